This is an optimization exercise on Yosys and OpenROAD, whose aim is small area, a short achievable clock period and few clock cycles per item, not a production implementation. Where RTL was checked, it was by simulation tests only, not by an equivalence proof against the original. Runs are listed by start time; runs that overlapped did not see each other's results, and the first one shown may already differ from the original design. The series may have gaps, and a smaller design here may also do less where the tests do not look. Only the layout flow was run in run 1; the RTL was not checked for function there. Power figures rest on the tool's default switching activity, not on a simulated workload.

==> design/flow/design.v <==
`default_nettype none
module qspi_xip_line_cache #(
    parameter int NUM_LINES  = 32,
    parameter int LINE_WORDS = 4,
    parameter int ADDR_W     = 24
) (
    input  wire logic              HCLK,
    input  wire logic              HRESETn,
    input  wire logic              HSEL,
    input  wire logic              HREADY,
    input  wire logic [1:0]        HTRANS,
    input  wire logic              HWRITE,
    input  wire logic [ADDR_W-1:0] HADDR,
    output logic                   HREADYOUT,
    output logic                   HRESP,
    output logic [31:0]            HRDATA,
    input  wire logic              flush,
    output logic                   fill_req,
    output logic [ADDR_W-1:0]      fill_addr,
    input  wire logic              fill_valid,
    input  wire logic [31:0]       fill_rdata
);
    localparam int c_WORD_W  = $clog2(LINE_WORDS);
    localparam int c_IDX_W   = $clog2(NUM_LINES);
    localparam int c_TAG_LSB = 2 + c_WORD_W + c_IDX_W;
    localparam int c_TAG_W   = ADDR_W - c_TAG_LSB;
    localparam int c_LINE_W  = ADDR_W - c_WORD_W - 2;
    typedef enum logic [2:0] {
        S_IDLE  = 3'd0,    
        S_WAIT  = 3'd1,    
        S_QUEUE = 3'd2,    
        S_ERR1  = 3'd3,
        S_ERR2  = 3'd4
    } state_t;
    state_t                  r_state;
    logic                    r_hreadyout;
    logic                    r_hresp;
    logic [31:0]             r_hrdata;
    logic                    r_take;       
    logic [c_LINE_W-1:0]     r_line;       
    logic [c_WORD_W-1:0]     r_word;
    logic                    r_q_look;     
    logic                    r_q_end;      
    logic                    r_fill_req;
    logic [c_LINE_W-1:0]     r_f_line;
    logic [c_WORD_W-1:0]     r_f_cnt;
    logic                    r_f_look;
    logic                    r_f_end;
    logic [NUM_LINES-1:0]    r_valid;
    logic [c_TAG_W-1:0]      r_tag_mem  [NUM_LINES];
    logic [31:0]             r_data_mem [NUM_LINES*LINE_WORDS];
    logic                    w_acc;
    logic                    w_accept;
    logic [c_WORD_W-1:0]     w_word;
    logic [c_IDX_W-1:0]      w_idx;
    logic [c_TAG_W-1:0]      w_tag;
    logic [c_IDX_W-1:0]      f_idx;
    logic [c_TAG_W-1:0]      f_tag;
    logic                    w_ov;
    logic                    w_hit;
    logic                    w_fword;      
    logic                    w_fdone;      
    logic                    w_now;        
    logic                    w_have;       
    logic                    w_start_new;  
    logic                    w_start_q;    
    logic [c_WORD_W-1:0]     w_cnt_nxt;
    logic                    w_done_rd;    
    logic                    w_unused_bits;
    assign w_acc   = HSEL & HREADY & HTRANS[1];
    assign w_word  = HADDR[c_WORD_W+1:2];
    assign w_idx   = HADDR[c_TAG_LSB-1:c_WORD_W+2];
    assign w_tag   = HADDR[ADDR_W-1:c_TAG_LSB];
    assign f_idx   = r_f_line[c_IDX_W-1:0];
    assign f_tag   = r_f_line[c_LINE_W-1:c_IDX_W];
    assign w_unused_bits = &{1'b0, HADDR[1:0], HTRANS[0]};
    assign w_fword   = r_fill_req & fill_valid;
    assign w_fdone   = w_fword & (r_f_cnt == c_WORD_W'(LINE_WORDS - 1));
    assign w_done_rd = r_take & fill_valid;
    assign w_ov   = r_fill_req & (w_idx == f_idx);
    assign w_hit  = w_ov ? (r_f_look & (w_tag == f_tag))
                         : (r_valid[w_idx] & (r_tag_mem[w_idx] == w_tag));
    assign w_now  = w_ov & fill_valid & (r_f_cnt == w_word);
    assign w_have = (r_f_cnt > w_word) | w_now;
    assign w_accept = w_acc & ((r_state == S_IDLE) | (r_state == S_ERR2) |
                               ((r_state == S_WAIT) & w_done_rd));
    assign w_start_new = w_accept & ~HWRITE & ~w_hit & ~r_fill_req;
    assign w_start_q   = (r_state == S_QUEUE) & ~r_fill_req;
    assign w_cnt_nxt   = r_f_cnt + c_WORD_W'(w_fword);
    assign HREADYOUT = r_hreadyout | w_done_rd;
    assign HRESP     = r_hresp;
    assign HRDATA    = r_take ? fill_rdata : r_hrdata;
    assign fill_req  = r_fill_req;
    assign fill_addr = {r_f_line, {(c_WORD_W+2){1'b0}}};
    always_ff @(posedge HCLK or negedge HRESETn) begin
        if (!HRESETn) begin
            r_state     <= S_IDLE;
            r_hreadyout <= 1'b1;
            r_hresp     <= 1'b0;
            r_hrdata    <= '0;
            r_take      <= 1'b0;
            r_line      <= '0;
            r_word      <= '0;
            r_q_look    <= 1'b0;
            r_q_end     <= 1'b0;
        end else begin
            if (flush) begin
                r_q_look <= 1'b0;
                r_q_end  <= 1'b0;
            end
            case (r_state)
                S_WAIT: begin
                    if (fill_valid) r_take <= (w_cnt_nxt == r_word);
                    if (w_done_rd) begin
                        r_state     <= S_IDLE;
                        r_hreadyout <= 1'b1;
                        r_take      <= 1'b0;
                    end
                end
                S_QUEUE: begin
                    if (w_start_q) begin
                        r_state <= S_WAIT;
                        r_take  <= (r_word == '0);
                    end
                end
                S_ERR1: begin
                    r_state     <= S_ERR2;
                    r_hreadyout <= 1'b1;
                    r_hresp     <= 1'b1;
                end
                default: begin
                    r_state     <= S_IDLE;
                    r_hreadyout <= 1'b1;
                    r_hresp     <= 1'b0;
                end
            endcase
            if (w_accept) begin
                r_line   <= {w_tag, w_idx};
                r_word   <= w_word;
                r_take   <= 1'b0;
                r_hrdata <= w_now ? fill_rdata : r_data_mem[{w_idx, w_word}];
                if (HWRITE) begin
                    r_state     <= S_ERR1;
                    r_hreadyout <= 1'b0;
                    r_hresp     <= 1'b1;
                end else if (w_hit) begin
                    r_hresp <= 1'b0;
                    if (w_ov & ~w_have) begin
                        r_state     <= S_WAIT;
                        r_hreadyout <= 1'b0;
                        r_take      <= (w_cnt_nxt == w_word);
                    end else begin
                        r_state     <= S_IDLE;
                        r_hreadyout <= 1'b1;
                    end
                end else begin
                    r_hresp     <= 1'b0;
                    r_hreadyout <= 1'b0;
                    r_q_look    <= ~flush;
                    r_q_end     <= 1'b1;
                    if (r_fill_req) begin
                        r_state <= S_QUEUE;
                    end else begin
                        r_state <= S_WAIT;
                        r_take  <= (w_word == '0);
                    end
                end
            end
        end
    end
    always_ff @(posedge HCLK or negedge HRESETn) begin
        if (!HRESETn) begin
            r_fill_req <= 1'b0;
            r_f_line   <= '0;
            r_f_cnt    <= '0;
            r_f_look   <= 1'b0;
            r_f_end    <= 1'b0;
        end else begin
            if (flush) begin
                r_f_look <= 1'b0;
                r_f_end  <= 1'b0;
            end
            if (w_fword) begin
                r_f_cnt <= w_cnt_nxt;
                if (w_fdone) r_fill_req <= 1'b0;
            end
            if (w_start_new) begin
                r_fill_req <= 1'b1;
                r_f_line   <= {w_tag, w_idx};
                r_f_cnt    <= '0;
                r_f_look   <= ~flush;
                r_f_end    <= 1'b1;
            end else if (w_start_q) begin
                r_fill_req <= 1'b1;
                r_f_line   <= r_line;
                r_f_cnt    <= '0;
                r_f_look   <= r_q_look & ~flush;
                r_f_end    <= r_q_end & ~flush;
            end
        end
    end
    always_ff @(posedge HCLK or negedge HRESETn) begin
        if (!HRESETn) begin
            r_valid <= '0;
        end else if (flush) begin
            r_valid <= '0;
        end else if (w_fdone) begin
            r_valid[f_idx] <= r_f_end;
        end
    end
    always_ff @(posedge HCLK) begin
        if (w_fword) begin
            r_data_mem[{f_idx, r_f_cnt}] <= fill_rdata;
            if (w_fdone) r_tag_mem[f_idx] <= f_tag;
        end
    end
endmodule
`default_nettype wire
==> design/flow/run.sh <==
#!/bin/bash
# synth_recipe.tcl (not shown) runs the flow's synth.tcl, then flattens the netlist and writes it again
# the make line also repeats each setting of config.mk as NAME=value (left out here)
make -C /OpenROAD-flow-scripts/flow DESIGN_CONFIG=/design/flow/config.mk WORK_HOME=/design/flow/orfs CLKGATE_MAP_FILE= SYNTH_SCRIPT=/design/flow/synth_recipe.tcl finish
==> design/flow/config.mk <==
export PLATFORM = sky130hd
export DESIGN_NAME = qspi_xip_line_cache
export DESIGN_NICKNAME = qspi_xip_line_cache
export VERILOG_FILES = /design/flow/design.v
export SDC_FILE = /design/flow/constraint.sdc
export NUM_CORES = 4
export LEC_CHECK = 0
export CAP_MARGIN = 20
export CORE_MARGIN = 2
export CORE_UTILIZATION = 40
export SLEW_MARGIN = 20
export SYNTH_MEMORY_MAX_BITS = 8192
==> design/flow/constraint.sdc <==
create_clock -name core_clock -period 5.0 [get_ports {HCLK}]
set_input_delay 1.0000 -clock core_clock [delete_from_list [all_inputs] [get_ports {HCLK}]]
set_output_delay 1.0000 -clock core_clock [all_outputs]
set_load 0.01 [all_outputs]
==> results.cfg, run 1 <==
[status]
outcome = no timing/DRC/antenna violations

[routing]
drt_wl_total_um = 484000
dr.pass1.iters = 6
drc = 0
antenna_left = 0
wl_per_cell_um = 33.2
vias_per_cell = 5.86
initialDrtViolationCount = 11200
via_count = 85600

[timing]
finalClockSkew_ns = 0.0677
fin_ws_ns = 0.729
tightest_slew_ns = 1.19
final.min_clock_period_ns = 4.27
tns_ns = 0
rsz0062_at_grt = no
setup_viol = 0
max_freq_mhz = 234
relSlewSlack_pct = 20.5
finalCritPeriodShare_pct = 85.4
hold_ws_ns = 0.0956
final-hold-violation-count = 0
finalMaxSlewViolations = 0

[cts]
insertion_delay_ns = 1.02
cts.sinks = 4695
cts_hold_buf = 0
cts_setup_buffers = 0
cts_tree = done
ctsLongestPathBuffers = 4
cts_buffers = 466
clk_pin_slew_ns = 0.06
clockRootBuffer = clkbuf_16
htreeDepth = 5
cts_resized = 0

[pwr]
peakVddDrop_v = 0.000346
powerDensity_mw_per_mm2 = 417
p_leak_nw = 64.9

[critical_path]
cp-startpoint = r_take
critPathLaunchType = register
worst-setup-path-type = register to primary output
crit_end = HRDATA[21]
cp-end-kind = primary output
reg2regPathDepth = 4
r2r_slack_ns = 1.46
regToRegEndpoint = r_data_mem[102][16]
cp_max_fo = 20
required_ns = 4.00
r2r-start = r_f_line[3]
crit_arrival_ns = 3.27

[yosys]
synth_flop_cell = edfxtp_1
syn_avg_cell_area_um2 = 23.8
ys_seq_elements = 4695
ys_types = 67
synth_cells = 7618
syn_area_mm2 = 0.181
ys_seq_area_share_pct = 77.5
ys_warn_count = 1
async_flop_share_pct = 2.53
synth-edff-count = 4576

[floorplanning]
rows = 247
initial_utilization_pct = 40.1
fp.coreArea_mm2 = 0.452
io_pins = 124
die_x_um = 677
dieHeight_um = 677
die_area_mm2 = 0.458

[cells_and_area]
n_fill_cell = 36500
layout.cells.non_filler = 14600
layout_commonest_cell = edfxtp_1
area_delta_synth_final_pct = 15.1
drive_above_1_share_pct = 31.6
fin_nets = 8279
regArea_mm2 = 0.140
multi_input_area_mm2 = 0.0396
final_cell_mix = edfxtp_1 (4576), mux4_2 (1418), clkbuf_16 (471)

[grt]
overflow = 0
grt_start_max_net_pins = 98
grt_pass1_wl_um = 674000
grt_antenna_before_repair = 50
grt_pass1_vias = 86800
grt.total_usage_pct = 20.8

[place]
dp_cells = 13700
gp_congestion = 0.793
port_buffers = 116
dpl.hpwl_um = 276000
pre_cts_ws_ns = 0.312

[worst_hold_path]
hold_path_class = primary input to asynchronous set/reset pin

[flow_run]
maxCapViolCount = 0
==> kinds of logic after synthesis <==
group,Yosys count,synth area share (%)
other cells,1,0.00207
compound gates,270,1.01
xor+xnor,42,0.203
flops,4695,77.5
mux,1593,18.6
simple gates,574,1.44
fa+ha+maj,8,0.0553
buf+inv,435,1.12
==> through the flow <==
stage / total power, mW / instance area (um^2) / utilization (%)
after global placement: 53.4 / 193000 / 42.8
after CTS: 87.6 / 208000 / 46.1
after global routing: 89.5 / 208000 / 46.2
after detailed placement: 53.6 / 193000 / 42.8
final: 87.0 / 208000 / 46.2
after floorplan: 49.4 / 181000 / -
==> cells in the mapped netlist (all sizes together) (13+ instances only) <==
cell    count  area (um^2)
edfxtp   4576       137000
mux4     1418        31900
clkbuf    218          820
nand2     206          773
buf       202         1150
nor2      194          738
mux2i     142         1420
dfrtp     118         2950
o21ai      94          470
nand3      43          215
a22oi      41          308
mux2       33          372
nand4      29          181
xnor2      28          245
o22ai      25          156
a21oi      19          106
a22o       19          166
nor2b      19          119
a21o       18          135
a32o       17          170
nor3       14         75.1
xor2       14          123
inv        13         48.8
nand2b     13         81.3
nor4       13          103
==> routing by layer <==
metal | up-vias | global-route usage (%) | part of all wire, %
met2 | 4043 | 33.7 | 48
met1 | 46900 | 29.4 | 40
li1 | 34000 | - | -
met4 | 6 | 5.36 | 2.7
met3 | 609 | 3.36 | 8.6
met5 | - | 0 | 0.0074
==> worst max-delay path: stages, from the launching register on <==
cell	delay, ns
dfrtp_2	0.92
buf_12	0.29
mux2_2	0.42
clkdlybuf4s50_1	0.57
==> power by group <==
group          leakage, nW  internal [mW]  total (mW)  switching, mW
registers             42.7           44.4        45.1          0.680
logic                 14.9           2.73        7.65           4.91
clock network         7.29           19.5        34.3           14.8
total                 64.9           66.6        87.0           20.4
==> cell type report <==
type,count,share of cell area [%]
sequential,4695,67.4
tap,5976,3.59
inverter,15,0.0270
clock inverter,279,1.26
antenna,13,0.0156
multi-input combinational,2491,19.0
clock buffer,583,5.89
timing repair buffer,537,2.85
==> sequential cells by signal, indices dropped and copies added (netlist names), 2 cells and up <==
| signal | count |
|---|---|
| r_data_mem | 4096 |
| r_f_cnt | 2 |
| r_f_line | 20 |
| r_hrdata | 32 |
| r_line | 20 |
| r_state | 3 |
| r_tag_mem | 480 |
| r_valid | 32 |
| r_word | 2 |
==> worst min-delay path by stage <==
stage	startpoint	endpoint	slack, ns
floorplan	r_hrdata[0]	r_hrdata[0]	0.45
global placement	r_hrdata[21]	r_hrdata[21]	0.46
detailed placement	r_line[5]	r_line[5]	0.46
CTS	HRESETn	r_line[6]	0.05
global route	HRESETn	r_line[6]	0.11
finish	HRESETn	r_f_line[7]	0.1
==> run 2, diff against run 1 <==
--- a/design/flow/design.v
+++ b/design/flow/design.v
@@ -27,13 +27,15 @@
     localparam int c_LINE_W  = ADDR_W - c_WORD_W - 2;
     typedef enum logic [2:0] {
         S_IDLE  = 3'd0,    
-        S_WAIT  = 3'd1,    
-        S_QUEUE = 3'd2,    
-        S_ERR1  = 3'd3,
-        S_ERR2  = 3'd4
+        S_RESP  = 3'd1,    
+        S_WAIT  = 3'd2,    
+        S_QUEUE = 3'd3,    
+        S_ERR1  = 3'd4,
+        S_ERR2  = 3'd5
     } state_t;
     state_t                  r_state;
-    logic                    r_hreadyout;
+    logic                    r_rdy0;       
+    logic                    r_rdy1;       
     logic                    r_hresp;
     logic [31:0]             r_hrdata;
     logic                    r_take;       
@@ -66,6 +68,7 @@
     logic                    w_start_q;    
     logic [c_WORD_W-1:0]     w_cnt_nxt;
     logic                    w_done_rd;    
+    logic [31:0]             w_rd;
     logic                    w_unused_bits;
     assign w_acc   = HSEL & HREADY & HTRANS[1];
     assign w_word  = HADDR[c_WORD_W+1:2];
@@ -78,91 +81,118 @@
     assign w_fdone   = w_fword & (r_f_cnt == c_WORD_W'(LINE_WORDS - 1));
     assign w_done_rd = r_take & fill_valid;
     assign w_ov   = r_fill_req & (w_idx == f_idx);
-    assign w_hit  = w_ov ? (r_f_look & (w_tag == f_tag))
-                         : (r_valid[w_idx] & (r_tag_mem[w_idx] == w_tag));
+    logic [NUM_LINES-1:0] w_eq;
+    always_comb begin
+        for (int i = 0; i < NUM_LINES; i++)
+            w_eq[i] = r_valid[i] & (r_tag_mem[i] == w_tag);
+    end
+    assign w_hit  = w_ov ? (r_f_look & (w_tag == f_tag)) : w_eq[w_idx];
     assign w_now  = w_ov & fill_valid & (r_f_cnt == w_word);
     assign w_have = (r_f_cnt > w_word) | w_now;
-    assign w_accept = w_acc & ((r_state == S_IDLE) | (r_state == S_ERR2) |
-                               ((r_state == S_WAIT) & w_done_rd));
+    always_comb begin
+        w_rd = '0;
+        for (int i = 0; i < NUM_LINES*LINE_WORDS; i++)
+            w_rd = w_rd | (r_data_mem[i] & {32{HADDR[c_TAG_LSB-1:2] == (c_IDX_W+c_WORD_W)'(i)}});
+    end
+    assign w_accept = w_acc & HREADYOUT;
     assign w_start_new = w_accept & ~HWRITE & ~w_hit & ~r_fill_req;
     assign w_start_q   = (r_state == S_QUEUE) & ~r_fill_req;
     assign w_cnt_nxt   = r_f_cnt + c_WORD_W'(w_fword);
-    assign HREADYOUT = r_hreadyout | w_done_rd;
+    assign HREADYOUT = fill_valid ? r_rdy1 : r_rdy0;
     assign HRESP     = r_hresp;
-    assign HRDATA    = r_take ? fill_rdata : r_hrdata;
+    assign HRDATA    = fill_valid ? fill_rdata : r_hrdata;
     assign fill_req  = r_fill_req;
     assign fill_addr = {r_f_line, {(c_WORD_W+2){1'b0}}};
     always_ff @(posedge HCLK or negedge HRESETn) begin
         if (!HRESETn) begin
-            r_state     <= S_IDLE;
-            r_hreadyout <= 1'b1;
-            r_hresp     <= 1'b0;
-            r_hrdata    <= '0;
-            r_take      <= 1'b0;
-            r_line      <= '0;
-            r_word      <= '0;
-            r_q_look    <= 1'b0;
-            r_q_end     <= 1'b0;
+            r_state  <= S_IDLE;
+            r_rdy0   <= 1'b1;
+            r_rdy1   <= 1'b1;
+            r_hresp  <= 1'b0;
+            r_hrdata <= '0;
+            r_take   <= 1'b0;
+            r_line   <= '0;
+            r_word   <= '0;
+            r_q_look <= 1'b0;
+            r_q_end  <= 1'b0;
         end else begin
             if (flush) begin
                 r_q_look <= 1'b0;
                 r_q_end  <= 1'b0;
             end
             case (r_state)
+                S_RESP: begin
+                    if (!fill_valid) begin
+                        r_state <= S_IDLE;
+                        r_rdy1  <= 1'b1;
+                    end
+                end
                 S_WAIT: begin
-                    if (fill_valid) r_take <= (w_cnt_nxt == r_word);
+                    if (fill_valid) begin
+                        r_take <= (w_cnt_nxt == r_word);
+                        r_rdy1 <= (w_cnt_nxt == r_word);
+                    end
                     if (w_done_rd) begin
-                        r_state     <= S_IDLE;
-                        r_hreadyout <= 1'b1;
-                        r_take      <= 1'b0;
+                        r_state <= S_IDLE;
+                        r_rdy0  <= 1'b1;
+                        r_rdy1  <= 1'b1;
+                        r_take  <= 1'b0;
                     end
                 end
                 S_QUEUE: begin
                     if (w_start_q) begin
                         r_state <= S_WAIT;
                         r_take  <= (r_word == '0);
+                        r_rdy1  <= (r_word == '0);
                     end
                 end
                 S_ERR1: begin
-                    r_state     <= S_ERR2;
-                    r_hreadyout <= 1'b1;
-                    r_hresp     <= 1'b1;
+                    r_state <= S_ERR2;
+                    r_rdy0  <= 1'b1;
+                    r_rdy1  <= 1'b1;
+                    r_hresp <= 1'b1;
                 end
                 default: begin
-                    r_state     <= S_IDLE;
-                    r_hreadyout <= 1'b1;
-                    r_hresp     <= 1'b0;
+                    r_state <= S_IDLE;
+                    r_rdy0  <= 1'b1;
+                    r_rdy1  <= 1'b1;
+                    r_hresp <= 1'b0;
                 end
             endcase
             if (w_accept) begin
                 r_line   <= {w_tag, w_idx};
                 r_word   <= w_word;
                 r_take   <= 1'b0;
-                r_hrdata <= w_now ? fill_rdata : r_data_mem[{w_idx, w_word}];
+                r_hrdata <= w_now ? fill_rdata : w_rd;
                 if (HWRITE) begin
-                    r_state     <= S_ERR1;
-                    r_hreadyout <= 1'b0;
-                    r_hresp     <= 1'b1;
+                    r_state <= S_ERR1;
+                    r_rdy0  <= 1'b0;
+                    r_rdy1  <= 1'b0;
+                    r_hresp <= 1'b1;
                 end else if (w_hit) begin
                     r_hresp <= 1'b0;
                     if (w_ov & ~w_have) begin
-                        r_state     <= S_WAIT;
-                        r_hreadyout <= 1'b0;
-                        r_take      <= (w_cnt_nxt == w_word);
+                        r_state <= S_WAIT;
+                        r_rdy0  <= 1'b0;
+                        r_take  <= (w_cnt_nxt == w_word);
+                        r_rdy1  <= (w_cnt_nxt == w_word);
                     end else begin
-                        r_state     <= S_IDLE;
-                        r_hreadyout <= 1'b1;
+                        r_state <= S_RESP;
+                        r_rdy0  <= 1'b1;
+                        r_rdy1  <= 1'b0;
                     end
                 end else begin
-                    r_hresp     <= 1'b0;
-                    r_hreadyout <= 1'b0;
-                    r_q_look    <= ~flush;
-                    r_q_end     <= 1'b1;
+                    r_hresp  <= 1'b0;
+                    r_rdy0   <= 1'b0;
+                    r_q_look <= ~flush;
+                    r_q_end  <= 1'b1;
                     if (r_fill_req) begin
                         r_state <= S_QUEUE;
+                        r_rdy1  <= 1'b0;
                     end else begin
                         r_state <= S_WAIT;
                         r_take  <= (w_word == '0);
+                        r_rdy1  <= (w_word == '0);
                     end
                 end
             end
@@ -184,19 +214,19 @@
                 r_f_cnt <= w_cnt_nxt;
                 if (w_fdone) r_fill_req <= 1'b0;
             end
-            if (w_start_new) begin
-                r_fill_req <= 1'b1;
-                r_f_line   <= {w_tag, w_idx};
-                r_f_cnt    <= '0;
-                r_f_look   <= ~flush;
-                r_f_end    <= 1'b1;
-            end else if (w_start_q) begin
-                r_fill_req <= 1'b1;
-                r_f_line   <= r_line;
-                r_f_cnt    <= '0;
-                r_f_look   <= r_q_look & ~flush;
-                r_f_end    <= r_q_end & ~flush;
-            end
+            if (!r_fill_req) begin
+                r_f_cnt <= '0;
+                if (r_state == S_QUEUE) begin
+                    r_f_line <= r_line;
+                    r_f_look <= r_q_look & ~flush;
+                    r_f_end  <= r_q_end & ~flush;
+                end else if (w_accept & ~HWRITE) begin
+                    r_f_line <= {w_tag, w_idx};
+                    r_f_look <= ~flush;
+                    r_f_end  <= 1'b1;
+                end
+            end
+            if (w_start_new | w_start_q) r_fill_req <= 1'b1;
         end
     end
     always_ff @(posedge HCLK or negedge HRESETn) begin
@@ -204,8 +234,8 @@
             r_valid <= '0;
         end else if (flush) begin
             r_valid <= '0;
-        end else if (w_fdone) begin
-            r_valid[f_idx] <= r_f_end;
+        end else begin
+            if (w_fdone) r_valid[f_idx] <= r_f_end;
         end
     end
     always_ff @(posedge HCLK) begin
--- a/design/flow/config.mk
+++ b/design/flow/config.mk
@@ -7,6 +7,9 @@
 export LEC_CHECK = 0
 export CAP_MARGIN = 20
 export CORE_MARGIN = 2
-export CORE_UTILIZATION = 40
+export CORE_UTILIZATION = 45
+export CTS_CLUSTER_DIAMETER = 80
+export CTS_CLUSTER_SIZE = 30
+export SETUP_SLACK_MARGIN = 2.6
 export SLEW_MARGIN = 20
 export SYNTH_MEMORY_MAX_BITS = 8192
==> run 2 against run 1 <==
- synthesized cell count up 31%
- the run now fails in global routing (5_1_grt)
- area after synthesis fell by 3.2%
==> results.cfg, run 2 <==
[status]
outcome = stopped before the end
haltStage = global routing (5_1_grt)
error = [ERROR GRT-0232] Routing congestion too high. Check the congestion heatmap in the GUI.

[floorplanning]
rows = 229
initial_utilization_pct = 45.1
dieHeight_um = 628
die_x_um = 628
io_pins = 124

[yosys]
ys_warn_count = 1
yosys.area_share.xor_xnor_pct = 2.57
synth.area.mux_share_pct = 0.439
async_flop_share_pct = 2.56
syn_avg_cell_area_um2 = 17.6
yosysMostFrequentCell = edfxtp_1
synthTopCellsByCount = edfxtp_1 (4576), a22oi_1 (1730), nand2_1 (487)
ys_seq_area_share_pct = 80.1
synth_compound_gate_area_share_pct = 10.3
ys_seq_elements = 4696
synth_cells = 9982
synth_flop_cell = edfxtp_1
yosys.area_share.simple_pct = 4.79
synth_area_leaders = edfxtp_1 (78%), a22oi_1 (7.4%), dfrtp_1 (1.7%)
yosysTopAreaCellShare_pct = 78.4
ys_types = 96
yosys.area.top_type = edfxtp_1
synth_comb_area_leader = compound AO/OA/AOI/OAI gates
syn_area_mm2 = 0.175
synth-edff-count = 4576
synthAdderAreaFrac_pct = 0.0500

[grt]
grt_start_max_net_pins = 103
overflow = 1
grt.total_usage_pct = 58.0

[place]
dp_cells = 15800
postPlaceCellArea_mm2 = 0.194
pre_cts_ws_ns = -0.247
gp_congestion = 1.03
dpl.hpwl_um = 578000
port_buffers = 116

[cts]
cts.sinks = 4696
cts_buffers = 197
clockRootBuffer = clkbuf_16
cts_hold_buf = 0
ctsLongestPathBuffers = 4
htreeDepth = 4
[run 2: cell count changes after synthesis, sizes merged, moves of 91 or more]
cell    before   now
nand2      206   487
a22oi       41  1730
nor3        14   109
buf        202   337
xor2        14   265
mux4      1418     0
nor4        13   169
mux2i      142    33
nand4       29   281
a222oi       0    91
xnor2       28   247
nor2       194   421
o22ai       25   149
[run 2: per-layer routing]
| layer | GRT overflow | track usage, % |
|---|---|---|
| met5 | 0 | 31.3 |
| met4 | 1 | 51.8 |
| met1 | 0 | 60.3 |
| met3 | 0 | 48.4 |
| met2 | 0 | 68.3 |
[run 2: how the worst max path moves through the flow]
stage                         start      endpoint  slack, ns  cells past startpoint
after floorplan           HADDR[16]    r_state[1]       1.98                     10
after global placement     HADDR[4]  r_hrdata[20]      -0.25                     15
after detailed placement   HADDR[4]  r_hrdata[20]      -0.25                     15
after CTS                  HADDR[8]  r_hrdata[20]       1.62                     14
[run 2: what timing repair did]
item                       4_1_cts
setup buffers                  803
gates cloned                    88
setup endpoints to repair     4701
pin swaps                      311
gates resized for setup       1251
[run 2: logic make-up after synthesis]
family	count (synthesis)
buffers and inverters	588
other	1
and+or+nand+nor	1695
xor gates and xnor gates	512
adders and majority gates	7
muxes	72
AOI/OAI and AO/OA	2411
DFF	4696
[run 2: power groups by stage]
stage	registers [mW]	logic, mW	clock network (mW)
CTS	45.0	9.49	20.7
detailed placement	46.2	7.01	0
global placement	46.2	6.96	0
floorplan	46.0	2.74	0
Testbench counts for the RTL of run 2, summed over its fixed seeds: cycles 132,401, reads 24,000.
==> run 3, diff against run 2 <==
--- a/design/flow/design.v
+++ b/design/flow/design.v
@@ -89,11 +89,7 @@
     assign w_hit  = w_ov ? (r_f_look & (w_tag == f_tag)) : w_eq[w_idx];
     assign w_now  = w_ov & fill_valid & (r_f_cnt == w_word);
     assign w_have = (r_f_cnt > w_word) | w_now;
-    always_comb begin
-        w_rd = '0;
-        for (int i = 0; i < NUM_LINES*LINE_WORDS; i++)
-            w_rd = w_rd | (r_data_mem[i] & {32{HADDR[c_TAG_LSB-1:2] == (c_IDX_W+c_WORD_W)'(i)}});
-    end
+    assign w_rd = r_data_mem[{w_idx, w_word}];
     assign w_accept = w_acc & HREADYOUT;
     assign w_start_new = w_accept & ~HWRITE & ~w_hit & ~r_fill_req;
     assign w_start_q   = (r_state == S_QUEUE) & ~r_fill_req;
--- a/design/flow/config.mk
+++ b/design/flow/config.mk
@@ -7,9 +7,7 @@
 export LEC_CHECK = 0
 export CAP_MARGIN = 20
 export CORE_MARGIN = 2
-export CORE_UTILIZATION = 45
-export CTS_CLUSTER_DIAMETER = 80
-export CTS_CLUSTER_SIZE = 30
+export CORE_UTILIZATION = 40
 export SETUP_SLACK_MARGIN = 2.6
 export SLEW_MARGIN = 20
 export SYNTH_MEMORY_MAX_BITS = 8192
==> run 3 against run 2 <==
- the run now finishes clean
- synthesized cell count fell by 21%
- area after synthesis grew 3.9%
==> results.cfg, run 3 <==
[floorplanning]
die_area_mm2 = 0.461
fp.coreArea_mm2 = 0.453
rows = 247
initial_utilization_pct = 40.2
dieHeight_um = 679
io_pins = 124
die_x_um = 679

[grt]
grt_pass1_wl_um = 736000
grt_start_max_net_pins = 130
grt_pass1_vias = 89900
overflow = 0
grt.total_usage_pct = 23.0
grt_antenna_before_repair = 47

[cells_and_area]
largest_register_ffs = 4096
layout_commonest_cell = edfxtp_1
drive_above_1_share_pct = 35.4
n_fill_cell = 35900
final_cell_mix = edfxtp_1 (4576), mux4_2 (1344), clkbuf_16 (522)
top_regs = r_data_mem: 4096 flops, r_tag_mem: 480 flops
multi_input_area_mm2 = 0.0418
final_design_area_no_fill_mm2 = 0.220
area_delta_synth_final_pct = 20.6
regArea_mm2 = 0.140
top_register = r_data_mem
fin_nets = 8994

[yosys]
async_flop_share_pct = 2.56
synth-edff-count = 4576
yosys.area.top_type = edfxtp_1
synth_cells = 7879
ys_types = 49
yosys.area_share.simple_pct = 1.67
synthAdderAreaFrac_pct = 0.0550
yosys.area_share.xor_xnor_pct = 2.46
syn_avg_cell_area_um2 = 23.1
yosysMostFrequentCell = edfxtp_1
ys_warn_count = 1
yosysTopAreaCellShare_pct = 75.5
synthTopCellsByCount = edfxtp_1 (4576), mux4_2 (1344), xor2_1 (487)
ys_seq_area_share_pct = 77.1
syn_area_mm2 = 0.182
synth_flop_cell = edfxtp_1
synth_area_leaders = edfxtp_1 (75%), mux4_2 (17%), xor2_1 (2.3%)
ys_seq_elements = 4696
synth_compound_gate_area_share_pct = 0.552
synth_comb_area_leader = multiplexers
synth.area.mux_share_pct = 17.1

[worst_hold_path]
hold_path_class = primary input to register
whs_path_depth = 3
hp-start = HADDR[5]

[cts]
cts_tree = done
cts_buffers = 461
clk_pin_slew_ns = 0.06
clockRootBuffer = clkbuf_16
cts.sinks = 4696
ctsLongestPathBuffers = 4
htreeDepth = 5
insertion_delay_ns = 1.02

[critical_path]
max_stage_delay_ns = 0.37
cp-end-kind = primary output
cp_max_fo = 6
path_common_cell = buf_16
cp-startpoint = fill_valid
r2r-start = r_tag_mem[28][14]
worst-setup-path-type = primary input to primary output
critPathLaunchType = primary input
crit_path_cell_trace = buf_16 -> buf_16 -> buf_12 -> mux2_4 -> buf_6
required_ns = 4.00
reg2regPathDepth = 10
slowest_stage = mux2_4
crit_arrival_ns = 2.04

[pwr]
pwr-share-seq_pct = 49.8
powerDensity_mw_per_mm2 = 411
power_mw = 90.2
pwr-share-clk_pct = 38.0
intPower_mw = 67.8
peakVddDrop_v = 0.000391
p_leak_nw = 69.9
switching_power_mw = 22.3
p_sw_share_pct = 24.8
combPwrFrac_pct = 12.1

[timing]
max_freq_mhz = 329
tns_ns = 0
final-hold-violation-count = 0
setup_viol = 0
final.min_clock_period_ns = 3.04
finalCritPeriodShare_pct = 60.8
finalMaxSlewViolations = 0
tightest_slew_ns = 1.14
rsz0062_at_grt = yes
finalClockSkew_ns = 0.0780
relSlewSlack_pct = 24.2

[routing]
drt_wl_total_um = 550000
wl_per_cell_um = 35.9
initialDrtViolationCount = 12900
antenna_left = 0
drc = 0
vias_per_cell = 5.94
dr.pass1.iters = 8
via_count = 91100

[flow_run]
maxCapViolCount = 0

[place]
port_buffers = 116
dpl.hpwl_um = 290000
gp_congestion = 0.823
postPlaceCellArea_mm2 = 0.195

[status]
outcome = no timing/DRC/antenna violations
run 3: cell types whose count changed after synthesis, moves of 95 or more:
cell and change:
o22ai_1 -147, nand3_1 -104, nand2_1 -342, xnor2_1 -222
xor2_1 +222, nor2_1 -180, mux4_2 +1344, buf_2 -124
nor3_1 -95, a22oi_1 -1698, a22o_1 -100, nand4_1 -229
run 3: what timing repair did:
item,in CTS,in global routing
gates resized for setup,798,162
endpoints found under the hold margin,36,0
endpoints found under the setup margin,4711,1475
hold buffers,1,0
pin swaps,83,68
setup buffers,262,86
cloned,62,61
run 3: cell type report:
cell class | instances | share of cell area, %
sequential | 4696 | 64.0
multi-input combinational | 2743 | 19.0
timing repair buffer | 1008 | 6.78
clock buffer | 584 | 5.60
tap | 5976 | 3.40
clock inverter | 272 | 1.13
antenna | 43 | 0.0490
inverter | 11 | 0.0279
run 3: final timing paths:
check,end,slack (ns)
min,r_line[1],0.33
max reg2reg,r_take,2.29
max in group asynchronous,r_hrdata[15],3.29
max,HRDATA[31],1.96
min reg2reg,r_line[1],0.48
min in group asynchronous,r_line[5],0.46
run 3: cell families (layout without fill, tap and decap cells):
kind of cell	after synthesis	count (layout)
flip-flops	4696	4696
other	1	47
AND/OR/NAND/NOR	627	627
adder cells (fa/ha/maj)	8	8
multiplexers	1434	1434
buffers and inverters	443	1875
XOR/XNOR	511	511
AO/OA/AOI/OAI	159	159
run 3: stage by stage:
stage	hold slack [ns]	std cells	utilization [%]	setup WS (ns)
floorplan	0.445	7882	-	1.77
global placement	0.468	14000	43.0	0.652
detailed placement	0.463	14000	43.0	0.682
CTS	0.260	15100	47.7	1.93
global route	0.315	15300	48.5	1.98
finish	0.335	15300	48.5	1.96
run 3: metal layers:
metal  track usage (%)  part of all wire (%)  up-vias
met3              3.99                   9.1      838
li1                  -                     -    35500
met1              31.2                    38    49800
met5                 0                 0.013        -
met4              8.86                   4.3       12
met2              37.2                    48     4956
run 3: critical path, delay by kind of cell:
kind	cells	cell delay, ns
buffers and inverters	4	0.62
muxes	1	0.37
run 3: power by group through the flow:
| stage | clock (mW) | combinational, mW | sequential (mW) |
|---|---|---|---|
| after floorplan | 0 | 4.08 | 45.9 |
| after global placement | 0 | 8.40 | 46.0 |
| after detailed placement | 0 | 8.54 | 46.0 |
| after CTS | 34.7 | 10.4 | 44.9 |
| after global routing | 36.2 | 11.2 | 45.0 |
| final | 34.3 | 10.9 | 44.9 |
Testbench counts for the RTL of run 3, summed over its fixed seeds: cycles 132,401, reads 24,000.
==> run 4, diff against run 3 <==
--- a/design/flow/config.mk
+++ b/design/flow/config.mk
@@ -8,6 +8,6 @@
 export CAP_MARGIN = 20
 export CORE_MARGIN = 2
 export CORE_UTILIZATION = 40
-export SETUP_SLACK_MARGIN = 2.6
+export SETUP_SLACK_MARGIN = 3.0
 export SLEW_MARGIN = 20
 export SYNTH_MEMORY_MAX_BITS = 8192
==> run 4 against run 3 <==
- still clean on timing, DRC and antenna
- sequential power hardly changed
- die area is the same
- count of clock-buffer cells in the layout rose by 3
- core utilization grew 4.8 points
- hold slack lost 0.081 ns
- sequential share of layout area fell by 5.7 points
- synthesized cell count is the same
- area after synthesis unchanged
- wire length is 17% higher
- largest cell class unchanged
==> results.cfg, run 4 <==
[timing]
final.min_clock_period_ns = 3.07
finalMaxSlewViolations = 0
tightest_slew_ns = 1.12
relSlewSlack_pct = 25.5
max_freq_mhz = 325
final-hold-violation-count = 0
finalClockSkew_ns = 0.0987
setup_viol = 0
tns_ns = 0
finalCritPeriodShare_pct = 61.5
rsz0062_at_grt = yes

[yosys]
synth_area_leaders = edfxtp_1 (75%), mux4_2 (17%), xor2_1 (2.3%)
synthTopCellsByCount = edfxtp_1 (4576), mux4_2 (1344), xor2_1 (487)
synth_flop_cell = edfxtp_1
yosysTopAreaCellShare_pct = 75.5
yosys.area.top_type = edfxtp_1
syn_area_mm2 = 0.182
ys_warn_count = 1
syn_avg_cell_area_um2 = 23.1
ys_seq_elements = 4696
ys_seq_area_share_pct = 77.1
synth_cells = 7879
ys_types = 49
yosysMostFrequentCell = edfxtp_1
synth-edff-count = 4576
async_flop_share_pct = 2.56

[critical_path]
crit_buf_inv = 4
required_ns = 4.00
slowest_stage = mux2_4
critPathTopFamily = buffers and inverters
cp-end-kind = primary output
crit_arrival_ns = 2.07
path_common_cell = buf_16
worst-setup-path-type = primary input to primary output
cp-startpoint = fill_valid
r2r-start = r_f_line[3]
cp_max_fo = 7
max_stage_delay_ns = 0.40
crit_path_cell_trace = buf_16 -> buf_16 -> buf_12 -> mux2_4 -> buf_6
critPathLaunchType = primary input

[pwr]
power_mw = 94.2
powerDensity_mw_per_mm2 = 391
peakVddDrop_v = 0.000720
p_leak_nw = 79.2

[cells_and_area]
final_cell_mix = edfxtp_1 (4576), mux4_2 (1344), buf_12 (550)
top_register = r_data_mem
top_regs = r_data_mem: 4096 flops, r_tag_mem: 480 flops
multi_input_area_mm2 = 0.0423
regArea_mm2 = 0.140
n_fill_cell = 33100
fin_nets = 10000
largest_register_ffs = 4096
area_delta_synth_final_pct = 32.4
layout_commonest_cell = edfxtp_1
drive_above_1_share_pct = 42.2

[routing]
drc = 0
initialDrtViolationCount = 17300
dr.pass1.iters = 6
antenna_left = 0
wl_per_cell_um = 39.4
vias_per_cell = 6.17
via_count = 101000
drt_wl_total_um = 644000

[grt]
grt_start_max_net_pins = 123
grt_antenna_before_repair = 66
overflow = 0
grt_pass1_vias = 97000
grt.total_usage_pct = 27.0
grt_pass1_wl_um = 847000

[floorplanning]
fp.coreArea_mm2 = 0.453
initial_utilization_pct = 40.2
io_pins = 124
rows = 247
die_area_mm2 = 0.461
die_x_um = 679
dieHeight_um = 679

[cts]
cts_buffers = 465
clockRootBuffer = clkbuf_16
cts_tree = done
clk_pin_slew_ns = 0.06
htreeDepth = 5
insertion_delay_ns = 1.09
ctsLongestPathBuffers = 4
cts.sinks = 4696

[worst_hold_path]
hold_path_class = primary input to register
hp-start = HADDR[17]

[place]
gp_congestion = 0.794
dpl.hpwl_um = 288000
port_buffers = 116

[status]
outcome = no timing/DRC/antenna violations

[flow_run]
maxCapViolCount = 0
==> run 4: cell counts after synthesis <==
Identical to the previous run, type by type.
==> run 4: final timing paths <==
| kind | cells past startpoint | end | slack [ns] |
|---|---|---|---|
| max in group asynchronous | 3 | r_hrdata[15] | 3.40 |
| setup reg to reg | 12 | r_data_mem[83][19] | 2.26 |
| min in group asynchronous | 2 | r_f_line[0] | 0.54 |
| setup / recovery | 5 | HRDATA[31] | 1.93 |
| hold reg to reg | 2 | r_line[12] | 0.48 |
| hold / removal | 3 | r_line[13] | 0.25 |
==> run 4: per-stage QoR <==
| stage | hold slack, ns | util [%] | setup WS [ns] | area (um^2) | instances |
|---|---|---|---|---|---|
| 4_1_cts | 0.228 | 52.2 | 1.94 | 237000 | 16100 |
| 2_1_floorplan | 0.444 | - | 1.77 | 186000 | 7882 |
| 3_3_place_gp | 0.464 | 43.0 | 0.693 | 195000 | 14000 |
| 5_1_grt | 0.244 | 53.2 | 1.95 | 241000 | 16300 |
| 3_5_place_dp | 0.471 | 43.0 | 0.662 | 195000 | 14000 |
| 6_report | 0.253 | 53.2 | 1.93 | 241000 | 16300 |
==> run 4: kinds of logic (layout without fill, tap and decap cells) <==
kind of cell / after synthesis / count (layout) / share of synthesized area (%)
multiplexers: 1434 / 1434 / 17.1
flip-flops: 4696 / 4696 / 77.1
other: 1 / 32 / 0.00206
adder cells (fa/ha/maj): 8 / 8 / 0.0550
AO/OA/AOI/OAI: 159 / 160 / 0.552
XOR/XNOR: 511 / 511 / 2.46
AND/OR/NAND/NOR: 627 / 628 / 1.67
buffers and inverters: 443 / 2882 / 1.02
==> run 4: worst register-to-register path: stages (launching register included) <==
cell	delay, ns
dfrtp_4	0.49
buf_12	0.15
buf_6	0.12
buf_12	0.13
buf_12	0.13
nand3b_1	0.17
buf_6	0.16
buf_8	0.14
nand2b_4	0.24
buf_12	0.19
nor2_4	0.10
buf_12	0.17
buf_12	0.16
==> run 4: cell type report <==
class | instances | share of cell area [%]
flip-flops and latches | 4696 | 58.3
multi-input cells | 2745 | 17.5
repair buffers | 2008 | 14.7
clock buffers | 587 | 5.10
well taps | 5976 | 3.10
clock inverters | 276 | 1.22
inverters | 11 | 0.0301
diodes | 28 | 0.0291
==> run 4: timing repair <==
action,CTS,global route
pin swaps,181,144
endpoints found under the hold margin,63,0
gates cloned,425,48
hold buffers,1,0
setup endpoints to repair,4850,5455
gates resized for setup,1841,326
setup buffers,836,172
==> run 4: report_power, final <==
group | switching [mW] | internal [mW] | leakage, nW
Combinational | 8.11 | 5.73 | 29.1
Sequential | 0.316 | 44.6 | 42.7
Clock | 15.5 | 19.9 | 7.42
Total | 23.9 | 70.3 | 79.2
==> run 4: layer usage <==
| layer | GRT usage (%) | vias up | routed length, um | share of wire (%) |
|---|---|---|---|---|
| li1 | - | 37700 | - | - |
| met1 | 35.0 | 53800 | 222000 | 34 |
| met2 | 42.4 | 7588 | 301000 | 47 |
| met3 | 6.31 | 1569 | 76400 | 12 |
| met4 | 14.6 | 26 | 43800 | 6.8 |
| met5 | 0 | - | 168 | 0.026 |
==> run 5, diff against run 4 <==
--- a/design/flow/config.mk
+++ b/design/flow/config.mk
@@ -8,6 +8,8 @@
 export CAP_MARGIN = 20
 export CORE_MARGIN = 2
 export CORE_UTILIZATION = 40
-export SETUP_SLACK_MARGIN = 3.0
+export CTS_CLUSTER_DIAMETER = 70
+export CTS_CLUSTER_SIZE = 24
+export SETUP_SLACK_MARGIN = 2.8
 export SLEW_MARGIN = 20
 export SYNTH_MEMORY_MAX_BITS = 8192
==> run 5 against run 4 <==
- critical path type is now primary input to register
- core utilization shrank 2.2 points
- still clean on timing, DRC and antenna
- via count shrank 1.9%
- register-to-register slack lost 0.09 ns
- count of clock-buffer cells in the layout shrank 293
- die area is the same
- cell count shrank 3.4%
- non-clock buffer count shrank 80
==> results.cfg, run 5 <==
[floorplanning]
rows = 247
io_pins = 124
dieHeight_um = 679
die_x_um = 679
fp.coreArea_mm2 = 0.453
die_area_mm2 = 0.461
initial_utilization_pct = 40.2

[yosys]
synthTopCellsByCount = edfxtp_1 (4576), mux4_2 (1344), xor2_1 (487)
ys_seq_area_share_pct = 77.1
yosysMostFrequentCell = edfxtp_1
synth.area.mux_share_pct = 17.1
synth_compound_gate_area_share_pct = 0.552
yosys.area_share.simple_pct = 1.67
yosys.area.top_type = edfxtp_1
ys_seq_elements = 4696
async_flop_share_pct = 2.56
yosysTopAreaCellShare_pct = 75.5
yosys.area_share.xor_xnor_pct = 2.46
synth-edff-count = 4576
synth_flop_cell = edfxtp_1
ys_types = 49
synthAdderAreaFrac_pct = 0.0550
synth_area_leaders = edfxtp_1 (75%), mux4_2 (17%), xor2_1 (2.3%)
synth_comb_area_leader = multiplexers
syn_avg_cell_area_um2 = 23.1
syn_area_mm2 = 0.182
synth_cells = 7879
ys_warn_count = 1

[routing]
wl_met2_um = 293000
dr.pass1.iters = 6
drt_wl_total_um = 633000
wl_per_cell_um = 40.2
drc = 0
dr.max_layer_used = met5
initialDrtViolationCount = 17000
antenna_left = 0
dr_wl_met3_um = 76300
wl_met1_um = 222000
via_count = 98800
vias_per_cell = 6.27

[critical_path]
max_stage_delay_ns = 0.63
worst-setup-path-type = primary input to register
critPathLaunchType = primary input
slowest_stage = mux4_2
cp-end-kind = register
crit_path_cell_trace = buf_16 -> buf_16 -> buf_16 -> buf_16 -> buf_12 -> buf_16 -> mux4_2 -> mux4_2 -> mux4_2 -> mux2i_1 -> o21ai_1
required_ns = 5.91
crit_arrival_ns = 3.98
path_common_cell = buf_16
cp_max_fo = 8

[cells_and_area]
top_register = r_data_mem
regArea_mm2 = 0.140
drive_above_1_share_pct = 40.5
n_fill_cell = 34100
layout_commonest_cell = edfxtp_1
fin_nets = 9702
multi_input_area_mm2 = 0.0423
top_regs = r_data_mem: 4096 flops, r_tag_mem: 480 flops
area_delta_synth_final_pct = 27.1
layout.cells.non_filler = 15800
final_cell_mix = edfxtp_1 (4576), mux4_2 (1344), buf_12 (495)
largest_register_ffs = 4096

[cts]
clk_pin_slew_ns = 0.11
clockRootBuffer = clkbuf_16
htreeDepth = 4
cts.sinks = 4696
insertion_delay_ns = 1.05
cts_buffers = 244
ctsLongestPathBuffers = 4
cts_tree = done

[timing]
tns_ns = 0
tightest_slew_ns = 1.14
max_freq_mhz = 326
fin_ws_ns = 1.93
relSlewSlack_pct = 24.2
setup_viol = 0
finalMaxSlewViolations = 0
final.min_clock_period_ns = 3.07
rsz0062_at_grt = yes
finalClockSkew_ns = 0.111
finalCritPeriodShare_pct = 61.4
final-hold-violation-count = 0

[grt]
grt_pass1_wl_um = 820000
grt_start_max_net_pins = 130
grt_pass1_vias = 92900
grt_antenna_before_repair = 63
overflow = 0
grt.total_usage_pct = 26.2

[place]
port_buffers = 116
gp_congestion = 0.823
dp_cells = 13900
dpl.hpwl_um = 287000
pre_cts_ws_ns = 0.711

[status]
outcome = no timing/DRC/antenna violations

[pwr]
peakVddDrop_v = 0.000582
powerDensity_mw_per_mm2 = 356
p_leak_nw = 74.6

[flow_run]
maxCapViolCount = 0

[worst_hold_path]
hold_path_class = primary input to register
-- run 5: cell counts after synthesis --
No cell type changed its count.
-- run 5: where the power goes --
part / internal [mW] / switching (mW) / total (mW)
Clock: 9.71 / 13.1 / 22.8
Combinational: 6.23 / 8.57 / 14.8
Sequential: 44.5 / 0.332 / 44.8
Total: 60.5 / 22.0 / 82.5
-- run 5: layer usage --
layer,vias up,GRT usage [%]
met1,53200,35.0
li1,36800,-
met3,1375,5.72
met5,-,0
met4,32,12.8
met2,7389,40.9
-- run 5: worst paths after layout --
| check | start | end | slack [ns] | cells after the start |
|---|---|---|---|---|
| worst max-delay path | HADDR[2] | r_hrdata[27] | 1.93 | 11 |
| worst min-delay path | fill_rdata[0] | r_data_mem[120][0] | 0.41 | 1 |
| worst max register to register | r_f_line[4] | r_data_mem[36][16] | 2.17 | 15 |
| worst min register to register | r_line[13] | r_line[13] | 0.48 | 2 |
| max in group asynchronous | HRESETn | r_f_line[0] | 3.08 | 3 |
| min in group asynchronous | HRESETn | r_fill_req | 0.60 | 2 |
-- run 5: worst max-delay path, delay by kind of cell --
kind | cells | cell delay (ns)
AO/OA/AOI/OAI | 1 | 0.08
buffers and inverters | 6 | 0.91
multiplexers | 4 | 1.93
-- run 5: repair_timing --
action                                   CTS  global route
cloned                                   381            77
gates resized for setup                 1698           325
endpoints found under the hold margin      9             0
pin swaps                                171           136
setup buffers                            791           171
hold buffers                               1             0
endpoints found under the setup margin  4713          4757
-- run 5: final cells by class --
| class | instances | share of cell area (%) |
|---|---|---|
| Antenna cell | 19 | 0.0205 |
| Clock buffer | 294 | 2.76 |
| Clock inverter | 97 | 0.512 |
| Inverter | 11 | 0.0308 |
| Multi-Input combinational cell | 2748 | 18.3 |
| Sequential cell | 4696 | 60.7 |
| Tap cell | 5976 | 3.23 |
| Timing Repair Buffer | 1928 | 14.5 |
-- run 5: cells by family (layout without fill, tap and decap cells) --
logic type	count (synthesis)	count (layout)
other	1	23
and+or+nand+nor	627	629
xor gates and xnor gates	511	513
buffers and inverters	443	2330
DFF	4696	4696
AOI/OAI and AO/OA	159	160
adders and majority gates	8	8
muxes	1434	1434
-- run 5: per-stage QoR --
| stage | util (%) | total power [mW] | hold WS [ns] | area, um^2 |
|---|---|---|---|---|
| floorplan | - | 50.1 | 0.445 | 186000 |
| global placement | 43.0 | 54.4 | 0.466 | 195000 |
| detailed placement | 43.0 | 54.6 | 0.462 | 195000 |
| CTS | 50.0 | 81.2 | 0.364 | 226000 |
| global route | 51.1 | 84.1 | 0.387 | 231000 |
| finish | 51.1 | 82.5 | 0.406 | 231000 |
==> run 6, diff against run 5 <==
--- a/design/flow/design.v
+++ b/design/flow/design.v
@@ -81,12 +81,8 @@
     assign w_fdone   = w_fword & (r_f_cnt == c_WORD_W'(LINE_WORDS - 1));
     assign w_done_rd = r_take & fill_valid;
     assign w_ov   = r_fill_req & (w_idx == f_idx);
-    logic [NUM_LINES-1:0] w_eq;
-    always_comb begin
-        for (int i = 0; i < NUM_LINES; i++)
-            w_eq[i] = r_valid[i] & (r_tag_mem[i] == w_tag);
-    end
-    assign w_hit  = w_ov ? (r_f_look & (w_tag == f_tag)) : w_eq[w_idx];
+    assign w_hit  = w_ov ? (r_f_look & (w_tag == f_tag))
+                         : (r_valid[w_idx] & (r_tag_mem[w_idx] == w_tag));
     assign w_now  = w_ov & fill_valid & (r_f_cnt == w_word);
     assign w_have = (r_f_cnt > w_word) | w_now;
     assign w_rd = r_data_mem[{w_idx, w_word}];
--- a/design/flow/config.mk
+++ b/design/flow/config.mk
@@ -10,6 +10,6 @@
 export CORE_UTILIZATION = 40
 export CTS_CLUSTER_DIAMETER = 70
 export CTS_CLUSTER_SIZE = 24
-export SETUP_SLACK_MARGIN = 2.8
+export SETUP_SLACK_MARGIN = 2.6
 export SLEW_MARGIN = 20
 export SYNTH_MEMORY_MAX_BITS = 8192
==> run 6 against run 5 <==
- still clean
- clock skew is 0.044 ns lower
- non-clock buffer count is 981 lower
- hold slack worse by 0.30 ns
- synthesized cell count is 3.9% lower
- wire length is 20% lower
==> results.cfg, run 6 <==
[timing]
tns_ns = 0
final-hold-violation-count = 0
finalClockSkew_ns = 0.0667
relSlewSlack_pct = 20.5
hold_ws_ns = 0.109
finalMaxSlewViolations = 0
tightest_slew_ns = 1.19
final.min_clock_period_ns = 3.14
rsz0062_at_grt = yes
max_freq_mhz = 318
setup_viol = 0
finalCritPeriodShare_pct = 62.9

[yosys]
synth-edff-count = 4576
synth_cells = 7573
syn_avg_cell_area_um2 = 23.9
yosysMostFrequentCell = edfxtp_1
synth_flop_cell = edfxtp_1
ys_seq_elements = 4696
synth_area_leaders = edfxtp_1 (76%), mux4_2 (18%), dfrtp_1 (1.6%)
yosysTopAreaCellShare_pct = 75.9
synthTopCellsByCount = edfxtp_1 (4576), mux4_2 (1440), nor2_1 (254)
ys_seq_area_share_pct = 77.6
ys_types = 58
ys_warn_count = 1
syn_area_mm2 = 0.181
async_flop_share_pct = 2.56
yosys.area.top_type = edfxtp_1

[critical_path]
worst-setup-path-type = primary input to register
max_stage_delay_ns = 0.67
crit_arrival_ns = 4.01
cp_max_fo = 8
required_ns = 5.87
critPathLaunchType = primary input
slowest_stage = mux4_2
cp-end-kind = register
crit_path_cell_trace = buf_16 -> buf_16 -> buf_16 -> buf_12 -> buf_16 -> mux4_2 -> mux4_2 -> mux4_2 -> mux2i_1 -> nor2_1 -> a21oi_1 -> o21ai_1
path_common_cell = buf_16

[routing]
antenna_left = 0
via_count = 86400
dr.pass1.iters = 5
drc = 0
vias_per_cell = 5.95
wl_per_cell_um = 35.0
drt_wl_total_um = 507000
initialDrtViolationCount = 12200

[grt]
grt_pass1_wl_um = 693000
overflow = 0
grt_start_max_net_pins = 121
grt_pass1_vias = 85700
grt.total_usage_pct = 21.6
grt_antenna_before_repair = 53

[place]
port_buffers = 116
gp_congestion = 0.794
dpl.hpwl_um = 277000

[cells_and_area]
top_register = r_data_mem
n_fill_cell = 36300
final_cell_mix = edfxtp_1 (4576), mux4_2 (1440), buf_4 (392)
layout_commonest_cell = edfxtp_1
largest_register_ffs = 4096
post-route-util_pct = 46.4
top_regs = r_data_mem: 4096 flops, r_tag_mem: 480 flops
fin_nets = 8428
drive_above_1_share_pct = 35.6
area_delta_synth_final_pct = 15.8

[cts]
cts_tree = done
htreeDepth = 4
ctsLongestPathBuffers = 4
cts.sinks = 4696
cts_hold_buf = 0
cts_buffers = 241
insertion_delay_ns = 1.02
clockRootBuffer = clkbuf_16
clk_pin_slew_ns = 0.10

[pwr]
switching_power_mw = 19.0
power_mw = 77.3
p_sw_share_pct = 24.6
peakVddDrop_v = 0.000430
p_leak_nw = 65.2
pwr-share-clk_pct = 29.3
combPwrFrac_pct = 12.7
pwr-share-seq_pct = 58.0
powerDensity_mw_per_mm2 = 369
intPower_mw = 58.3

[floorplanning]
die_area_mm2 = 0.458
initial_utilization_pct = 40.1
fp.coreArea_mm2 = 0.452
dieHeight_um = 677
die_x_um = 677
io_pins = 124
rows = 247

[worst_hold_path]
hold_path_class = primary input to asynchronous set/reset pin

[flow_run]
maxCapViolCount = 0

[status]
outcome = no timing/DRC/antenna violations
## run 6: cell count changes after synthesis, moves of 20 or more
cell      delta
nor4_1     -123
mux2i_1     +83
a21oi_1     +35
clkbuf_1    -69
nor2_1      +45
mux4_2      +96
nand4_1     -36
buf_2       +40
xor2_1     -477
nand2_1     +20
## run 6: logic make-up (layout without fill, tap and decap cells)
family	count (synthesis)	after routing	share of synthesized area [%]
AO/OA/AOI/OAI	244	247	0.860
XOR/XNOR	39	40	0.189
adder cells (fa/ha/maj)	8	8	0.0553
buffers and inverters	426	1358	1.09
flip-flops	4696	4696	77.6
multiplexers	1622	1622	19.0
other	1	29	0.00207
AND/OR/NAND/NOR	537	537	1.28
## run 6: final cells by class
cell class	instances	area (um^2)	share of cell area, %
clock buffers	318	6520	3.11
clock inverters	82	1090	0.522
well taps	5976	7480	3.57
inverters	11	58.8	0.0280
flip-flops and latches	4696	140000	67.0
multi-input cells	2458	40700	19.4
diodes	25	62.6	0.0298
repair buffers	947	13400	6.38
## run 6: worst paths after layout
path	depth (start not counted)	slack, ns	from	end
min in group core_clock	1	0.39	fill_rdata[22]	r_data_mem[110][22]
worst min register to register	2	0.49	r_line[11]	r_line[11]
worst min-delay path	2	0.11	HRESETn	r_line[12]
worst max register to register	10	1.93	r_tag_mem[22][8]	r_state[0]
max in group asynchronous	2	4.10	HRESETn	r_hrdata[13]
worst max-delay path	12	1.86	HADDR[2]	r_hrdata[5]
## run 6: metal layers
layer  part of all wire, %  global-route usage [%]
met4                   3.0                    5.53
met2                    48                    34.9
met1                    40                    30.4
met3                   8.8                    4.00
met5                 0.011                       0
## run 6: metrics by stage
| stage | std cells | area [um^2] | setup WS (ns) |
|---|---|---|---|
| 2_1_floorplan | 7576 | 183000 | 1.61 |
| 5_1_grt | 14500 | 210000 | 1.89 |
| 6_report | 14500 | 210000 | 1.86 |
| 3_3_place_gp | 13700 | 193000 | 0.261 |
| 3_5_place_dp | 13700 | 193000 | 0.286 |
| 4_1_cts | 14400 | 208000 | 1.94 |
## run 6: power by group through the flow
| stage | registers, mW | logic (mW) | clock network, mW |
|---|---|---|---|
| 6_report | 44.8 | 9.81 | 22.7 |
| 4_1_cts | 44.8 | 9.34 | 23.1 |
| 3_5_place_dp | 46.2 | 7.42 | 0 |
| 3_3_place_gp | 46.1 | 7.31 | 0 |
| 5_1_grt | 44.9 | 10.2 | 24.3 |
| 2_1_floorplan | 45.9 | 4.05 | 0 |
## run 6: timing repair
| action | in CTS | in global routing |
|---|---|---|
| cloned | 63 | 21 |
| gates resized for setup | 755 | 143 |
| setup buffers | 242 | 104 |
| pin swaps | 57 | 46 |
| endpoints found under the setup margin | 4699 | 2298 |
## run 6: critical path, delay by kind of cell
family | cells | cell delay (ns)
and+or+nand+nor | 1 | 0.07
AOI/OAI and AO/OA | 2 | 0.20
buffers and inverters | 5 | 0.74
muxes | 4 | 1.94
Testbench counts for the RTL of run 6, summed over its fixed seeds: cycles 132,401, reads 24,000.
==> run 7, diff against run 6 <==
--- a/design/flow/config.mk
+++ b/design/flow/config.mk
@@ -8,8 +8,6 @@
 export CAP_MARGIN = 20
 export CORE_MARGIN = 2
 export CORE_UTILIZATION = 40
-export CTS_CLUSTER_DIAMETER = 70
-export CTS_CLUSTER_SIZE = 24
-export SETUP_SLACK_MARGIN = 2.6
+export SETUP_SLACK_MARGIN = 2.4
 export SLEW_MARGIN = 20
 export SYNTH_MEMORY_MAX_BITS = 8192
==> run 7 against run 6 <==
- via count rose by 0.55%
- synthesized cell count did not move
- wire length fell by 0.83%
- global-route usage fell by 0.14 points
- cell area rose by 1.8%
- sequential power barely moved
- die area did not move
- register-to-register slack improved by 0.05 ns
- area after synthesis did not move
- still clean on timing, DRC and antenna
==> results.cfg, run 7 <==
[yosys]
synth_cells = 7573
yosys.area.top_type = edfxtp_1
syn_avg_cell_area_um2 = 23.9
synthAdderAreaFrac_pct = 0.0553
synthTopCellsByCount = edfxtp_1 (4576), mux4_2 (1440), nor2_1 (254)
synth_compound_gate_area_share_pct = 0.860
yosys.area_share.simple_pct = 1.28
syn_area_mm2 = 0.181
ys_warn_count = 1
ys_seq_elements = 4696
synth.area.mux_share_pct = 19.0
synth-edff-count = 4576
synth_flop_cell = edfxtp_1
ys_types = 58
synth_comb_area_leader = multiplexers
yosys.area_share.xor_xnor_pct = 0.189
yosysMostFrequentCell = edfxtp_1
synth_area_leaders = edfxtp_1 (76%), mux4_2 (18%), dfrtp_1 (1.6%)
yosysTopAreaCellShare_pct = 75.9
ys_seq_area_share_pct = 77.6
async_flop_share_pct = 2.56

[cells_and_area]
drive_above_1_share_pct = 36.2
n_fill_cell = 35900
largest_register_ffs = 4096
top_regs = r_data_mem: 4096 flops, r_tag_mem: 480 flops
regArea_mm2 = 0.140
final_cell_mix = edfxtp_1 (4576), mux4_2 (1440), clkbuf_16 (469)
top_register = r_data_mem
area_delta_synth_final_pct = 18.0
fin_nets = 8544
layout_commonest_cell = edfxtp_1
post-route-util_pct = 47.3
multi_input_area_mm2 = 0.0403

[critical_path]
crit_buf_inv = 5
required_ns = 5.83
critPathLaunchType = primary input
path_common_cell = buf_16
cp-end-kind = register
cp_max_fo = 7
reg2regPathDepth = 10
max_stage_delay_ns = 0.62
critPathTopFamily = multiplexers
slowest_stage = mux4_2
worst-setup-path-type = primary input to register
worst-path-stages = 12
crit_path_cell_trace = buf_16 -> buf_16 -> buf_16 -> buf_12 -> buf_16 -> mux4_2 -> mux4_2 -> mux4_2 -> mux2i_1 -> nor2_1 -> a21oi_1 -> o21ai_1
crit_arrival_ns = 4.10

[floorplanning]
dieHeight_um = 677
initial_utilization_pct = 40.1
die_area_mm2 = 0.458
die_x_um = 677
rows = 247
fp.coreArea_mm2 = 0.452
io_pins = 124

[routing]
wl_per_cell_um = 33.9
dr.pass1.iters = 6
via_count = 86900
vias_per_cell = 5.86
drt_wl_total_um = 503000
initialDrtViolationCount = 11700
drc = 0
antenna_left = 0

[place]
dpl.hpwl_um = 283000
port_buffers = 116
gp_congestion = 0.815

[timing]
rsz0062_at_grt = yes
relSlewSlack_pct = 19.3
setup_viol = 0
tns_ns = 0
finalMaxSlewViolations = 0
finalCritPeriodShare_pct = 65.4
final.min_clock_period_ns = 3.27
tightest_slew_ns = 1.21
finalClockSkew_ns = 0.0464
max_freq_mhz = 306
final-hold-violation-count = 0

[grt]
grt_start_max_net_pins = 119
grt_pass1_vias = 87300
grt_pass1_wl_um = 691000
grt.total_usage_pct = 21.5
overflow = 0
grt_antenna_before_repair = 39

[pwr]
p_leak_nw = 67.5
powerDensity_mw_per_mm2 = 410
peakVddDrop_v = 0.000403

[worst_hold_path]
hold_path_class = primary input to asynchronous set/reset pin

[cts]
cts_tree = done
insertion_delay_ns = 0.99
clockRootBuffer = clkbuf_16
clk_pin_slew_ns = 0.06
htreeDepth = 5
cts_hold_buf = 0
cts_buffers = 453
cts.sinks = 4696
ctsLongestPathBuffers = 4

[flow_run]
maxCapViolCount = 0

[status]
outcome = no timing/DRC/antenna violations
## run 7: cell counts after synthesis
Identical to the previous run, type by type.
## run 7: metal layers
layer  vias to the layer above  global-route usage, %  wire length, um
met1                     47800                   28.9           197000
met5                         -                      0               25
met3                       688                   3.22            37800
met2                      3935                   35.5           247000
li1                      34400                      -                -
met4                         4                   8.09            21400
## run 7: cells by family after synthesis
| family | count (synthesis) |
|---|---|
| flops | 4696 |
| mux | 1622 |
| fa+ha+maj | 8 |
| compound gates | 244 |
| buf+inv | 426 |
| simple gates | 537 |
| xor+xnor | 39 |
| other cells | 1 |
## run 7: path summary, 6_finish.rpt
| kind | slack [ns] | end | from |
|---|---|---|---|
| max in group asynchronous | 3.83 | r_hrdata[22] | HRESETn |
| worst max-delay path | 1.73 | r_hrdata[0] | HADDR[2] |
| min in group core_clock | 0.42 | r_data_mem[37][8] | fill_rdata[8] |
| worst min-delay path | 0.06 | r_f_line[16] | HRESETn |
| worst max register to register | 1.98 | r_take | r_tag_mem[23][9] |
| worst min register to register | 0.48 | r_line[19] | r_line[19] |
## run 7: layout make-up
| type | instances | share of cell area, % |
|---|---|---|
| sequential | 4696 | 65.8 |
| multi-input combinational | 2455 | 18.9 |
| clock buffer | 559 | 5.57 |
| timing repair buffer | 854 | 5.19 |
| tap | 5976 | 3.50 |
| clock inverter | 270 | 1.06 |
| inverter | 11 | 0.0281 |
| antenna | 10 | 0.0117 |
## run 7: report_power, final
| group | leakage, nW | switching [mW] | internal [mW] |
|---|---|---|---|
| clock | 6.94 | 14.5 | 18.5 |
| sequential | 42.7 | 0.311 | 44.6 |
| combinational | 17.8 | 5.94 | 3.75 |
| total | 67.5 | 20.8 | 66.9 |
## run 7: timing repair
item | 4_1_cts | 5_1_grt
pin swaps | 37 | 16
gates cloned | 45 | 11
endpoints found under the setup margin | 4589 | 2582
endpoints found under the hold margin | 0 | 0
gates resized for setup | 627 | 146
setup buffers | 153 | 73
## run 7: per-stage QoR
stage               instances  power, mW  setup slack [ns]  instance area, um^2  hold slack (ns)
floorplan                7576       49.8              1.61               183000            0.436
global placement        13700       53.4             0.434               193000            0.472
detailed placement      13700       53.6             0.453               194000            0.467
CTS                     14700       87.8              1.87               212000           0.0806
global route            14800       90.0              1.74               214000            0.154
finish                  14800       87.6              1.73               214000           0.0627
==> run 8, diff against run 7 <==
--- a/design/flow/config.mk
+++ b/design/flow/config.mk
@@ -7,7 +7,9 @@
 export LEC_CHECK = 0
 export CAP_MARGIN = 20
 export CORE_MARGIN = 2
-export CORE_UTILIZATION = 40
-export SETUP_SLACK_MARGIN = 2.4
+export CORE_UTILIZATION = 55
+export CTS_CLUSTER_DIAMETER = 70
+export CTS_CLUSTER_SIZE = 24
+export SETUP_SLACK_MARGIN = 2.6
 export SLEW_MARGIN = 20
 export SYNTH_MEMORY_MAX_BITS = 8192
==> run 8 against run 7 <==
- register-to-register slack better by 0.08 ns
- sequential power about the same
- cell area down 3.7%
- cell count down 14%
- maximum frequency up 4.6%
==> results.cfg, run 8 <==
[cts]
insertion_delay_ns = 0.98
cts.sinks = 4696
htreeDepth = 4
ctsLongestPathBuffers = 4
clockRootBuffer = clkbuf_16
clk_pin_slew_ns = 0.09
cts_tree = done
cts_buffers = 235

[critical_path]
reg2regPathDepth = 10
required_ns = 5.85
critPathLaunchType = primary input
regToRegEndpoint = r_hrdata[21]
crit_path_cell_trace = buf_16 -> buf_12 -> buf_16 -> buf_12 -> buf_12 -> mux4_2 -> mux4_2 -> mux4_2 -> mux2i_1 -> nor2_1 -> a21oi_2 -> o21ai_2
slowest_stage = mux4_2
max_stage_delay_ns = 0.63
crit_arrival_ns = 3.98
r2r_slack_ns = 2.06
cp-end-kind = register
r2r-start = r_f_line[1]
worst-setup-path-type = primary input to register
cp_max_fo = 8

[yosys]
ys_types = 58
async_flop_share_pct = 2.56
ys_seq_elements = 4696
synth_area_leaders = edfxtp_1 (76%), mux4_2 (18%), dfrtp_1 (1.6%)
syn_area_mm2 = 0.181
yosysTopAreaCellShare_pct = 75.9
yosysMostFrequentCell = edfxtp_1
synth_cells = 7573
ys_warn_count = 1
ys_seq_area_share_pct = 77.6
synthTopCellsByCount = edfxtp_1 (4576), mux4_2 (1440), nor2_1 (254)
syn_avg_cell_area_um2 = 23.9
synth-edff-count = 4576
yosys.area.top_type = edfxtp_1
synth_flop_cell = edfxtp_1

[cells_and_area]
final_design_area_no_fill_mm2 = 0.206
layout_commonest_cell = edfxtp_1
fin_nets = 8332
regArea_mm2 = 0.140
final_cell_mix = edfxtp_1 (4576), mux4_2 (1440), buf_4 (387)
largest_register_ffs = 4096
layout.cells.non_filler = 12800
drive_above_1_share_pct = 34.8
multi_input_area_mm2 = 0.0406
area_delta_synth_final_pct = 13.6
top_regs = r_data_mem: 4096 flops, r_tag_mem: 480 flops
n_fill_cell = 21900
top_register = r_data_mem

[place]
port_buffers = 116
gp_congestion = 0.827
dpl.hpwl_um = 272000
postPlaceCellArea_mm2 = 0.192
dp_cells = 12100

[worst_hold_path]
hp-start = fill_rdata[15]
hold_path_class = primary input to register
whs_path_depth = 1
hold_path_end = r_data_mem[68][15]

[routing]
via_count = 85200
antenna_left = 0
initialDrtViolationCount = 11800
vias_per_cell = 6.68
dr.pass1.iters = 5
wl_per_cell_um = 38.3
drt_wl_total_um = 489000
drc = 0

[timing]
tns_ns = 0
final.min_clock_period_ns = 3.13
max_freq_mhz = 320
finalMaxSlewViolations = 0
relSlewSlack_pct = 31.1
tightest_slew_ns = 1.03
finalClockSkew_ns = 0.0355
finalCritPeriodShare_pct = 62.5
setup_viol = 0
hold_ws_ns = 0.382
final-hold-violation-count = 0
rsz0062_at_grt = yes

[floorplanning]
dieHeight_um = 578
die_x_um = 578
initial_utilization_pct = 55.3
fp.coreArea_mm2 = 0.327
rows = 210
die_area_mm2 = 0.334
io_pins = 124

[grt]
grt_pass1_wl_um = 667000
grt_start_max_net_pins = 129
grt_pass1_vias = 84000
overflow = 0
grt.total_usage_pct = 29.1
grt_antenna_before_repair = 50

[status]
outcome = no timing/DRC/antenna violations

[pwr]
powerDensity_mw_per_mm2 = 373
p_leak_nw = 64.3
peakVddDrop_v = 0.000363

[flow_run]
maxCapViolCount = 0
-- run 8: cell counts after synthesis --
No cell type changed its count.
-- run 8: worst max-delay path, delay by kind of cell --
family          cells  cell delay, ns
buf+inv             5            0.72
mux                 4            1.88
simple gates        1            0.07
compound gates      2            0.26
-- run 8: final cells by class --
type,instances,area share [%]
Timing Repair Buffer,860,5.70
Inverter,11,0.0310
Multi-Input combinational cell,2455,19.8
Tap cell,4346,2.64
Sequential cell,4696,68.3
Antenna cell,13,0.0158
Clock buffer,292,3.05
Clock inverter,85,0.502
-- run 8: worst max path at each step --
stage	startpoint	endpoint	slack, ns	cells past startpoint
2_1_floorplan	HADDR[2]	r_hrdata[1]	1.61	11
3_3_place_gp	HADDR[7]	r_take	0.37	10
3_5_place_dp	HADDR[7]	r_take	0.43	10
4_1_cts	HADDR[2]	r_hrdata[5]	1.94	12
5_1_grt	HADDR[2]	r_hrdata[6]	1.89	12
6_report	HADDR[2]	r_hrdata[6]	1.87	12
-- run 8: stage by stage --
| step | setup slack (ns) | util, % | power [mW] |
|---|---|---|---|
| 2_1_floorplan | 1.61 | - | 50.0 |
| 3_3_place_gp | 0.365 | 58.5 | 53.4 |
| 3_5_place_dp | 0.435 | 58.5 | 53.6 |
| 4_1_cts | 1.94 | 62.2 | 76.5 |
| 5_1_grt | 1.89 | 62.8 | 78.7 |
| 6_report | 1.87 | 62.8 | 76.6 |
-- run 8: layer usage --
| metal | GRT usage [%] | share of wire (%) |
|---|---|---|
| met4 | 7.14 | 2.8 |
| met1 | 42.9 | 40 |
| met2 | 46.7 | 49 |
| met3 | 4.29 | 8.2 |
| met5 | 0 | 0.0027 |
-- run 8: where the power goes --
part	internal, mW	switching, mW	leakage [nW]
Clock	9.88	12.3	3.53
Sequential	44.5	0.284	42.7
Combinational	3.73	5.90	18.1
-- run 8: cell families after synthesis --
logic type	synth area share, %
buf+inv	1.09
compound gates	0.860
other cells	0.00207
simple gates	1.28
flops	77.6
mux	19.0
xor+xnor	0.189
fa+ha+maj	0.0553
-- run 8: timing repair --
item	4_1_cts	5_1_grt
hold buffers	1	0
cloned	45	24
setup endpoints to repair	4517	2114
resized for setup	623	186
pin swaps	58	26
hold endpoints to repair	52	0
setup buffers	169	71
==> run 9, diff against run 8 <==
--- a/design/flow/config.mk
+++ b/design/flow/config.mk
@@ -7,7 +7,7 @@
 export LEC_CHECK = 0
 export CAP_MARGIN = 20
 export CORE_MARGIN = 2
-export CORE_UTILIZATION = 55
+export CORE_UTILIZATION = 60
 export CTS_CLUSTER_DIAMETER = 70
 export CTS_CLUSTER_SIZE = 24
 export SETUP_SLACK_MARGIN = 2.6
==> run 9 against run 8 <==
- first-iteration DRC count increased by 22%
- clock skew grew 0.011 ns
- maximum frequency fell by 5.5%
- register-to-register slack improved by 0.03 ns
- highest routed layer unchanged
- via count grew 3.8%
- setup slack got worse by 0.18 ns
- cell area is 0.65% higher
- still clean
- combinational power rose by 12%
- sequential cell count unchanged
- critical path type unchanged
==> results.cfg, run 9 <==
[routing]
via_count = 88500
antenna_left = 0
vias_per_cell = 7.07
drt_wl_total_um = 514000
wl_per_cell_um = 41.1
dr.pass1.iters = 8
drc = 0
initialDrtViolationCount = 14400

[cts]
ctsLongestPathBuffers = 4
clk_pin_slew_ns = 0.10
cts_tree = done
insertion_delay_ns = 0.96
cts_hold_buf = 0
cts.sinks = 4696
cts_buffers = 229
clockRootBuffer = clkbuf_16
htreeDepth = 4

[yosys]
yosysMostFrequentCell = edfxtp_1
ys_warn_count = 1
synth_area_leaders = edfxtp_1 (76%), mux4_2 (18%), dfrtp_1 (1.6%)
yosys.area.top_type = edfxtp_1
ys_seq_elements = 4696
yosysTopAreaCellShare_pct = 75.9
ys_types = 58
synth-edff-count = 4576
synth_flop_cell = edfxtp_1
ys_seq_area_share_pct = 77.6
synth_cells = 7573
syn_avg_cell_area_um2 = 23.9
async_flop_share_pct = 2.56
syn_area_mm2 = 0.181
synthTopCellsByCount = edfxtp_1 (4576), mux4_2 (1440), nor2_1 (254)

[cells_and_area]
top_register = r_data_mem
final_cell_mix = edfxtp_1 (4576), mux4_2 (1440), buf_4 (447)
fin_nets = 8463
area_delta_synth_final_pct = 14.3
layout.cells.non_filler = 12500
top_regs = r_data_mem: 4096 flops, r_tag_mem: 480 flops
layout_commonest_cell = edfxtp_1
final_design_area_no_fill_mm2 = 0.207
largest_register_ffs = 4096
drive_above_1_share_pct = 35.7

[critical_path]
cp-end-kind = register
reg2regPathDepth = 10
r2r-start = r_tag_mem[17][8]
regToRegEndpoint = r_take
crit_end = r_hrdata[24]
required_ns = 5.83
cp_max_fo = 17
cp-startpoint = HADDR[2]
crit_arrival_ns = 4.14
r2r_slack_ns = 2.09
worst-setup-path-type = primary input to register
critPathLaunchType = primary input

[place]
dp_cells = 11600
postPlaceCellArea_mm2 = 0.191
port_buffers = 116
dpl.hpwl_um = 284000
gp_congestion = 0.836

[floorplanning]
dieHeight_um = 553
die_x_um = 553
die_area_mm2 = 0.306
io_pins = 124
initial_utilization_pct = 60.3
fp.coreArea_mm2 = 0.300
rows = 201

[grt]
grt_pass1_wl_um = 692000
grt_pass1_vias = 84500
overflow = 0
grt.total_usage_pct = 33.3
grt_start_max_net_pins = 130
grt_antenna_before_repair = 50

[timing]
finalClockSkew_ns = 0.0461
setup_viol = 0
rsz0062_at_grt = yes
max_freq_mhz = 302
tns_ns = 0
tightest_slew_ns = 1.15
hold_ws_ns = 0.0933
final.min_clock_period_ns = 3.31
relSlewSlack_pct = 23.4
final-hold-violation-count = 0
finalCritPeriodShare_pct = 66.2
finalMaxSlewViolations = 0

[pwr]
peakVddDrop_v = 0.000409
p_leak_nw = 65.2
powerDensity_mw_per_mm2 = 373

[status]
outcome = no timing/DRC/antenna violations

[worst_hold_path]
hold_path_class = primary input to asynchronous set/reset pin

[flow_run]
maxCapViolCount = 0
-- run 9: cell count changes in the layout (fill, tap and decap cells not counted), moves of 8 or more --
| cell | delta |
|---|---|
| dfrtp_1 | -8 |
| diode_2 | +22 |
| clkbuf_1 | +24 |
| buf_8 | +10 |
| dfrtp_2 | +8 |
| buf_16 | +15 |
| buf_12 | +43 |
| buf_4 | +60 |
| clkinv_4 | -8 |
-- run 9: kinds of logic after synthesis --
group	share of synthesized area, %
DFF	77.6
muxes	19.0
and+or+nand+nor	1.28
buffers and inverters	1.09
AOI/OAI and AO/OA	0.860
xor gates and xnor gates	0.189
adders and majority gates	0.0553
other	0.00207
-- run 9: through the flow --
| step | total power, mW | utilization, % | setup slack [ns] |
|---|---|---|---|
| after floorplan | 50.0 | - | 1.61 |
| after global placement | 53.7 | 63.7 | 0.482 |
| after detailed placement | 53.9 | 63.7 | 0.470 |
| after CTS | 76.8 | 68.1 | 1.80 |
| after global routing | 79.1 | 69.0 | 1.73 |
| final | 77.2 | 69.0 | 1.69 |
-- run 9: cell type report --
class | instances | area [um^2]
clock inverters | 59 | 756
multi-input cells | 2455 | 40700
flip-flops and latches | 4696 | 140000
clock buffers | 307 | 6170
fillers | 18100 | 93100
repair buffers | 997 | 13800
inverters | 11 | 58.8
diodes | 35 | 87.6
well taps | 3958 | 4950
-- run 9: worst min-delay path by stage --
stage	endpoint	cells past startpoint	start
global route	r_f_line[5]	1	HRESETn
finish	r_f_line[5]	1	HRESETn
global placement	r_q_end	2	r_q_end
detailed placement	r_q_end	2	r_q_end
floorplan	r_q_end	2	r_q_end
CTS	r_f_line[10]	1	HRESETn
-- run 9: power breakdown --
part           switching, mW  internal, mW  leakage, nW  total (mW)
Clock                   12.1          9.47         3.35        21.5
Combinational           6.51          4.30         19.2        10.8
Sequential             0.305          44.5         42.7        44.8
-- run 9: metal layers --
metal  share of wire (%)  global-route usage [%]  vias up
met4                 3.5                    9.96       24
met5               0.030                       0        -
met1                  39                    49.9    48600
li1                    -                       -    34000
met2                  47                    50.8     5213
met3                  11                    6.47      665
-- run 9: worst max-delay path, stage by stage --
cell and delay (ns):
buf_16 0.15, buf_8 0.13, buf_16 0.15, buf_12 0.20, mux4_2 0.52, mux4_2 0.72
mux4_2 0.70, mux2i_1 0.20, nor2_1 0.06, a21oi_1 0.11, o21ai_1 0.07
-- run 9: repair_timing --
action                     4_1_cts  5_1_grt
pin swaps                       65       49
gates resized for setup        701      201
setup buffers                  281       96
setup endpoints to repair     4686     1773
gates cloned                    63       31
==> run 10, diff against run 9 <==
--- a/design/flow/config.mk
+++ b/design/flow/config.mk
@@ -7,7 +7,7 @@
 export LEC_CHECK = 0
 export CAP_MARGIN = 20
 export CORE_MARGIN = 2
-export CORE_UTILIZATION = 60
+export CORE_UTILIZATION = 66
 export CTS_CLUSTER_DIAMETER = 70
 export CTS_CLUSTER_SIZE = 24
 export SETUP_SLACK_MARGIN = 2.6
==> run 10 against run 9 <==
- global-route usage grew 2.1 points
- sequential share of layout area grew 0.97 points
- wire length shrank 4.5%
- setup slack gained 0.19 ns
- first-iteration DRC count grew 0.33%
- still clean on timing, DRC and antenna
- count of clock-buffer cells in the layout shrank 24
- core utilization grew 5.7 points
- non-clock buffer count shrank 134
- maximum frequency grew 6.1%
- via count shrank 1.1%
==> results.cfg, run 10 <==
[critical_path]
r2r-start = r_tag_mem[21][3]
crit_buf_inv = 4
path_common_cell = mux4_2
cp_max_fo = 6
crit_arrival_ns = 3.92
worst-setup-path-type = primary input to register
crit_path_cell_trace = buf_16 -> buf_12 -> buf_16 -> buf_4 -> mux4_2 -> mux4_2 -> mux4_2 -> mux2i_1 -> nor2_1 -> a21oi_1 -> o21ai_1
cp-startpoint = HADDR[2]
max_stage_delay_ns = 0.66
critPathLaunchType = primary input
critPathTopFamily = multiplexers
slowest_stage = mux4_2
required_ns = 5.80
cp-end-kind = register

[cells_and_area]
drive_above_1_share_pct = 34.6
final_cell_mix = edfxtp_1 (4576), mux4_2 (1440), buf_4 (378)
fin_nets = 8330
layout_commonest_cell = edfxtp_1
n_fill_cell = 14500
regArea_mm2 = 0.140
top_regs = r_data_mem: 4096 flops, r_tag_mem: 480 flops
area_delta_synth_final_pct = 12.7
post-route-util_pct = 74.7
top_register = r_data_mem
layout.cells.non_filler = 12000
largest_register_ffs = 4096
multi_input_area_mm2 = 0.0408

[routing]
vias_per_cell = 7.31
drc = 0
wl_per_cell_um = 41.0
dr.pass1.iters = 6
antenna_left = 0
via_count = 87500
initialDrtViolationCount = 14400
drt_wl_total_um = 491000

[pwr]
switching_power_mw = 18.3
combPwrFrac_pct = 13.1
pwr-share-clk_pct = 27.4
pwr-share-seq_pct = 59.4
p_leak_nw = 64.0
powerDensity_mw_per_mm2 = 370
intPower_mw = 57.1
p_sw_share_pct = 24.3
peakVddDrop_v = 0.000363

[grt]
overflow = 0
grt_antenna_before_repair = 47
grt_pass1_wl_um = 671000
grt_start_max_net_pins = 117
grt.total_usage_pct = 35.4
grt_pass1_vias = 85100

[place]
dpl.hpwl_um = 265000
port_buffers = 116
dp_cells = 11300
gp_congestion = 0.859
pre_cts_ws_ns = 0.560

[yosys]
ys_warn_count = 1
async_flop_share_pct = 2.56
yosysMostFrequentCell = edfxtp_1
synth_flop_cell = edfxtp_1
syn_area_mm2 = 0.181
yosys.area.top_type = edfxtp_1
syn_avg_cell_area_um2 = 23.9
yosysTopAreaCellShare_pct = 75.9
ys_seq_elements = 4696
synth-edff-count = 4576
synth_cells = 7573
synthTopCellsByCount = edfxtp_1 (4576), mux4_2 (1440), nor2_1 (254)
synth_area_leaders = edfxtp_1 (76%), mux4_2 (18%), dfrtp_1 (1.6%)
ys_seq_area_share_pct = 77.6
ys_types = 58

[floorplanning]
fp.coreArea_mm2 = 0.273
initial_utilization_pct = 66.3
io_pins = 124
die_area_mm2 = 0.278
dieHeight_um = 528
die_x_um = 528
rows = 192

[timing]
setup_viol = 0
rsz0062_at_grt = yes
tns_ns = 0
final-hold-violation-count = 0
finalCritPeriodShare_pct = 62.4
fin_ws_ns = 1.88
hold_ws_ns = 0.148
max_freq_mhz = 321
finalMaxSlewViolations = 0
finalClockSkew_ns = 0.0461
relSlewSlack_pct = 23.2
tightest_slew_ns = 1.15
final.min_clock_period_ns = 3.12

[cts]
clockRootBuffer = clkbuf_16
insertion_delay_ns = 0.97
clk_pin_slew_ns = 0.09
cts_tree = done
cts.sinks = 4696
cts_hold_buf = 0
cts_buffers = 226
ctsLongestPathBuffers = 4
htreeDepth = 4

[status]
outcome = no timing/DRC/antenna violations

[worst_hold_path]
hold_path_class = primary input to asynchronous set/reset pin

[flow_run]
maxCapViolCount = 0
-- run 10: changes by cell type in the layout (fill, tap and decap cells not counted), moves of 8 or more --
cell       change
bufinv_16     -10
diode_2       -18
buf_8         +10
clkbuf_16     -11
buf_4         -69
buf_16         -8
dfrtp_2       -11
clkbuf_1      -23
buf_12        -59
-- run 10: layout make-up --
| type | instances | share of cell area [%] |
|---|---|---|
| timing repair buffer | 863 | 5.75 |
| tap | 3589 | 2.20 |
| clock buffer | 283 | 2.96 |
| clock inverter | 46 | 0.220 |
| multi-input combinational | 2459 | 20.0 |
| antenna | 17 | 0.0208 |
| inverter | 11 | 0.0294 |
| sequential | 4696 | 68.8 |
-- run 10: through the flow --
stage / power, mW / instance area [um^2]
floorplan: 50.0 / 183000
global placement: 53.4 / 190000
detailed placement: 53.6 / 190000
CTS: 75.0 / 202000
global route: 77.2 / 204000
finish: 75.5 / 204000
-- run 10: power by group through the flow --
| stage | sequential, mW | clock, mW | combinational (mW) |
|---|---|---|---|
| 2_1_floorplan | 45.9 | 0 | 4.05 |
| 3_3_place_gp | 45.9 | 0 | 7.47 |
| 3_5_place_dp | 46.0 | 0 | 7.62 |
| 4_1_cts | 44.8 | 20.9 | 9.24 |
| 5_1_grt | 44.9 | 22.1 | 10.2 |
| 6_report | 44.9 | 20.7 | 9.90 |
-- run 10: path summary, 6_finish.rpt --
check                                        end  slack [ns]  cells past startpoint
worst max-delay path                 r_hrdata[9]        1.88                     11
min in group core_clock         r_data_mem[3][6]        0.39                      1
worst min register to register         r_line[0]        0.49                      2
max in group asynchronous           r_hrdata[20]        3.61                      2
worst max register to register        r_state[0]        2.00                     10
worst min-delay path                   r_word[0]        0.15                      1
-- run 10: cell families (layout without fill, tap and decap cells) --
family / count (synthesis) / after routing / share of synthesized area, %
adder cells (fa/ha/maj): 8 / 8 / 0.0553
multiplexers: 1622 / 1622 / 19.0
XOR/XNOR: 39 / 40 / 0.189
AO/OA/AOI/OAI: 244 / 247 / 0.860
buffers and inverters: 426 / 1203 / 1.09
AND/OR/NAND/NOR: 537 / 538 / 1.28
flip-flops: 4696 / 4696 / 77.6
other: 1 / 21 / 0.00207
-- run 10: layer usage --
layer	GRT usage, %	part of all wire (%)	up-vias
li1	-	-	33700
met1	51.8	36	47400
met2	54.5	48	5716
met3	7.77	12	715
met4	11.8	4.0	20
met5	0	0.027	-
-- run 10: repair_timing --
item,4_1_cts,5_1_grt
setup buffers,210,84
gates resized for setup,711,167
pin swaps,74,40
cloned,51,19
endpoints found under the setup margin,4721,2365
-- run 10: worst reg2reg max path: cells and delay by family (launching register included) --
| family | cells | cell delay, ns |
|---|---|---|
| compound gates | 5 | 1.30 |
| xor+xnor | 1 | 0.18 |
| buf+inv | 1 | 0.19 |
| flops | 1 | 0.39 |
| mux | 2 | 0.67 |
| simple gates | 1 | 0.16 |
==> run 11, diff against run 10 <==
--- a/design/flow/config.mk
+++ b/design/flow/config.mk
@@ -7,7 +7,7 @@
 export LEC_CHECK = 0
 export CAP_MARGIN = 20
 export CORE_MARGIN = 2
-export CORE_UTILIZATION = 66
+export CORE_UTILIZATION = 70
 export CTS_CLUSTER_DIAMETER = 70
 export CTS_CLUSTER_SIZE = 24
 export SETUP_SLACK_MARGIN = 2.6
==> run 11 against run 10 <==
- clock skew decreased by 0.0074 ns
- via count increased by 3.7%
- clock power decreased by 2%
- sequential share of layout area decreased by 0.28 points
- synthesized cell count unchanged
- global-route usage increased by 3.6 points
- combinational power increased by 5%
- count of clock-buffer cells in the layout decreased by 2
- sequential cell count unchanged
- hold slack got worse by 0.026 ns
- area after synthesis unchanged
- maximum frequency decreased by 3.4%
- critical path type unchanged
- highest routed layer unchanged
==> results.cfg, run 11 <==
[floorplanning]
rows = 186
io_pins = 124
die_area_mm2 = 0.263
die_x_um = 513
fp.coreArea_mm2 = 0.257
dieHeight_um = 513
initial_utilization_pct = 70.5

[timing]
tightest_slew_ns = 1.17
finalMaxSlewViolations = 0
hold_ws_ns = 0.121
max_freq_mhz = 310
relSlewSlack_pct = 21.8
setup_viol = 0
final.min_clock_period_ns = 3.23
finalCritPeriodShare_pct = 64.6
fin_ws_ns = 1.77
final-hold-violation-count = 0
finalClockSkew_ns = 0.0387
tns_ns = 0
rsz0062_at_grt = yes

[cells_and_area]
area_delta_synth_final_pct = 13.2
largest_register_ffs = 4096
final_design_area_no_fill_mm2 = 0.205
drive_above_1_share_pct = 35.1
top_register = r_data_mem
post-route-util_pct = 79.7
fin_nets = 8395
layout.cells.non_filler = 11800
top_regs = r_data_mem: 4096 flops, r_tag_mem: 480 flops
final_cell_mix = edfxtp_1 (4576), mux4_2 (1440), buf_4 (406)
layout_commonest_cell = edfxtp_1

[cts]
clockRootBuffer = clkbuf_16
htreeDepth = 4
cts_buffers = 221
ctsLongestPathBuffers = 3
insertion_delay_ns = 0.94
clk_pin_slew_ns = 0.09
cts.sinks = 4696
cts_tree = done

[yosys]
syn_avg_cell_area_um2 = 23.9
ys_types = 58
yosysMostFrequentCell = edfxtp_1
async_flop_share_pct = 2.56
syn_area_mm2 = 0.181
synth_flop_cell = edfxtp_1
yosysTopAreaCellShare_pct = 75.9
ys_warn_count = 1
ys_seq_area_share_pct = 77.6
ys_seq_elements = 4696
synth_area_leaders = edfxtp_1 (76%), mux4_2 (18%), dfrtp_1 (1.6%)
synth_cells = 7573
synthTopCellsByCount = edfxtp_1 (4576), mux4_2 (1440), nor2_1 (254)
yosys.area.top_type = edfxtp_1
synth-edff-count = 4576

[routing]
drc = 0
antenna_left = 0
via_count = 90700
wl_per_cell_um = 43.1
initialDrtViolationCount = 17600
drt_wl_total_um = 509000
vias_per_cell = 7.67
dr.pass1.iters = 6

[pwr]
combPwrFrac_pct = 13.8
intPower_mw = 57.1
pwr-share-clk_pct = 26.9
p_sw_share_pct = 24.5
switching_power_mw = 18.5
peakVddDrop_v = 0.000546
pwr-share-seq_pct = 59.3
p_leak_nw = 64.6
power_mw = 75.6
powerDensity_mw_per_mm2 = 369

[place]
postPlaceCellArea_mm2 = 0.190
gp_congestion = 0.860
pre_cts_ws_ns = 0.468
port_buffers = 116
dpl.hpwl_um = 269000
dp_cells = 11100

[grt]
grt_antenna_before_repair = 50
grt.total_usage_pct = 39.0
overflow = 0
grt_pass1_vias = 87500
grt_pass1_wl_um = 695000
grt_start_max_net_pins = 129

[critical_path]
r2r-start = r_tag_mem[31][13]
crit_arrival_ns = 4.02
cp_max_fo = 8
reg2regPathDepth = 10
r2r_slack_ns = 1.97
regToRegEndpoint = r_state[0]
cp-end-kind = register
critPathLaunchType = primary input
required_ns = 5.79
worst-setup-path-type = primary input to register

[worst_hold_path]
hold_path_class = primary input to asynchronous set/reset pin

[flow_run]
maxCapViolCount = 0

[status]
outcome = no timing/DRC/antenna violations
[run 11: power groups by stage]
stage / Sequential, mW / Clock, mW / Combinational (mW)
floorplan: 45.9 / 0 / 4.05
global placement: 45.9 / 0 / 7.43
detailed placement: 46.0 / 0 / 7.60
CTS: 44.8 / 20.3 / 9.72
global route: 44.9 / 21.6 / 10.7
finish: 44.8 / 20.3 / 10.4
[run 11: final cells by class]
class,count,area [um^2]
Timing Repair Buffer,934,13000
Fill cell,11900,52000
Tap cell,3384,4230
Antenna cell,18,45.0
Inverter,11,56.3
Multi-Input combinational cell,2458,40800
Clock buffer,281,5870
Clock inverter,45,488
Sequential cell,4696,140000
[run 11: cells by family after synthesis]
kind of cell             synth area share (%)
AO/OA/AOI/OAI                           0.860
XOR/XNOR                                0.189
adder cells (fa/ha/maj)                0.0553
buffers and inverters                    1.09
flip-flops                               77.6
multiplexers                             19.0
other                                 0.00207
AND/OR/NAND/NOR                          1.28
[run 11: worst max path at each step]
stage | end | from | cells after the start
6_report | r_hrdata[3] | HADDR[2] | 12
5_1_grt | r_hrdata[3] | HADDR[2] | 12
4_1_cts | r_hrdata[21] | HADDR[2] | 12
3_5_place_dp | r_take | HADDR[5] | 12
3_3_place_gp | r_take | HADDR[5] | 11
2_1_floorplan | r_hrdata[1] | HADDR[2] | 11
[run 11: what timing repair did]
item / in CTS / in global routing
gates cloned: 82 / 14
hold buffers: 0 / 0
setup endpoints to repair: 4714 / 1804
pin swaps: 71 / 32
resized for setup: 743 / 139
setup buffers: 276 / 51
[run 11: layer usage]
layer | routed length, um | vias up | part of all wire (%) | track usage [%]
li1 | - | 33800 | - | -
met1 | 173000 | 48000 | 34 | 56.3
met2 | 241000 | 7908 | 47 | 59.3
met3 | 71400 | 979 | 14 | 9.59
met4 | 23700 | 20 | 4.7 | 15.3
met5 | 127 | - | 0.025 | 0
[run 11: critical path, cell delays in order]
cell and delay, ns:
buf_16 0.18, buf_16 0.16, buf_12 0.12, buf_12 0.10
buf_16 0.13, mux4_2 0.52, mux4_2 0.57, mux4_2 0.64
mux2i_1 0.19, nor2_1 0.07, a21oi_1 0.18, o21ai_1 0.11

-- afterwards: timing with drivers on the ports --
How much do the figures lean on ideal ports? The routed layouts below were timed once more, with nothing changed but the port constraints. Step 1, drivers: a clkbuf_16 drives HCLK and a buf_2 each remaining input, both assumed. Step 2 times the ports against the registers' clock, not the clock port: input delays grow and output delays shrink by t, the midpoint of the rising clock arrivals with the driver on. Three values: ideal ports, drivers, drivers and shift; two values: the first two.
run | t, ns | setup slack, ns | hold slack, ns | worst slew at a driven data input, ns | cell pins on the clock port's net
run 1 | 1.101 | 0.729 / 0.610 / 0.309 | 0.096 / 0.015 / 0.478 | 0.38 | 1
run 3 | 1.102 | 1.961 / 1.685 / 0.583 | 0.335 / 0.253 / 0.475 | 0.49 | 1
run 4 | 1.149 | 1.925 / 1.637 / 0.488 | 0.253 / 0.187 / 0.484 | 0.72 | 1
run 5 | 1.112 | 1.932 / 1.732 / 0.619 | 0.406 / 0.310 / 0.480 | 0.35 | 1
run 6 | 1.093 | 1.857 / 1.526 / 0.433 | 0.109 / 0.033 / 0.488 | 0.51 | 1
run 7 | 1.087 | 1.731 / 1.570 / 0.483 | 0.063 / -0.014 / 0.479 | 0.37 | 1
run 8 | 1.071 | 1.873 / 1.425 / 0.354 | 0.382 / 0.318 / 0.482 | 0.70 | 1
run 9 | 1.055 | 1.690 / 1.543 / 0.488 | 0.093 / 0.021 / 0.487 | 0.27 | 1
run 10 | 1.049 | 1.880 / 1.418 / 0.369 | 0.148 / 0.088 / 0.487 | 0.65 | 1
run 11 | 1.034 | 1.770 / 1.319 / 0.285 | 0.121 / 0.047 / 0.490 | 0.67 | 1
After both steps setup and hold are still met in every run listed. For run 8, which loses most, drivers alone change the setup slack by -0.448 ns; drivers and shift together by -1.519 ns.
